What follows belongs to an exercise in optimizing a design on an open flow for small area, a short achievable clock period and few clock cycles per item; a production flow would make more cautious choices. In this exercise RTL edits were held to simulation tests only and were not proved equivalent to the original. The runs stand in the order in which they began. Some may have run side by side, so a run need not build on the results above it, and the first need not be the original design. Some runs may be left out. An edit can pass the tests and still lose a function that they never use. Power and IR drop assume default switching activity.

## config.mk

```make
export PLATFORM = sky130hd
export DESIGN_NAME = icache_top
export DESIGN_NICKNAME = icache_top
export VERILOG_FILES = /design/flow/design.v
export SDC_FILE = /design/flow/constraint.sdc
export NUM_CORES = 4
export LEC_CHECK = 0
export CAP_MARGIN = 20
export CORE_MARGIN = 2
export CORE_UTILIZATION = 40
export SLEW_MARGIN = 20
export SYNTH_MEMORY_MAX_BITS = 16384
```

## constraint.sdc

```tcl
create_clock -name core_clock -period 6.0 [get_ports {Clk}]
set_input_delay 1.2000 -clock core_clock [delete_from_list [all_inputs] [get_ports {Clk}]]
set_output_delay 1.2000 -clock core_clock [all_outputs]
set_load 0.01 [all_outputs]
```

## design.v

```verilog
`timescale 1ns/1ps
package icache_pkg;
    localparam int ADDR_W = 32;
    localparam int WORD_W = 32;
    localparam int NUM_SETS    = 8;
    localparam int NUM_WAYS    = 4;
    localparam int BLOCK_WORDS = 4;
    localparam int MEM_CREDITS_MAX = 4;    
endpackage
`timescale 1ns/1ps
module icache_tag_array (
    input  logic        Clk,
    input  logic        arst_n,
    input  logic [2:0]  set_idx,
    input  logic [24:0] tag,
    input  logic        alloc,       
    output logic        hit,
    output logic [3:0]  hit_oh,
    output logic [1:0]  victim
);
    logic [24:0] tags [8][4];
    logic [1:0]  ptr  [8];
    logic        full [8];
    always_comb begin
        hit    = 1'b0;
        hit_oh = '0;
        for (int w = 0; w < 4; w++) begin
            if ((full[set_idx] || (2'(w) < ptr[set_idx])) && tags[set_idx][w] == tag) begin
                hit_oh[w] = 1'b1;
                hit       = 1'b1;
            end
        end
    end
    assign victim = ptr[set_idx];
    always_ff @(posedge Clk or negedge arst_n) begin
        if (!arst_n) begin
            for (int s = 0; s < 8; s++) begin
                ptr[s]  <= '0;
                full[s] <= 1'b0;
            end
        end else if (alloc) begin
            ptr[set_idx] <= ptr[set_idx] + 2'd1;
            if (ptr[set_idx] == 2'd3) full[set_idx] <= 1'b1;
        end
    end
    always_ff @(posedge Clk) begin
        for (int s = 0; s < 8; s++)
            for (int w = 0; w < 4; w++)
                if (alloc && set_idx == 3'(s) && victim == 2'(w)) tags[s][w] <= tag;
    end
endmodule
`timescale 1ns/1ps
module icache_data_array (
    input  logic        Clk,
    input  logic        we,
    input  logic [2:0]  wset,
    input  logic [1:0]  wway,
    input  logic [1:0]  wword,
    input  logic [31:0] wdata,
    input  logic [2:0]  rset,
    input  logic [1:0]  rword,
    input  logic [3:0]  rway_oh,
    output logic [31:0] rdata
);
    logic [31:0] mem [8][4][4];
    always_ff @(posedge Clk) begin
        for (int s = 0; s < 8; s++)
            for (int w = 0; w < 4; w++)
                for (int i = 0; i < 4; i++)
                    if (we && wset == 3'(s) && wway == 2'(w) && wword == 2'(i))
                        mem[s][w][i] <= wdata;
    end
    always_comb begin
        rdata = '0;
        for (int w = 0; w < 4; w++)
            rdata = rdata | ({32{rway_oh[w]}} & mem[rset][w][rword]);
    end
endmodule
`timescale 1ns/1ps
module icache_top (
    input  logic        Clk,
    input  logic        arst_n,
    input  logic        fetch_req_valid,
    input  logic [31:0] fetch_req_addr,
    input  logic        mem_credit,
    input  logic        mem_beat_valid,
    input  logic [31:0] mem_beat_data,
    output logic        fetch_rsp_valid,
    output logic [31:0] fetch_rsp_instr,
    output logic        busy,
    output logic        mem_req_valid,
    output logic [31:0] mem_req_addr
);
    logic        l_vld, s_vld, busy_q;
    logic [29:0] l_addr, s_addr;           
    logic        accept, done;
    assign accept = fetch_req_valid && !busy_q;
    assign busy   = busy_q;
    logic [1:0]  act;                      
    logic [27:0] fblk [2];                 
    logic [1:0]  fway [2];
    logic        fh, ft;                   
    logic [1:0]  bc;                       
    logic [7:0]  wmask;                    
    logic        lpf;                      
    logic [1:0]  lpk;
    logic [2:0]  credits;
    logic [27:0] blk;
    logic [1:0]  k;
    logic        hit;
    logic [3:0]  hit_oh;
    logic [1:0]  victim;
    logic [31:0] arr_rd;
    logic        alloc, push, r_arr, r_fwd, r_beat;
    assign blk = l_addr[29:2];
    assign k   = l_addr[1:0];
    icache_tag_array u_tags (
        .Clk, .arst_n, .set_idx(blk[2:0]), .tag(blk[27:3]), .alloc,
        .hit, .hit_oh, .victim
    );
    icache_data_array u_data (
        .Clk, .we(mem_beat_valid), .wset(fblk[fh][2:0]), .wway(fway[fh]), .wword(bc),
        .wdata(mem_beat_data), .rset(blk[2:0]), .rword(k), .rway_oh(hit_oh), .rdata(arr_rd)
    );
    logic pm0, pm1, pend, pf, on_head, arrived, arriving, mask_empty, order_ok;
    logic       push_f;
    logic [2:0] head_pos;
    assign pm0        = act[0] && (fblk[0] == blk);
    assign pm1        = act[1] && (fblk[1] == blk);
    assign pend       = pm0 || pm1;
    assign pf         = pm1;
    assign on_head    = (pf == fh);
    assign arrived    = on_head && (k < bc);
    assign arriving   = on_head && (k == bc) && mem_beat_valid;
    assign mask_empty = (wmask == '0);
    assign order_ok   = mask_empty || ((pf == lpf) && (k > lpk)) || ((pf != lpf) && (lpf == fh));
    always_comb begin
        alloc = 1'b0;
        push  = 1'b0;
        r_arr = 1'b0;      
        r_fwd = 1'b0;      
        if (l_vld) begin
            if (pend) begin
                if (arrived)       r_arr = mask_empty;
                else if (arriving) r_fwd = mask_empty;
                else               push  = order_ok;
            end else if (hit) begin
                r_arr = mask_empty;
            end else begin
                alloc = !act[ft] && (credits != 3'd0);
                push  = alloc;
            end
        end
    end
    assign push_f   = pend ? pf : ft;
    assign done     = alloc || push || r_arr || r_fwd;
    assign head_pos = {fh, bc};
    assign r_beat   = mem_beat_valid && wmask[head_pos];    
    always_ff @(posedge Clk or negedge arst_n) begin
        if (!arst_n) begin
            l_vld           <= 1'b0;
            s_vld           <= 1'b0;
            busy_q          <= 1'b0;
            act             <= '0;
            fh              <= 1'b0;
            ft              <= 1'b0;
            bc              <= '0;
            wmask           <= '0;
            lpf             <= 1'b0;
            lpk             <= '0;
            credits         <= '0;
            fetch_rsp_valid <= 1'b0;
            mem_req_valid   <= 1'b0;
        end else begin
            if (done) begin
                l_vld <= s_vld || accept;
                s_vld <= s_vld && accept;
            end else begin
                l_vld <= l_vld || accept;
                s_vld <= s_vld || (l_vld && accept);
            end
            busy_q <= !done && ((l_vld && s_vld) || (l_vld && accept));
            if (mem_credit && !alloc) begin
                if (credits != 3'(icache_pkg::MEM_CREDITS_MAX)) credits <= credits + 3'd1;
            end else if (!mem_credit && alloc) begin
                credits <= credits - 3'd1;
            end
            if (alloc) begin
                act[ft] <= 1'b1;
                ft      <= !ft;
            end
            if (mem_beat_valid) begin
                bc <= bc + 2'd1;
                if (bc == 2'd3) begin
                    act[fh] <= 1'b0;
                    fh      <= !fh;
                end
            end
            for (int i = 0; i < 8; i++) begin
                if (push && {push_f, k} == 3'(i))          wmask[i] <= 1'b1;
                else if (r_beat && head_pos == 3'(i))      wmask[i] <= 1'b0;
            end
            if (push) begin
                lpf <= push_f;
                lpk <= k;
            end
            fetch_rsp_valid <= r_beat || r_arr || r_fwd;
            mem_req_valid   <= alloc;
        end
    end
    always_ff @(posedge Clk) begin
        if ((done && s_vld) || (accept && (done || !l_vld)))
            l_addr <= s_vld ? s_addr : fetch_req_addr[31:2];
        if (accept && l_vld && !done) s_addr <= fetch_req_addr[31:2];
        if (alloc) begin
            fblk[ft] <= blk;
            fway[ft] <= victim;
            mem_req_addr <= {blk, 4'b0};
        end
        if (r_beat || r_fwd || r_arr) fetch_rsp_instr <= r_arr ? arr_rd : mem_beat_data;
    end
endmodule
```

## run.sh

```bash
#!/bin/bash
# synth_recipe.tcl (not shown) runs the flow's synth.tcl, then flattens the netlist and writes it again
# the make line also repeats each setting of config.mk as NAME=value (left out here)
make -C /OpenROAD-flow-scripts/flow DESIGN_CONFIG=/design/flow/config.mk WORK_HOME=/design/flow/orfs CLKGATE_MAP_FILE= SYNTH_SCRIPT=/design/flow/synth_recipe.tcl finish
```

==> results of run 1 <==
==> kinds of logic (layout without fill, tap and decap cells) <==
logic type,count (synthesis),in the layout,share of synthesized area
AO/OA/AOI/OAI,2449,2449,0.0961
XOR/XNOR,147,147,0.00681
adder cells (fa/ha/maj),15,15,0.00102
buffers and inverters,658,1672,0.0143
flip-flops,5125,5125,0.813
multiplexers,325,325,0.0249
other,1,13,0.0000198
AND/OR/NAND/NOR,1738,1738,0.0442
==> per-stage QoR <==
step / setup TNS, ns / total power, W / worst slack (ns)
global route: 0 / 0.0934 / 0.158
global placement: 0 / 0.0599 / 0.218
detailed placement: 0 / 0.0601 / 0.458
floorplan: -18.12 / 0.0510 / -0.0906
CTS: 0 / 0.0909 / 0.358
finish: 0 / 0.0913 / 0.291
==> power breakdown <==
group | total [W] | internal, W | switching (W) | leakage [nW]
sequential | 0.0423 | 0.0415 | 0.000728 | 46.3
clock | 0.0314 | 0.0176 | 0.0138 | 7.87
combinational | 0.0177 | 0.00499 | 0.0127 | 16.0
total | 0.0913 | 0.0641 | 0.0272 | 70.1
==> placed cells by master, fill, tap and decap left out, types with 33 or more instances in the layout <==
master / netlist / layout
edfxtp_1: 5076 / 5076
a22oi_1: 2053 / 2053
nand2_1: 738 / 738
clkbuf_16: 0 / 530
buf_4: 19 / 460
nand4_1: 290 / 290
buf_12: 1 / 168
nor2_1: 205 / 138
nor3_1: 138 / 137
mux2i_1: 136 / 136
and2_2: 0 / 125
clkbuf_1: 501 / 112
clkinv_1: 2 / 107
clkdlybuf4s50_1: 0 / 96
mux4_2: 95 / 95
xnor2_1: 86 / 86
o21ai_0: 77 / 76
nor4_1: 76 / 75
clkinv_2: 0 / 74
a21oi_1: 65 / 65
mux2_2: 62 / 62
xor2_1: 61 / 61
a221oi_1: 58 / 58
nand3_1: 58 / 58
dfrtp_1: 49 / 49
o211ai_1: 42 / 42
nor2_2: 1 / 35
nor2_4: 0 / 33
==> final timing paths <==
check | to | slack [ns] | depth (start not counted)
hold reg to reg | u_tags.full[7]$_DFFE_PN0P_ | 0.47 | 1
max in group asynchronous | u_tags.full[4]$_DFFE_PN0P_ | 5.08 | 2
min in group core_clock | u_tags.full[7]$_DFFE_PN0P_ | 0.47 | 1
setup reg to reg | fetch_rsp_instr[16]$_DFFE_PP_ | 0.29 | 12
hold / removal | mem_req_valid$_DFF_PN0_ | 0.28 | 2
setup / recovery | fetch_rsp_instr[16]$_DFFE_PP_ | 0.29 | 12
==> routing by layer <==
metal	part of all wire	wire, um	global-route usage	up-vias
met5	0.00026	172	0	-
met2	0.45	300000	0.418	9451
met3	0.13	88600	0.0555	1670
met1	0.36	239000	0.364	58600
li1	-	-	-	44200
met4	0.052	34300	0.115	28
==> registers in the layout (all words and copies together), names as in the netlist <==
| register | cells |
|---|---|
| u_tags.tags | 800 |
| busy_q | 1 |
| credits | 3 |
| fblk | 56 |
| fway | 4 |
| u_tags.ptr | 16 |
| l_addr | 30 |
| ft | 1 |
| s_addr | 30 |
| mem_req_addr | 28 |
| act | 2 |
| u_tags.full | 8 |
| u_data.mem | 4096 |
| wmask | 8 |
| mem_req_valid | 1 |
| lpf | 1 |
| fh | 1 |
| bc | 2 |
| lpk | 2 |
| fetch_rsp_valid | 1 |
| fetch_rsp_instr | 32 |
| l_vld | 1 |
| s_vld | 1 |
==> final cells by class <==
| class | instances | area, sq um | share of cell area |
|---|---|---|---|
| diodes | 9 | 22.5 | 0.000103 |
| clock buffers | 642 | 13700 | 0.0625 |
| clock inverters | 275 | 2510 | 0.0115 |
| inverters | 29 | 109 | 0.000497 |
| multi-input cells | 4678 | 33300 | 0.152 |
| flip-flops and latches | 5125 | 154000 | 0.702 |
| well taps | 6223 | 7790 | 0.0356 |
| repair buffers | 726 | 7790 | 0.0356 |
==> worst reg2reg max path, stage by stage (launching register included) <==
cell and delay (ns):
edfxtp_1 0.64, inv_2 0.86, nor2_1 0.40, a221o_1 0.42, xor2_1 0.15, nor4_1 0.63
nand3_1 0.18, nor3_2 0.58, buf_4 0.25, buf_4 0.48, a22oi_1 0.63, nand3_1 0.22
mux2_4 0.16
==> flow_summary.toml, run 1 <==
[floorplanning]
core_sq_um = 471000
pin_count = 136
core.rowCount = 252
start_util = 0.402
die_w_um = 691
dieHeight_um = 691
dieArea_sq_um = 478000

[yosys]
synth_area_leader_cell = "edfxtp_1"
synth_top_cell_area_share = 0.806
syn_inst = 10500
synth_area_leaders = "edfxtp_1, a22oi_1, nand2_1"
synthFlopType = "edfxtp_1"
ys_ff_latch = 5125
netlist_area_sq_um = 189000
seq_area_frac_synth = 0.813
async_reset_ff_frac = 0.00956
ys_warn_count = 7
ys_types = 81
yosysMostFrequentCell = "edfxtp_1"
netlist_top_cells_count = "edfxtp_1, a22oi_1, nand2_1"
syn_area_per_cell_sq_um = 18.1
synth_edf_count = 5076

[sta]
period_minus_slack_ns = 5.71
whs_ns = 0.284
rsz0062_at_grt = "false"
setup_violations = 0
slew_headroom = 0.166
fmax_ghz = 0.175
tightest_slew_ns = 1.25
period_share = 0.951
fin_skew_ns = 0.0962
final_hold_viol_count = 0
drv_slew = 0

[finish]
postLayoutCoreUtil = 0.465
finish.instance_area_sq_um = 219000
nNetsFinal = 11200
fill_cells = 39100
area_growth_pct = 15.8
drive_above_1_share = 0.152
instances_no_fill = 17700

[cts]
cts_resized = 0
cts_buffer_depth = 4
clk_pin_slew_ns = 0.06
postCtsSetupBuffers = 0
cts_inserted_buffers = 518
cts_root_buf = "clkbuf_16"
htreeDepth = 6
hold_buffers = 0
clock-sinks = 5125
clock_latency_ns = 1.10
cts_tree = "built"

[worst_hold_path]
hold_class = "input pin to async pin"

[pwr]
ir_drop_mv = 0.328
leakagePower_nw = 70.1
power.density_nw_per_um2 = 417

[setup_path]
startpoint_type = "flip-flop"
r2r-start = "l_addr[3]$_DFFE_PP_"
cp_top_family = "simple AND/OR/NAND/NOR gates"
cp_slowest_cell = "inv_2"
cp-startpoint = "l_addr[3]$_DFFE_PP_"
worstPathCellList = "inv_2 > nor2_1 > a221o_1 > xor2_1 > nor4_1 > nand3_1 > nor3_2 > buf_4 > buf_4 > a22oi_1 > nand3_1 > mux2_4"
crit_buf_inv = 3
max_stage_delay_ns = 0.86
worstPathMaxFanout = 33
required_ns = 6.94
crit_type = "flip-flop to flip-flop"
end_kind = "flip-flop"
critPathArrivalTime_ns = 6.65

[placed_design]
dp_cells = 16800
dpl-instance-area_sq_um = 203000
gp_congestion = 0.859
hpwl_mm = 365
io_buffers = 129

[drt]
ant_nets = 0
drc_errors = 0
avgViaCountPerCell = 6.43
first_pass_iters = 8
drtIter0Drc = 22400
drt_wl_total_mm = 662
vias = 114000
wl_per_cell_um = 37.4

[flow_run]
cap_violations = 0

[global_route]
grt_pass1_vias = 109000
grt_pass1_wl_mm = 894
grt_max_degree = 98
antenna_found_initial = 49
track_usage = 0.267
grt-ovfl-total = 0

[outcome]
status = "timing/DRC/antenna clean"
Testbench counts, summed over its fixed seeds: cycles 16,449, fetches 12,000.
==> run 2: changes to the inputs <==
==> design.v (replaced) <==
`timescale 1ns/1ps
package icache_pkg;
    localparam int ADDR_W = 32;
    localparam int WORD_W = 32;
    localparam int NUM_SETS    = 8;
    localparam int NUM_WAYS    = 4;
    localparam int BLOCK_WORDS = 4;
    localparam int MEM_CREDITS_MAX = 4;    
endpackage
`timescale 1ns/1ps
module icache_tag_array (
    input  logic        Clk,
    input  logic        arst_n,
    input  logic [2:0]  set_idx,
    input  logic [24:0] tag,
    output logic        hit,
    output logic [3:0]  hit_oh,
    input  logic        alloc,
    input  logic [2:0]  alloc_set,
    input  logic [24:0] alloc_tag,
    output logic [1:0]  victim
);
    logic [24:0] tags [8][4];
    logic [1:0]  ptr  [8];
    logic        full [8];
    logic [3:0] eq [8];
    logic [7:0] set_oh;
    assign set_oh = 8'b1 << set_idx;
    always_comb begin
        for (int s = 0; s < 8; s++)
            for (int w = 0; w < 4; w++)
                eq[s][w] = (full[s] || (2'(w) < ptr[s])) && tags[s][w] == tag;
        hit_oh = '0;
        for (int s = 0; s < 8; s++)
            hit_oh = hit_oh | ({4{set_oh[s]}} & eq[s]);
        hit = |hit_oh;
    end
    assign victim = ptr[alloc_set];
    always_ff @(posedge Clk or negedge arst_n) begin
        if (!arst_n) begin
            for (int s = 0; s < 8; s++) begin
                ptr[s]  <= '0;
                full[s] <= 1'b0;
            end
        end else if (alloc) begin
            ptr[alloc_set] <= ptr[alloc_set] + 2'd1;
            if (ptr[alloc_set] == 2'd3) full[alloc_set] <= 1'b1;
        end
    end
    always_ff @(posedge Clk) begin
        for (int s = 0; s < 8; s++)
            for (int w = 0; w < 4; w++)
                if (alloc && alloc_set == 3'(s) && victim == 2'(w)) tags[s][w] <= alloc_tag;
    end
endmodule
`timescale 1ns/1ps
module icache_data_array (
    input  logic        Clk,
    input  logic        we,
    input  logic [2:0]  wset,
    input  logic [1:0]  wway,
    input  logic [1:0]  wword,
    input  logic [31:0] wdata,
    input  logic [31:0] rrow_oh,     
    input  logic [3:0]  rway_oh,
    output logic [31:0] rdata
);
    logic [31:0] mem [32][4];        
    always_ff @(posedge Clk) begin
        for (int r = 0; r < 32; r++)
            for (int w = 0; w < 4; w++)
                if (we && {wset, wword} == 5'(r) && wway == 2'(w))
                    mem[r][w] <= wdata;
    end
    logic [31:0] way_rd [4];
    always_comb begin
        for (int w = 0; w < 4; w++) begin
            way_rd[w] = '0;
            for (int r = 0; r < 32; r++)
                way_rd[w] = way_rd[w] | ({32{rrow_oh[r]}} & mem[r][w]);
        end
        rdata = '0;
        for (int w = 0; w < 4; w++)
            rdata = rdata | ({32{rway_oh[w]}} & way_rd[w]);
    end
endmodule
`timescale 1ns/1ps
module icache_top (
    input  logic        Clk,
    input  logic        arst_n,
    input  logic        fetch_req_valid,
    input  logic [31:0] fetch_req_addr,
    input  logic        mem_credit,
    input  logic        mem_beat_valid,
    input  logic [31:0] mem_beat_data,
    output logic        fetch_rsp_valid,
    output logic [31:0] fetch_rsp_instr,
    output logic        busy,
    output logic        mem_req_valid,
    output logic [31:0] mem_req_addr
);
    logic        dv, tv, sv, busy_q;
    logic [29:0] d_addr, t_addr, s_addr;   
    logic        accept, done, d_free, t_free;
    assign accept = fetch_req_valid && !busy_q;
    assign busy   = busy_q;
    logic [1:0]  act;                      
    logic [27:0] fblk [2];                 
    logic [1:0]  fway [2];
    logic        fh, ft;                   
    logic [1:0]  bc;                       
    logic [7:0]  wmask;                    
    logic        lpf;                      
    logic [1:0]  lpk;
    logic [2:0]  credits;
    logic [27:0] t_blk, d_blk;
    logic        t_pm0, t_pm1;
    logic [3:0]  t_hit_oh;
    logic [1:0]  victim;
    logic        alloc;
    assign t_blk = t_addr[29:2];
    assign d_blk = d_addr[29:2];
    icache_tag_array u_tags (
        .Clk, .arst_n,
        .set_idx(t_blk[2:0]), .tag(t_blk[27:3]), .hit(), .hit_oh(t_hit_oh),
        .alloc, .alloc_set(d_blk[2:0]), .alloc_tag(d_blk[27:3]), .victim
    );
    assign t_pm0 = act[0] && (fblk[0] == t_blk);
    assign t_pm1 = act[1] && (fblk[1] == t_blk);
    logic        same_blk, same_set;
    logic        n_pend, n_pf;
    logic [3:0]  n_hit_oh, victim_oh, kill, inject;
    assign same_blk  = (t_blk == d_blk);
    assign same_set  = (t_blk[2:0] == d_blk[2:0]);
    assign victim_oh = 4'b0001 << victim;
    assign kill      = {4{alloc && same_set}} & victim_oh;
    assign inject    = {4{alloc && same_blk}} & victim_oh;
    assign n_hit_oh  = (t_hit_oh & ~kill) | inject;
    assign n_pend    = t_pm0 || t_pm1 || (alloc && same_blk);
    assign n_pf      = (alloc && same_blk) ? ft : t_pm1;
    logic        d_hit, d_pend, d_pf;
    assign d_hit = |d_hit_oh;
    logic [3:0]  d_hit_oh;
    logic [31:0] d_rsel;            
    logic [1:0]  k;
    logic [31:0] arr_rd;
    assign k = d_addr[1:0];
    icache_data_array u_data (
        .Clk, .we(mem_beat_valid), .wset(fblk[fh][2:0]), .wway(fway[fh]), .wword(bc),
        .wdata(mem_beat_data), .rrow_oh(d_rsel), .rway_oh(d_hit_oh), .rdata(arr_rd)
    );
    logic arrived, mask_empty, order_ok, push, r_arr, r_beat, r_fwd;
    logic       push_f;
    logic [2:0] head_pos, push_pos;
    assign arrived    = !act[d_pf] || ((d_pf == fh) && (k < bc));
    assign mask_empty = (wmask == '0);
    assign order_ok   = mask_empty || ((d_pf == lpf) && (k > lpk)) || ((d_pf != lpf) && (lpf == fh));
    always_comb begin
        alloc = 1'b0;
        push  = 1'b0;
        r_arr = 1'b0;
        if (dv) begin
            if (d_pend && !arrived) begin
                push  = order_ok;
            end else if (d_hit) begin
                r_arr = mask_empty;
            end else begin
                alloc = !act[ft] && (credits != 3'd0);
                push  = alloc;
            end
        end
    end
    assign push_f   = alloc ? ft : d_pf;
    assign push_pos = {push_f, k};
    assign done     = alloc || push || r_arr;
    assign head_pos = {fh, bc};
    assign r_beat   = mem_beat_valid && wmask[head_pos];
    assign r_fwd    = mem_beat_valid && push && !alloc && (push_pos == head_pos);
    assign d_free = !dv || done;
    assign t_free = !tv || d_free;
    always_ff @(posedge Clk or negedge arst_n) begin
        if (!arst_n) begin
            dv              <= 1'b0;
            tv              <= 1'b0;
            sv              <= 1'b0;
            busy_q          <= 1'b0;
            act             <= '0;
            fh              <= 1'b0;
            ft              <= 1'b0;
            bc              <= '0;
            wmask           <= '0;
            lpf             <= 1'b0;
            lpk             <= '0;
            credits         <= '0;
            fetch_rsp_valid <= 1'b0;
            mem_req_valid   <= 1'b0;
        end else begin
            if (d_free) dv <= tv;
            if (t_free) begin
                tv <= sv || accept;
                sv <= 1'b0;
            end else begin
                sv <= sv || accept;
            end
            busy_q <= !d_free && tv && (sv || accept);
            if (mem_credit && !alloc) begin
                if (credits != 3'(icache_pkg::MEM_CREDITS_MAX)) credits <= credits + 3'd1;
            end else if (!mem_credit && alloc) begin
                credits <= credits - 3'd1;
            end
            if (alloc) begin
                act[ft] <= 1'b1;
                ft      <= !ft;
            end
            if (mem_beat_valid) begin
                bc <= bc + 2'd1;
                if (bc == 2'd3) begin
                    act[fh] <= 1'b0;
                    fh      <= !fh;
                end
            end
            for (int i = 0; i < 8; i++) begin
                if (push && !r_fwd && push_pos == 3'(i)) wmask[i] <= 1'b1;
                else if (r_beat && head_pos == 3'(i))     wmask[i] <= 1'b0;
            end
            if (push) begin
                lpf <= push_f;
                lpk <= k;
            end
            fetch_rsp_valid <= r_beat || r_fwd || r_arr;
            mem_req_valid   <= alloc;
        end
    end
    always_ff @(posedge Clk) begin
        if (d_free) begin
            d_addr   <= t_addr;
            d_rsel   <= 32'b1 << {t_blk[2:0], t_addr[1:0]};
            d_hit_oh <= n_hit_oh;
            d_pend   <= n_pend;
            d_pf     <= n_pf;
        end
        if (t_free) t_addr <= sv ? s_addr : fetch_req_addr[31:2];
        if (!sv)    s_addr <= fetch_req_addr[31:2];
        if (alloc) begin
            mem_req_addr <= {d_blk, 4'b0};
            fblk[ft] <= d_blk;
            fway[ft] <= victim;
        end
        if (r_beat || r_fwd || r_arr) fetch_rsp_instr <= r_arr ? arr_rd : mem_beat_data;
    end
endmodule
--- a/config.mk
+++ b/config.mk
@@ -8,5 +8,6 @@
 export CAP_MARGIN = 20
 export CORE_MARGIN = 2
-export CORE_UTILIZATION = 40
+export CORE_UTILIZATION = 60
+export SETUP_SLACK_MARGIN = 3.0
 export SLEW_MARGIN = 20
 export SYNTH_MEMORY_MAX_BITS = 16384
==> flow_summary.toml, run 2 <==
[outcome]
status = "timing/DRC/antenna clean"

[yosys]
synth_area_leader_cell = "edfxtp_1"
synth_area_leaders = "edfxtp_1, a22oi_1, xnor2_1"
synth_comb_area_leader = "compound AO/OA/AOI/OAI gates"
syn_inst = 10300
synth_compound_area_frac = 0.0939
seq_area_frac_synth = 0.812
syn_area_per_cell_sq_um = 18.6
ys_ff_latch = 5193
synthXorXnorAreaFrac = 0.0407
yosysMostFrequentCell = "edfxtp_1"
async_reset_ff_frac = 0.00944
yosys-mux-area-fraction = 0.00332
synth_top_cell_area_share = 0.803
synthFlopType = "edfxtp_1"
synth_edf_count = 5114
synth-adder-area-share = 0.000889
yosys.area_share.simple = 0.0355
netlist_top_cells_count = "edfxtp_1, a22oi_1, xnor2_1"
ys_types = 68
ys_warn_count = 9
netlist_area_sq_um = 191000

[finish]
regMostFlops = "u_data.mem"
drive_above_1_share = 0.183
fill_cells = 19900
layout_common_cells = "edfxtp_1, a22oi_1, clkbuf_16, buf_4, xnor2_1"
area_growth_pct = 17.8
nNetsFinal = 11300
reg_top3 = "u_data.mem: 4096 flops, u_tags.tags: 800 flops, fblk: 56 flops"
layout_commonest_cell = "edfxtp_1"
largest_reg_flops = 4096

[setup_path]
end_kind = "flip-flop"
reg2reg_depth = 10
r2r-start = "d_rsel[0]$_SDFFCE_PP0P_"
r2r-end = "fetch_rsp_instr[24]$_DFFE_PP_"
r2r_setup_slack_ns = 2.68
worstPathMaxFanout = 5
critPathArrivalTime_ns = 4.11
required_ns = 6.79
startpoint_type = "flip-flop"
crit_type = "flip-flop to flip-flop"

[placed_design]
io_buffers = 129
preCtsSetupSlack_ns = 1.27
hpwl_mm = 353
gp_congestion = 0.868

[global_route]
grt-ovfl-total = 0
grt_pass1_wl_mm = 944
grt_max_degree = 86
antenna_found_initial = 43
grt_pass1_vias = 111000
track_usage = 0.435

[sta]
slew_headroom = 0.238
timing.final.ws_setup_ns = 2.68
final_hold_viol_count = 0
setup_violations = 0
tightest_slew_ns = 1.14
tns_ns = 0
drv_slew = 0
fin_skew_ns = 0.0545
fmax_ghz = 0.301
period_minus_slack_ns = 3.32
period_share = 0.553
rsz0062_at_grt = "true"

[cts]
hold_buffers = 0
cts_root_buf = "clkbuf_16"
cts_tree = "built"
clock-sinks = 5193
cts_inserted_buffers = 537
clk_pin_slew_ns = 0.06
clock_latency_ns = 1.06
htreeDepth = 6
cts_buffer_depth = 4

[floorplanning]
core_sq_um = 318000
dieArea_sq_um = 323000
dieHeight_um = 569
start_util = 0.602
core.rowCount = 207
pin_count = 136
die_w_um = 569

[drt]
drt_wl_total_mm = 731
drc_errors = 0
wl_per_cell_um = 46.0
ant_nets = 0
first_pass_iters = 9
vias = 119000
avgViaCountPerCell = 7.50
drtIter0Drc = 25100

[worst_hold_path]
hold_class = "input pin to async pin"

[pwr]
total_power_w = 0.0997
leakagePower_nw = 72.6
ir_drop_mv = 0.494
power.density_nw_per_um2 = 442

[flow_run]
cap_violations = 0
run 2: cell types whose count changed in the layout (fill, tap and decap cells not counted), moves of 90 or more:
| cell | change |
|---|---|
| nor2_4 | +97 |
| a22oi_1 | -533 |
| xnor2_1 | +383 |
| xor2_1 | +358 |
| nor3_1 | -90 |
| nand3_1 | +236 |
| buf_6 | +119 |
| and2_2 | -120 |
| a221oi_1 | +143 |
| mux2i_1 | -132 |
| nand2_1 | -685 |
| a22o_1 | +240 |
run 2: worst max path at each step:
stage                            startpoint                       endpoint  slack (ns)
floorplan                 bc[1]$_DFFE_PN0P_            d_addr[0]$_DFFE_PP_        1.91
global placement             mem_beat_valid   u_data.mem[88][25]$_DFFE_PP_        1.39
detailed placement           mem_beat_valid   u_data.mem[88][25]$_DFFE_PP_        1.27
CTS                 d_rsel[0]$_SDFFCE_PP0P_  fetch_rsp_instr[24]$_DFFE_PP_        2.80
global route        d_rsel[0]$_SDFFCE_PP0P_  fetch_rsp_instr[24]$_DFFE_PP_        2.73
finish              d_rsel[0]$_SDFFCE_PP0P_  fetch_rsp_instr[24]$_DFFE_PP_        2.68
run 2: layout make-up:
type                            instances  area (sq um)  area share
Inverter                               16          65.1    0.000289
Timing Repair Buffer                 1004         11400      0.0506
Sequential cell                      5193        155000       0.690
Multi-Input combinational cell       4512         36900       0.164
Antenna cell                           37          92.6    0.000411
Clock inverter                        226          1500     0.00667
Tap cell                             4180          5230      0.0232
Clock buffer                          718         14700      0.0654
run 2: cells by family (layout without fill, tap and decap cells):
kind of cell | count (synthesis) | in the layout
compound gates | 2290 | 2290
xor+xnor | 888 | 888
buf+inv | 624 | 1964
other cells | 1 | 41
fa+ha+maj | 13 | 13
simple gates | 1250 | 1266
mux | 51 | 51
flops | 5193 | 5193
run 2: power breakdown:
part           switching, W  internal [W]
logic                0.0185       0.00716
registers          0.000750        0.0417
clock network        0.0136        0.0179
total                0.0329        0.0668
run 2: repair_timing:
item                                    in CTS  in global routing
pin swaps                                  135                158
gates resized for setup                    541                288
endpoints found under the hold margin        0                  0
setup buffers                              259                 73
endpoints found under the setup margin    5208               3256
gates cloned                                26                 37
run 2: routing by layer:
layer | GRT usage | up-vias | routed length (um)
met5 | 0 | - | 268
met4 | 0.220 | 36 | 45200
met3 | 0.113 | 2067 | 112000
met2 | 0.667 | 11400 | 331000
met1 | 0.582 | 61100 | 243000
li1 | - | 44600 | -
run 2: worst max-delay path, cell delays in order (launching register included):
cell and delay (ns):
edfxtp_1 0.52, buf_12 0.20, buf_6 0.11, buf_12 0.12, buf_12 0.13, a22o_1 0.23
a221oi_2 0.16, nand3_1 0.15, o41ai_4 1.00, nand3_2 0.21, o22a_1 0.23
run 2: metrics by stage:
step | std cells | util | area, sq um | hold slack [ns]
after floorplan | 10300 | - | 192000 | 0.421
after global placement | 14500 | 0.634 | 201000 | 0.452
after detailed placement | 14500 | 0.634 | 201000 | 0.460
after CTS | 15700 | 0.702 | 223000 | 0.333
after global routing | 15900 | 0.709 | 225000 | 0.387
final | 15900 | 0.710 | 225000 | 0.346
Testbench counts for the RTL of run 2, summed over its fixed seeds: cycles 16,457, fetches 12,000.
==> run 3: changes to the inputs <==
--- a/config.mk
+++ b/config.mk
@@ -9,4 +9,6 @@
 export CORE_MARGIN = 2
 export CORE_UTILIZATION = 60
+export CTS_CLUSTER_DIAMETER = 80
+export CTS_CLUSTER_SIZE = 30
 export SETUP_SLACK_MARGIN = 3.0
 export SLEW_MARGIN = 20
==> flow_summary.toml, run 3 <==
[floorplanning]
core.rowCount = 207
die_w_um = 569
start_util = 0.602
dieArea_sq_um = 323000
pin_count = 136
dieHeight_um = 569
core_sq_um = 318000

[pwr]
pwr-share-comb = 0.300
p_seq_frac = 0.489
power.density_nw_per_um2 = 401
power.switching_w = 0.0305
clock_power_share = 0.211
leakagePower_nw = 68.1
power.internal_w = 0.0562
swShare = 0.352
ir_drop_mv = 0.501

[setup_path]
startpoint_type = "flip-flop"
crit_type = "flip-flop to flip-flop"
endpoint = "fetch_rsp_instr[24]$_DFFE_PP_"
worstPathMaxFanout = 19
required_ns = 6.70
r2r_setup_slack_ns = 2.70
cp-startpoint = "d_rsel[23]$_SDFFCE_PN0P_"
critPathArrivalTime_ns = 4.00
r2r-start = "d_rsel[23]$_SDFFCE_PN0P_"
reg2reg_depth = 8
r2r-end = "fetch_rsp_instr[24]$_DFFE_PP_"
end_kind = "flip-flop"

[yosys]
async_reset_ff_frac = 0.00944
ys_warn_count = 9
netlist_top_cells_count = "edfxtp_1, a22oi_1, xnor2_1"
ys_types = 68
syn_area_per_cell_sq_um = 18.6
synth_area_leader_cell = "edfxtp_1"
seq_area_frac_synth = 0.812
synth_edf_count = 5114
yosysMostFrequentCell = "edfxtp_1"
netlist_area_sq_um = 191000
synthFlopType = "edfxtp_1"
syn_inst = 10300
synth_top_cell_area_share = 0.803
synth_area_leaders = "edfxtp_1, a22oi_1, xnor2_1"
ys_ff_latch = 5193

[finish]
reg_top3 = "u_data.mem: 4096 flops, u_tags.tags: 800 flops, fblk: 56 flops"
area_growth_pct = 13.1
largest_reg_flops = 4096
layout_common_cells = "edfxtp_1, a22oi_1, buf_4, xnor2_1, xor2_1"
postLayoutCoreUtil = 0.681
nNetsFinal = 11100
regMostFlops = "u_data.mem"
drive_above_1_share = 0.163
layout_commonest_cell = "edfxtp_1"

[drt]
drtIter0Drc = 25400
drc_errors = 0
avgViaCountPerCell = 7.62
first_pass_iters = 9
ant_nets = 0
wl_per_cell_um = 47.3
drt_wl_total_mm = 724
vias = 117000

[global_route]
grt-ovfl-total = 0
grt_max_degree = 86
track_usage = 0.431
grt_pass1_wl_mm = 933
grt_pass1_vias = 108000
antenna_found_initial = 51

[sta]
fin_skew_ns = 0.0600
final_hold_viol_count = 0
tns_ns = 0
period_minus_slack_ns = 3.30
slew_headroom = 0.224
period_share = 0.550
setup_violations = 0
tightest_slew_ns = 1.16
drv_slew = 0
fmax_ghz = 0.303
rsz0062_at_grt = "true"

[cts]
cts_buffer_depth = 4
clk_pin_slew_ns = 0.11
cts_tree = "built"
clock_latency_ns = 0.99
clock-sinks = 5193
cts_root_buf = "clkbuf_16"
cts_inserted_buffers = 210
htreeDepth = 4

[placed_design]
hpwl_mm = 353
io_buffers = 129
gp_congestion = 0.868

[outcome]
status = "timing/DRC/antenna clean"

[worst_hold_path]
hold_class = "input pin to async pin"

[flow_run]
cap_violations = 0
run 3: cell types whose count changed in the layout (fill, tap and decap cells not counted), moves of 16 or more:
cell       previous run  this run
clkbuf_16           588       242
buf_16               21        37
buf_4               549       566
clkbuf_1            150        30
clkinv_2             78        11
clkinv_1            110        12
run 3: kinds of logic (layout without fill, tap and decap cells):
logic type / after synthesis / after routing / synth area share
compound gates: 2290 / 2290 / 0.0939
xor+xnor: 888 / 888 / 0.0407
fa+ha+maj: 13 / 13 / 0.000889
buf+inv: 624 / 1390 / 0.0135
flops: 5193 / 5193 / 0.812
mux: 51 / 51 / 0.00332
other cells: 1 / 31 / 0.0000196
simple gates: 1250 / 1270 / 0.0355
run 3: power by group through the flow:
stage | registers, W | clock network [W] | logic (W)
after floorplan | 0.0432 | 0 | 0.00979
after global placement | 0.0435 | 0 | 0.0207
after detailed placement | 0.0435 | 0 | 0.0209
after CTS | 0.0424 | 0.0181 | 0.0234
after global routing | 0.0424 | 0.0192 | 0.0259
final | 0.0424 | 0.0183 | 0.0260
run 3: worst max-delay path, cell delays in order (launching register included):
cell,delay [ns]
edfxtp_1,0.38
buf_4,0.19
buf_4,0.18
buf_6,0.22
a22oi_1,0.28
nand4_1,0.20
o41ai_4,1.05
nand3_2,0.21
o22a_1,0.26
run 3: how the worst min path moves through the flow:
stage                         startpoint                 endpoint  cells past startpoint
floorplan           t_addr[11]$_DFFE_PP_     d_addr[11]$_DFFE_PP_                      0
global placement      s_addr[17]$_DFF_P_       s_addr[17]$_DFF_P_                      1
detailed placement    s_addr[23]$_DFF_P_       s_addr[23]$_DFF_P_                      1
CTS                               arst_n  mem_req_valid$_DFF_PN0_                      2
global route                      arst_n  mem_req_valid$_DFF_PN0_                      2
finish                            arst_n  mem_req_valid$_DFF_PN0_                      2
run 3: per-stage QoR:
stage,power [W],area (sq um),setup slack [ns],hold slack (ns),cells
finish,0.0867,216000,2.70,0.386,15300
global route,0.0876,216000,2.75,0.445,15300
global placement,0.0642,201000,1.39,0.452,14500
floorplan,0.0530,192000,1.91,0.421,10300
CTS,0.0839,213000,2.79,0.372,15100
detailed placement,0.0645,201000,1.27,0.460,14500
run 3: cell type report:
cell class / count / area, sq um
multi-input cells: 4516 / 37100
well taps: 4180 / 5230
diodes: 27 / 67.6
inverters: 16 / 62.6
repair buffers: 1046 / 12000
clock inverters: 80 / 807
fillers: 20700 / 101000
clock buffers: 248 / 5570
flip-flops and latches: 5193 / 155000
run 3: per-layer routing:
metal  GRT usage  up-vias  wire length (um)
met4       0.214       24             45000
met5           0        -               158
met1       0.578    60000            239000
li1            -    43600                 -
met2       0.666    11100            328000
met3       0.106     1842            112000
run 3: what timing repair did:
action                                  in CTS  in global routing
gates cloned                                34                 36
pin swaps                                  142                151
setup buffers                              264                107
hold buffers                                 0                  0
gates resized for setup                    550                317
endpoints found under the setup margin    5210               2758
==> run 4: changes to the inputs <==
--- a/design.v
+++ b/design.v
@@ -16,8 +16,9 @@
     output logic        hit,
     output logic [3:0]  hit_oh,
+    output logic [1:0]  victim,      
     input  logic        alloc,
     input  logic [2:0]  alloc_set,
     input  logic [24:0] alloc_tag,
-    output logic [1:0]  victim
+    input  logic [3:0]  alloc_way_oh
 );
     logic [24:0] tags [8][4];
@@ -36,5 +37,5 @@
         hit = |hit_oh;
     end
-    assign victim = ptr[alloc_set];
+    assign victim = ptr[set_idx];
     always_ff @(posedge Clk or negedge arst_n) begin
         if (!arst_n) begin
@@ -43,7 +44,11 @@
                 full[s] <= 1'b0;
             end
-        end else if (alloc) begin
-            ptr[alloc_set] <= ptr[alloc_set] + 2'd1;
-            if (ptr[alloc_set] == 2'd3) full[alloc_set] <= 1'b1;
+        end else begin
+            for (int s = 0; s < 8; s++) begin
+                if (alloc && alloc_set == 3'(s)) begin
+                    ptr[s] <= ptr[s] + 2'd1;
+                    if (ptr[s] == 2'd3) full[s] <= 1'b1;
+                end
+            end
         end
     end
@@ -51,5 +56,5 @@
         for (int s = 0; s < 8; s++)
             for (int w = 0; w < 4; w++)
-                if (alloc && alloc_set == 3'(s) && victim == 2'(w)) tags[s][w] <= alloc_tag;
+                if (alloc && alloc_set == 3'(s) && alloc_way_oh[w]) tags[s][w] <= alloc_tag;
     end
 endmodule
@@ -58,11 +63,9 @@
     input  logic        Clk,
     input  logic        we,
-    input  logic [2:0]  wset,
-    input  logic [1:0]  wway,
-    input  logic [1:0]  wword,
+    input  logic [31:0] wrow_oh,     
+    input  logic [3:0]  wway_oh,
     input  logic [31:0] wdata,
     input  logic [31:0] rrow_oh,     
-    input  logic [3:0]  rway_oh,
-    output logic [31:0] rdata
+    output logic [3:0][31:0] rdata   
 );
     logic [31:0] mem [32][4];        
@@ -70,17 +73,13 @@
         for (int r = 0; r < 32; r++)
             for (int w = 0; w < 4; w++)
-                if (we && {wset, wword} == 5'(r) && wway == 2'(w))
+                if (we && wrow_oh[r] && wway_oh[w])
                     mem[r][w] <= wdata;
     end
-    logic [31:0] way_rd [4];
     always_comb begin
         for (int w = 0; w < 4; w++) begin
-            way_rd[w] = '0;
+            rdata[w] = '0;
             for (int r = 0; r < 32; r++)
-                way_rd[w] = way_rd[w] | ({32{rrow_oh[r]}} & mem[r][w]);
-        end
-        rdata = '0;
-        for (int w = 0; w < 4; w++)
-            rdata = rdata | ({32{rway_oh[w]}} & way_rd[w]);
+                rdata[w] = rdata[w] | ({32{rrow_oh[r]}} & mem[r][w]);
+        end
     end
 endmodule
@@ -118,4 +117,5 @@
     logic [3:0]  t_hit_oh;
     logic [1:0]  victim;
+    logic [3:0]  d_victim_oh;
     logic        alloc;
     assign t_blk = t_addr[29:2];
@@ -123,6 +123,6 @@
     icache_tag_array u_tags (
         .Clk, .arst_n,
-        .set_idx(t_blk[2:0]), .tag(t_blk[27:3]), .hit(), .hit_oh(t_hit_oh),
-        .alloc, .alloc_set(d_blk[2:0]), .alloc_tag(d_blk[27:3]), .victim
+        .set_idx(t_blk[2:0]), .tag(t_blk[27:3]), .hit(), .hit_oh(t_hit_oh), .victim,
+        .alloc, .alloc_set(d_blk[2:0]), .alloc_tag(d_blk[27:3]), .alloc_way_oh(d_victim_oh)
     );
     assign t_pm0 = act[0] && (fblk[0] == t_blk);
@@ -130,8 +130,12 @@
     logic        same_blk, same_set;
     logic        n_pend, n_pf;
-    logic [3:0]  n_hit_oh, victim_oh, kill, inject;
+    logic [3:0]  n_hit_oh, victim_oh, kill, inject, n_victim_oh;
+    logic [1:0]  d_victim;
     assign same_blk  = (t_blk == d_blk);
     assign same_set  = (t_blk[2:0] == d_blk[2:0]);
-    assign victim_oh = 4'b0001 << victim;
+    assign victim_oh = d_victim_oh;           
+    assign d_victim  = {d_victim_oh[3] | d_victim_oh[2], d_victim_oh[3] | d_victim_oh[1]};
+    assign n_victim_oh = (alloc && same_set) ? {d_victim_oh[2:0], d_victim_oh[3]}
+                                             : 4'b0001 << victim;
     assign kill      = {4{alloc && same_set}} & victim_oh;
     assign inject    = {4{alloc && same_blk}} & victim_oh;
@@ -144,9 +148,9 @@
     logic [31:0] d_rsel;            
     logic [1:0]  k;
-    logic [31:0] arr_rd;
+    logic [3:0][31:0] arr_rd;
     assign k = d_addr[1:0];
     icache_data_array u_data (
-        .Clk, .we(mem_beat_valid), .wset(fblk[fh][2:0]), .wway(fway[fh]), .wword(bc),
-        .wdata(mem_beat_data), .rrow_oh(d_rsel), .rway_oh(d_hit_oh), .rdata(arr_rd)
+        .Clk, .we(mem_beat_valid), .wrow_oh(w_row_oh), .wway_oh(w_way_oh),
+        .wdata(mem_beat_data), .rrow_oh(d_rsel), .rdata(arr_rd)
     );
     logic arrived, mask_empty, order_ok, push, r_arr, r_beat, r_fwd;
@@ -156,6 +160,6 @@
     assign mask_empty = (wmask == '0);
     assign order_ok   = mask_empty || ((d_pf == lpf) && (k > lpk)) || ((d_pf != lpf) && (lpf == fh));
+    assign alloc = dv && !d_hit && !act[ft] && (credits != 3'd0);
     always_comb begin
-        alloc = 1'b0;
         push  = 1'b0;
         r_arr = 1'b0;
@@ -166,5 +170,4 @@
                 r_arr = mask_empty;
             end else begin
-                alloc = !act[ft] && (credits != 3'd0);
                 push  = alloc;
             end
@@ -179,4 +182,20 @@
     assign d_free = !dv || done;
     assign t_free = !tv || d_free;
+    logic [31:0] w_row_oh;
+    logic [3:0]  w_way_oh;
+    logic        fh_n;
+    logic [1:0]  bc_n;
+    logic [2:0]  wset_n;
+    logic [1:0]  wway_n;
+    assign fh_n   = fh ^ (mem_beat_valid && bc == 2'd3);
+    assign bc_n   = bc + 2'(mem_beat_valid);
+    assign wset_n = (alloc && ft == fh_n) ? d_blk[2:0] : fblk[fh_n][2:0];
+    assign wway_n = (alloc && ft == fh_n) ? d_victim   : fway[fh_n];
+    logic [27:0] req_blk;
+    assign mem_req_addr = {req_blk, 4'b0};
+    logic        p_valid, p_arr;
+    logic [3:0]  p_way_oh;
+    logic [3:0][31:0] p_words;
+    logic [31:0] p_beat;
     always_ff @(posedge Clk or negedge arst_n) begin
         if (!arst_n) begin
@@ -194,4 +213,5 @@
             credits         <= '0;
             fetch_rsp_valid <= 1'b0;
+            p_valid         <= 1'b0;
             mem_req_valid   <= 1'b0;
         end else begin
@@ -228,5 +248,6 @@
                 lpk <= k;
             end
-            fetch_rsp_valid <= r_beat || r_fwd || r_arr;
+            p_valid         <= r_beat || r_fwd || r_arr;
+            fetch_rsp_valid <= p_valid;
             mem_req_valid   <= alloc;
         end
@@ -235,4 +256,5 @@
         if (d_free) begin
             d_addr   <= t_addr;
+            d_victim_oh <= n_victim_oh;
             d_rsel   <= 32'b1 << {t_blk[2:0], t_addr[1:0]};
             d_hit_oh <= n_hit_oh;
@@ -242,10 +264,22 @@
         if (t_free) t_addr <= sv ? s_addr : fetch_req_addr[31:2];
         if (!sv)    s_addr <= fetch_req_addr[31:2];
+        w_row_oh <= 32'b1 << {wset_n, bc_n};
+        w_way_oh <= 4'b1 << wway_n;
+        req_blk  <= d_blk;          
         if (alloc) begin
-            mem_req_addr <= {d_blk, 4'b0};
             fblk[ft] <= d_blk;
-            fway[ft] <= victim;
-        end
-        if (r_beat || r_fwd || r_arr) fetch_rsp_instr <= r_arr ? arr_rd : mem_beat_data;
+            fway[ft] <= d_victim;
+        end
+        p_arr    <= r_arr;
+        p_way_oh <= d_hit_oh;
+        p_words  <= arr_rd;
+        p_beat   <= mem_beat_data;
+        begin
+            fetch_rsp_instr <= p_arr ? (({32{p_way_oh[0]}} & p_words[0]) |
+                                        ({32{p_way_oh[1]}} & p_words[1]) |
+                                        ({32{p_way_oh[2]}} & p_words[2]) |
+                                        ({32{p_way_oh[3]}} & p_words[3]))
+                                     : p_beat;
+        end
     end
 endmodule
--- a/config.mk
+++ b/config.mk
@@ -11,5 +11,5 @@
 export CTS_CLUSTER_DIAMETER = 80
 export CTS_CLUSTER_SIZE = 30
-export SETUP_SLACK_MARGIN = 3.0
+export SETUP_SLACK_MARGIN = 3.6
 export SLEW_MARGIN = 20
 export SYNTH_MEMORY_MAX_BITS = 16384
==> flow_summary.toml, run 4 <==
[setup_path]
crit_buf_inv = 1
critPathArrivalTime_ns = 1.56
worstPathMaxFanout = 1
cp_top_family = "flip-flops"
crit_type = "flip-flop to output port"
startpoint_type = "flip-flop"
worstPathCellList = "buf_6"
end_kind = "output port"
required_ns = 4.80
cp_slowest_cell = "dfxtp_4"
max_stage_delay_ns = 0.42

[placed_design]
gp_congestion = 0.831
io_buffers = 129
hpwl_mm = 318
dp_cells = 14700
preCtsSetupSlack_ns = 1.95

[yosys]
synth_top_cell_area_share = 0.776
synth_edf_count = 5058
syn_area_per_cell_sq_um = 18.4
yosysMostFrequentCell = "edfxtp_1"
synth_area_leaders = "edfxtp_1, a22oi_1, dfxtp_1"
async_reset_ff_frac = 0.00926
ys_types = 72
seq_area_frac_synth = 0.812
netlist_top_cells_count = "edfxtp_1, a22oi_1, xnor2_1"
netlist_area_sq_um = 196000
ys_ff_latch = 5399
ys_warn_count = 8
synthFlopType = "edfxtp_1"
synth_area_leader_cell = "edfxtp_1"
syn_inst = 10600

[cts]
cts_buffer_depth = 4
cts_tree = "built"
clock_latency_ns = 1.03
clk_pin_slew_ns = 0.11
cts_root_buf = "clkbuf_16"
cts_inserted_buffers = 215
clock-sinks = 5399
htreeDepth = 4
hold_buffers = 0

[sta]
tns_ns = 0
tightest_slew_ns = 1.56
slew_headroom = -0.0433
period_share = 0.461
rsz0062_at_grt = "true"
period_minus_slack_ns = 2.76
fmax_ghz = 0.362
fin_skew_ns = 0.0615
timing.final.ws_setup_ns = 3.24
setup_violations = 0
whs_ns = 0.280
drv_slew = 27
final_hold_viol_count = 0

[drt]
drt_wl_total_mm = 755
vias = 120000
wl_per_cell_um = 48.5
drc_errors = 0
avgViaCountPerCell = 7.69
ant_nets = 0
first_pass_iters = 6
drtIter0Drc = 24500

[finish]
instances_no_fill = 15600
regMostFlops = "u_data.mem"
layout_commonest_cell = "edfxtp_1"
nNetsFinal = 11100
layout_common_cells = "edfxtp_1, a22oi_1, xnor2_1, nand4_1, xor2_1"
largest_reg_flops = 4096
reg_top3 = "u_data.mem: 4096 flops, u_tags.tags: 800 flops, p_words: 128 flops"
drive_above_1_share = 0.137
area_growth_pct = 11.4

[floorplanning]
pin_count = 136
die_w_um = 575
core_sq_um = 325000
dieArea_sq_um = 331000
dieHeight_um = 575
core.rowCount = 209
start_util = 0.603

[global_route]
grt_max_degree = 133
grt_pass1_wl_mm = 962
track_usage = 0.437
antenna_found_initial = 50
grt-ovfl-total = 0
grt_pass1_vias = 110000

[pwr]
ir_drop_mv = 0.667
leakagePower_nw = 68.1
total_power_w = 0.0922
power.density_nw_per_um2 = 423

[outcome]
status = "complete, but fails checks"
failed_checks = "capacitance limit, slew limit"

[flow_run]
cap_violations = 1

[worst_hold_path]
hold_class = "input pin to async pin"
[run 4: changes by cell type after synthesis, sizes merged, moves of 32 or more]
cell    before   now
nor2       180    84
and3         9   134
nand3      335   300
xnor2      469   531
a22oi     1536  1600
edfxtp    5114  5058
a31oi        3    35
o41ai      129     2
dfxtp       30   291
or4          5   130
xor2       419   368
nand2       94    59
[run 4: per-layer routing]
layer  up-vias  track usage  part of all wire
met4        46        0.255             0.074
met3      2465        0.121              0.15
met2     11300        0.672              0.45
li1      44400            -                 -
met1     61400        0.564              0.32
met5         -      0.00230           0.00085
[run 4: area by class of cell]
class	count	area, sq um
flip-flops and latches	5399	159000
fillers	21400	107000
multi-input cells	4718	37800
repair buffers	651	8690
clock buffers	335	6130
well taps	4325	5410
clock inverters	55	579
inverters	38	166
diodes	45	113
repair inverters	1	7.51
[run 4: through the flow]
step / area (sq um) / util
global route: 218000 / 0.671
CTS: 215000 / 0.661
detailed placement: 203000 / 0.626
finish: 218000 / 0.672
floorplan: 197000 / -
global placement: 203000 / 0.626
[run 4: path summary, 6_finish.rpt]
path / start / slack [ns] / endpoint / cells after the start
worst max-delay path: fetch_rsp_instr[23]$_DFF_P_ / 3.24 / fetch_rsp_instr[23] / 1
worst max register to register: d_rsel[2]$_SDFFCE_PP0P_ / 3.31 / p_words[72]$_DFF_P_ / 5
worst min-delay path: arst_n / 0.28 / sv$_DFF_PN0_ / 1
min in group core_clock: p_valid$_DFF_PN0_ / 0.38 / fetch_rsp_valid$_DFF_PN0_ / 0
max in group asynchronous: arst_n / 5.06 / u_tags.ptr[1][1]$_DFFE_PN0P_ / 1
worst min register to register: p_valid$_DFF_PN0_ / 0.38 / fetch_rsp_valid$_DFF_PN0_ / 0
[run 4: worst register-to-register path, cell delays in order (launching register included)]
cell and delay [ns]:
edfxtp_1 0.46, buf_12 0.24, buf_8 0.77, a22oi_1 0.27, nand3_1 0.17, or4_4 0.66
[run 4: repair_timing]
action | CTS | global route
pin swaps | 72 | 93
endpoints found under the setup margin | 4105 | 3161
setup buffers | 120 | 103
resized for setup | 731 | 313
cloned | 158 | 61
[run 4: cell families after synthesis]
| logic type | synth area share |
|---|---|
| DFF | 0.812 |
| AOI/OAI and AO/OA | 0.0893 |
| and+or+nand+nor | 0.0401 |
| xor gates and xnor gates | 0.0403 |
| buffers and inverters | 0.0138 |
| muxes | 0.00277 |
| adders and majority gates | 0.00170 |
| other | 0.0000192 |
[run 4: power breakdown]
part | leakage (nW) | switching (W) | total [W] | internal, W
combinational | 16.3 | 0.0203 | 0.0283 | 0.00801
clock | 3.25 | 0.0116 | 0.0190 | 0.00744
sequential | 48.5 | 0.00148 | 0.0450 | 0.0435
Testbench counts for the RTL of run 4, summed over its fixed seeds: cycles 16,465, fetches 12,000.
==> run 5: changes to the inputs <==
--- a/design.v
+++ b/design.v
@@ -103,5 +103,4 @@
     logic        accept, done, d_free, t_free;
     assign accept = fetch_req_valid && !busy_q;
-    assign busy   = busy_q;
     logic [1:0]  act;                      
     logic [27:0] fblk [2];                 
@@ -212,7 +211,5 @@
             lpk             <= '0;
             credits         <= '0;
-            fetch_rsp_valid <= 1'b0;
             p_valid         <= 1'b0;
-            mem_req_valid   <= 1'b0;
         end else begin
             if (d_free) dv <= tv;
@@ -249,6 +246,4 @@
             end
             p_valid         <= r_beat || r_fwd || r_arr;
-            fetch_rsp_valid <= p_valid;
-            mem_req_valid   <= alloc;
         end
     end
@@ -271,4 +266,7 @@
             fway[ft] <= d_victim;
         end
+        busy            <= !d_free && tv && (sv || accept);
+        fetch_rsp_valid <= p_valid;
+        mem_req_valid   <= alloc;
         p_arr    <= r_arr;
         p_way_oh <= d_hit_oh;
==> flow_summary.toml, run 5 <==
[cts]
clk_pin_slew_ns = 0.12
cts_tree = "built"
cts_root_buf = "clkbuf_16"
cts_inserted_buffers = 211
htreeDepth = 4
clock_latency_ns = 0.99
cts_buffer_depth = 4
clock-sinks = 5400

[finish]
area_growth_pct = 11.9
nNetsFinal = 11200
reg_top3 = "u_data.mem: 4096 flops, u_tags.tags: 800 flops, p_words: 128 flops"
layout_commonest_cell = "edfxtp_1"
largest_reg_flops = 4096
fill_cells = 21300
drive_above_1_share = 0.143
layout_common_cells = "edfxtp_1, a22oi_1, xnor2_1, nand4_1, xor2_1"
instances_no_fill = 15700
regMostFlops = "u_data.mem"

[setup_path]
endpoint = "d_hit_oh[0]$_DFFE_PP_"
worstPathCellList = "buf_4 > buf_4 > or3b_4 > nor4_4 > nand4_1 > o22ai_4 > nor3_1 > a31oi_1"
worst-path-stages = 8
cp-startpoint = "t_addr[3]$_DFFE_PP_"
cp_slowest_cell = "or3b_4"
startpoint_type = "flip-flop"
required_ns = 6.81
cp_top_family = "simple AND/OR/NAND/NOR gates"
critPathArrivalTime_ns = 3.53
crit_type = "flip-flop to flip-flop"
r2r_setup_slack_ns = 3.29
reg2reg_depth = 8
crit_top_cell = "buf_4"
worstPathMaxFanout = 6
end_kind = "flip-flop"
r2r-end = "d_hit_oh[0]$_DFFE_PP_"
r2r-start = "t_addr[3]$_DFFE_PP_"
max_stage_delay_ns = 0.53
crit_buf_inv = 2

[drt]
first_pass_iters = 8
ant_nets = 0
wl_per_cell_um = 49.3
drt_wl_total_mm = 774
avgViaCountPerCell = 7.78
drc_errors = 0
drtIter0Drc = 24600
vias = 122000

[worst_hold_path]
hold_class = "flip-flop to flip-flop"
min_delay_path_depth = 0

[sta]
tns_ns = 0
fin_skew_ns = 0.0491
period_minus_slack_ns = 2.71
fmax_ghz = 0.369
drv_slew = 0
final_hold_viol_count = 0
slew_headroom = 0.0882
period_share = 0.452
rsz0062_at_grt = "true"
setup_violations = 0
tightest_slew_ns = 1.37

[global_route]
grt_pass1_vias = 110000
grt_pass1_wl_mm = 985
track_usage = 0.450
grt-ovfl-total = 0
antenna_found_initial = 48
grt_max_degree = 128

[floorplanning]
core_sq_um = 325000
die_w_um = 575
dieArea_sq_um = 331000
start_util = 0.603
core.rowCount = 209
pin_count = 136
dieHeight_um = 575

[yosys]
ys_ff_latch = 5400
synthFlopType = "edfxtp_1"
synth_edf_count = 5058
yosysMostFrequentCell = "edfxtp_1"
netlist_top_cells_count = "edfxtp_1, a22oi_1, xnor2_1"
synth_area_leader_cell = "edfxtp_1"
netlist_area_sq_um = 196000
synth_top_cell_area_share = 0.776
async_reset_ff_frac = 0.00889
ys_warn_count = 8
syn_inst = 10600
seq_area_frac_synth = 0.812
synth_area_leaders = "edfxtp_1, a22oi_1, dfxtp_1"
ys_types = 69
syn_area_per_cell_sq_um = 18.4

[pwr]
leakagePower_nw = 68.6
power.density_nw_per_um2 = 424
ir_drop_mv = 0.481
total_power_w = 0.0928

[placed_design]
hpwl_mm = 323
dp_cells = 14700
io_buffers = 129
gp_congestion = 0.849

[flow_run]
cap_violations = 0

[outcome]
status = "timing/DRC/antenna clean"
## run 5: cell types whose count changed after synthesis, moves of 4 or more
| cell | before | now |
|---|---|---|
| a21oi_1 | 6 | 10 |
| buf_1 | 97 | 101 |
| buf_2 | 101 | 91 |
| nand2_1 | 59 | 54 |
| nand4_1 | 384 | 395 |
| nor3_1 | 30 | 18 |
| o2111ai_1 | 12 | 16 |
| o21ai_0 | 32 | 17 |
| xnor2_1 | 530 | 565 |
| xor2_1 | 368 | 333 |
## run 5: metrics by stage
step                hold slack, ns   util  area (sq um)  setup slack, ns
floorplan                    0.324      -        197000             2.87
global placement             0.330  0.626        203000             2.01
detailed placement           0.339  0.626        203000             1.96
CTS                          0.364  0.665        216000             3.30
global route                 0.383  0.675        219000             3.26
finish                       0.361  0.675        219000             3.29
## run 5: power by group
part	switching [W]	leakage (nW)	total (W)	internal (W)
Clock	0.0115	3.20	0.0189	0.00744
Sequential	0.00189	48.5	0.0454	0.0435
Combinational	0.0201	16.8	0.0285	0.00841
Total	0.0335	68.6	0.0928	0.0593
## run 5: cell families after synthesis
kind of cell,after synthesis,synth area share
fa+ha+maj,26,0.00170
other cells,1,0.0000192
compound gates,2242,0.0891
xor+xnor,899,0.0403
mux,47,0.00282
buf+inv,672,0.0138
flops,5400,0.812
simple gates,1340,0.0402
## run 5: worst min-delay path by stage
stage	start	to	slack [ns]
2_1_floorplan	p_valid$_DFF_PN0_	fetch_rsp_valid$_DFF_P_	0.32
3_3_place_gp	p_valid$_DFF_PN0_	fetch_rsp_valid$_DFF_P_	0.33
3_5_place_dp	p_valid$_DFF_PN0_	fetch_rsp_valid$_DFF_P_	0.34
4_1_cts	p_valid$_DFF_PN0_	fetch_rsp_valid$_DFF_P_	0.36
5_1_grt	p_valid$_DFF_PN0_	fetch_rsp_valid$_DFF_P_	0.38
6_report	p_valid$_DFF_PN0_	fetch_rsp_valid$_DFF_P_	0.36
## run 5: area by class of cell
| class | instances | area, sq um | area share |
|---|---|---|---|
| flip-flops and latches | 5400 | 159000 | 0.726 |
| multi-input cells | 4762 | 38400 | 0.175 |
| repair buffers | 718 | 9280 | 0.0423 |
| clock buffers | 343 | 6050 | 0.0276 |
| well taps | 4325 | 5410 | 0.0247 |
| clock inverters | 46 | 577 | 0.00263 |
| diodes | 72 | 180 | 0.000822 |
| inverters | 38 | 164 | 0.000748 |
## run 5: repair_timing
item	CTS	global route
pin swaps	101	78
resized for setup	799	303
endpoints found under the setup margin	4869	4557
setup buffers	176	80
cloned	201	75
hold buffers	0	0
## run 5: layer usage
| layer | vias up | GRT usage | share of wire |
|---|---|---|---|
| li1 | 44800 | - | - |
| met1 | 62600 | 0.569 | 0.32 |
| met2 | 12100 | 0.684 | 0.45 |
| met3 | 2651 | 0.130 | 0.15 |
| met4 | 34 | 0.295 | 0.080 |
| met5 | - | 0 | 0.00060 |
Testbench counts for the RTL of run 5, summed over its fixed seeds: cycles 16,465, fetches 12,000.
==> run 6: changes to the inputs <==
--- a/design.v
+++ b/design.v
@@ -112,4 +112,7 @@
     logic [1:0]  lpk;
     logic [2:0]  credits;
+    logic        cred_ok, slot_free;
+    logic [1:0]  act_n;
+    logic        ft_n;
     logic [27:0] t_blk, d_blk;
     logic        t_pm0, t_pm1;
@@ -159,5 +162,5 @@
     assign mask_empty = (wmask == '0);
     assign order_ok   = mask_empty || ((d_pf == lpf) && (k > lpk)) || ((d_pf != lpf) && (lpf == fh));
-    assign alloc = dv && !d_hit && !act[ft] && (credits != 3'd0);
+    assign alloc = dv && !d_hit && slot_free && cred_ok;
     always_comb begin
         push  = 1'b0;
@@ -191,4 +194,10 @@
     assign wset_n = (alloc && ft == fh_n) ? d_blk[2:0] : fblk[fh_n][2:0];
     assign wway_n = (alloc && ft == fh_n) ? d_victim   : fway[fh_n];
+    always_comb begin
+        act_n = act;
+        if (alloc) act_n[ft] = 1'b1;
+        if (mem_beat_valid && bc == 2'd3) act_n[fh] = 1'b0;
+    end
+    assign ft_n = ft ^ alloc;
     logic [27:0] req_blk;
     assign mem_req_addr = {req_blk, 4'b0};
@@ -211,4 +220,6 @@
             lpk             <= '0;
             credits         <= '0;
+            cred_ok         <= 1'b0;
+            slot_free       <= 1'b1;
             p_valid         <= 1'b0;
         end else begin
@@ -226,4 +237,7 @@
                 credits <= credits - 3'd1;
             end
+            if (mem_credit && !alloc)      cred_ok <= 1'b1;
+            else if (!mem_credit && alloc) cred_ok <= (credits != 3'd1);
+            slot_free <= !act_n[ft_n];
             if (alloc) begin
                 act[ft] <= 1'b1;
--- a/config.mk
+++ b/config.mk
@@ -10,6 +10,6 @@
 export CORE_UTILIZATION = 60
 export CTS_CLUSTER_DIAMETER = 80
-export CTS_CLUSTER_SIZE = 30
-export SETUP_SLACK_MARGIN = 3.6
+export CTS_CLUSTER_SIZE = 24
+export SETUP_SLACK_MARGIN = 3.3
 export SLEW_MARGIN = 20
 export SYNTH_MEMORY_MAX_BITS = 16384
==> flow_summary.toml, run 6 <==
[drt]
drtIter0Drc = 21000
vias = 114000
wl_per_cell_um = 44.1
drc_errors = 0
first_pass_iters = 8
ant_nets = 0
avgViaCountPerCell = 7.39
drt_wl_total_mm = 680

[sta]
period_share = 0.464
final_hold_viol_count = 0
period_minus_slack_ns = 2.79
tightest_slew_ns = 1.19
slew_headroom = 0.207
whs_ns = 0.355
tns_ns = 0
setup_violations = 0
rsz0062_at_grt = "true"
fin_skew_ns = 0.0381
drv_slew = 0
fmax_ghz = 0.359

[yosys]
syn_area_per_cell_sq_um = 18.4
ys_ff_latch = 5402
yosysMostFrequentCell = "edfxtp_1"
syn_inst = 10600
synth_area_leader_cell = "edfxtp_1"
netlist_area_sq_um = 196000
synth_area_leaders = "edfxtp_1, a22oi_1, dfxtp_1"
synth_edf_count = 5058
ys_types = 76
ys_warn_count = 8
seq_area_frac_synth = 0.812
netlist_top_cells_count = "edfxtp_1, a22oi_1, xnor2_1"
synthFlopType = "edfxtp_1"
async_reset_ff_frac = 0.00926
synth_top_cell_area_share = 0.775

[pwr]
power.switching_w = 0.0363
swShare = 0.373
pwr-share-comb = 0.319
power.density_nw_per_um2 = 457
ir_drop_mv = 0.799
clock_power_share = 0.212
power.internal_w = 0.0611
leakagePower_nw = 66.3
p_seq_frac = 0.469

[finish]
largest_reg_flops = 4096
regArea_sq_um = 159000
layout_commonest_cell = "edfxtp_1"
multi_input_area_sq_um = 35200
reg_top3 = "u_data.mem: 4096 flops, u_tags.tags: 800 flops, p_words: 128 flops"
layout_common_cells = "edfxtp_1, a22oi_1, xnor2_1, nand4_1, buf_4"
fill_cells = 22200
area_growth_pct = 8.75
nNetsFinal = 11000
drive_above_1_share = 0.103
regMostFlops = "u_data.mem"

[cts]
clock-sinks = 5402
cts_root_buf = "clkbuf_16"
clock_latency_ns = 0.98
htreeDepth = 5
clk_pin_slew_ns = 0.09
cts_tree = "built"
cts_buffer_depth = 4
cts_inserted_buffers = 265

[setup_path]
worstPathMaxFanout = 65
end_kind = "flip-flop"
r2r-start = "d_rsel[4]$_SDFFCE_PP0P_"
required_ns = 6.86
max_stage_delay_ns = 0.50
crit_top_cell = "buf_12"
startpoint_type = "flip-flop"
worstPathCellList = "buf_12 > buf_12 > buf_4 > a22o_1 > a221oi_1 > nand3_1 > or4_1"
r2r_setup_slack_ns = 3.21
critPathArrivalTime_ns = 3.64
endpoint = "p_words[24]$_DFF_P_"
crit_type = "flip-flop to flip-flop"
cp-startpoint = "d_rsel[4]$_SDFFCE_PP0P_"
reg2reg_depth = 7
r2r-end = "p_words[24]$_DFF_P_"
cp_slowest_cell = "or4_1"

[global_route]
grt_pass1_vias = 107000
track_usage = 0.406
gr-usage-met1 = 0.546
grt-ovfl-total = 0
busiest_layer = "met2"
antenna_found_initial = 23
grt_max_degree = 96
met3_usage = 0.0818
grt_pass1_wl_mm = 909
use_met2 = 0.656

[placed_design]
io_buffers = 129
hpwl_mm = 345
gp_congestion = 0.849

[floorplanning]
dieHeight_um = 575
pin_count = 136
die_w_um = 575
dieArea_sq_um = 331000
start_util = 0.604
core_sq_um = 325000
core.rowCount = 209

[flow_run]
cap_violations = 0

[worst_hold_path]
hold_path_startpoint = "p_valid$_DFF_PN0_"
hold_class = "flip-flop to flip-flop"

[outcome]
status = "timing/DRC/antenna clean"
==> run 6: routing by layer <==
layer / share of wire / vias up
met5: 0.000078 / -
met4: 0.049 / 8
met3: 0.12 / 1400
met2: 0.48 / 8893
met1: 0.35 / 59800
li1: - / 43800
==> run 6: cell type report <==
type	count	area share
diodes	18	0.000211
clock buffers	447	0.0363
clock inverters	18	0.000628
inverters	39	0.000769
multi-input cells	4600	0.165
flip-flops and latches	5402	0.747
well taps	4325	0.0254
repair buffers	563	0.0247
==> run 6: worst min path at each step <==
stage	to	slack (ns)	cells after the start
5_1_grt	fetch_rsp_valid$_DFF_P_	0.36	0
2_1_floorplan	fetch_rsp_valid$_DFF_P_	0.32	0
6_report	fetch_rsp_valid$_DFF_P_	0.36	0
4_1_cts	fetch_rsp_valid$_DFF_P_	0.36	0
3_5_place_dp	fetch_rsp_valid$_DFF_P_	0.34	0
3_3_place_gp	fetch_rsp_valid$_DFF_P_	0.32	0
==> run 6: through the flow <==
step	utilization	power [W]	instances	cell area (sq um)	worst slack [ns]
6_report	0.656	0.0974	15400	213000	3.21
5_1_grt	0.656	0.0988	15400	213000	3.26
4_1_cts	0.655	0.0961	15400	212000	3.05
3_5_place_dp	0.628	0.0757	14800	204000	1.83
3_3_place_gp	0.627	0.0754	14800	204000	1.85
2_1_floorplan	-	0.0600	10600	196000	2.67
==> run 6: cell families (layout without fill, tap and decap cells) <==
group           after synthesis  after routing  share of synthesized area
compound gates             2247           2247                     0.0894
xor+xnor                    900            900                     0.0402
simple gates               1350           1371                     0.0402
flops                      5402           5402                      0.812
mux                          45             45                    0.00270
other cells                   1             22                  0.0000191
fa+ha+maj                    33             33                    0.00211
buf+inv                     664           1067                     0.0136
==> run 6: power groups by stage <==
stage	Clock, W	Sequential [W]	Combinational (W)
after floorplan	0	0.0459	0.0141
after global routing	0.0218	0.0457	0.0313
after global placement	0	0.0466	0.0288
after CTS	0.0206	0.0456	0.0299
final	0.0206	0.0457	0.0311
after detailed placement	0	0.0466	0.0291
==> run 6: critical path: cells and delay by family (launching register included) <==
family,cells,cell delay (ns)
flip-flops,1,0.43
AO/OA/AOI/OAI,2,0.48
AND/OR/NAND/NOR,2,0.64
buffers and inverters,3,0.94
==> run 6: timing repair <==
action                                   CTS  global route
endpoints found under the setup margin  2155           830
gates resized for setup                  443            59
hold buffers                               0             0
gates cloned                              12            12
pin swaps                                 13            10
setup buffers                             52            31
Testbench counts for the RTL of run 6, summed over its fixed seeds: cycles 16,465, fetches 12,000.
==> run 7: changes to the inputs <==
--- a/config.mk
+++ b/config.mk
@@ -11,5 +11,5 @@
 export CTS_CLUSTER_DIAMETER = 80
 export CTS_CLUSTER_SIZE = 24
-export SETUP_SLACK_MARGIN = 3.3
+export SETUP_SLACK_MARGIN = 3.6
 export SLEW_MARGIN = 20
 export SYNTH_MEMORY_MAX_BITS = 16384
==> flow_summary.toml, run 7 <==
[outcome]
status = "timing/DRC/antenna clean"

[placed_design]
dpl-instance-area_sq_um = 204000
gp_congestion = 0.853
hpwl_mm = 349
io_buffers = 129
dp_cells = 14800

[drt]
drc_errors = 0
wl_per_cell_um = 47.0
first_pass_iters = 8
vias = 118000
drt_wl_total_mm = 736
avgViaCountPerCell = 7.53
ant_nets = 0
drtIter0Drc = 23900

[yosys]
ys_types = 76
yosys-mux-area-fraction = 0.00270
synth_compound_area_frac = 0.0894
synth_area_leaders = "edfxtp_1, a22oi_1, dfxtp_1"
yosys.area_share.simple = 0.0402
syn_area_per_cell_sq_um = 18.4
syn_inst = 10600
synthFlopType = "edfxtp_1"
ys_warn_count = 8
netlist_top_cells_count = "edfxtp_1, a22oi_1, xnor2_1"
async_reset_ff_frac = 0.00926
netlist_area_sq_um = 196000
yosysMostFrequentCell = "edfxtp_1"
synth_comb_area_leader = "compound AO/OA/AOI/OAI gates"
synth-adder-area-share = 0.00211
synth_top_cell_area_share = 0.775
seq_area_frac_synth = 0.812
synthXorXnorAreaFrac = 0.0402
ys_ff_latch = 5402
synth_edf_count = 5058
synth_area_leader_cell = "edfxtp_1"

[global_route]
use_met2 = 0.667
grt_pass1_vias = 109000
track_usage = 0.429
busiest_layer = "met2"
met3_usage = 0.109
grt-ovfl-total = 0
grt_pass1_wl_mm = 950
grt_max_degree = 131
gr-usage-met1 = 0.562
antenna_found_initial = 46

[sta]
slew_headroom = 0.175
drv_slew = 0
period_share = 0.448
tightest_slew_ns = 1.24
rsz0062_at_grt = "true"
final_hold_viol_count = 0
fin_skew_ns = 0.0467
tns_ns = 0
setup_violations = 0
whs_ns = 0.395
fmax_ghz = 0.372
period_minus_slack_ns = 2.69

[cts]
htreeDepth = 5
clock_latency_ns = 0.97
cts_tree = "built"
clk_pin_slew_ns = 0.10
cts_inserted_buffers = 265
clock-sinks = 5402
hold_buffers = 0
cts_buffer_depth = 4
cts_root_buf = "clkbuf_16"

[floorplanning]
start_util = 0.604
dieArea_sq_um = 331000
die_w_um = 575
core_sq_um = 325000
dieHeight_um = 575
pin_count = 136
core.rowCount = 209

[finish]
regMostFlops = "u_data.mem"
nNetsFinal = 11200
reg_top3 = "u_data.mem: 4096 flops, u_tags.tags: 800 flops, p_words: 128 flops"
fill_cells = 21400
postLayoutCoreUtil = 0.674
largest_reg_flops = 4096
multi_input_area_sq_um = 36300
regArea_sq_um = 159000
instances_no_fill = 15600
finish.instance_area_sq_um = 219000
area_growth_pct = 11.7
drive_above_1_share = 0.136
layout_common_cells = "edfxtp_1, a22oi_1, xnor2_1, buf_4, nand4_1"
layout_commonest_cell = "edfxtp_1"

[setup_path]
crit_top_cell = "nor4_2"
r2r-start = "u_tags.ptr[5][1]$_DFFE_PN0P_"
end_kind = "flip-flop"
cp_slowest_cell = "dfrtp_1"
critPathArrivalTime_ns = 3.42
cp-startpoint = "u_tags.ptr[5][1]$_DFFE_PN0P_"
r2r_setup_slack_ns = 3.31
required_ns = 6.73
startpoint_type = "flip-flop"
max_stage_delay_ns = 0.59
worstPathMaxFanout = 4
crit_type = "flip-flop to flip-flop"
worstPathCellList = "inv_1 > ha_1 > a2111oi_1 > nand4_1 > nor4_2 > nor4_2 > a31oi_2"

[flow_run]
cap_violations = 0

[worst_hold_path]
hold_class = "input pin to async pin"

[pwr]
power.internal_w = 0.0647
p_seq_frac = 0.435
clock_power_share = 0.198
ir_drop_mv = 0.792
power.density_nw_per_um2 = 479
power.switching_w = 0.0403
swShare = 0.384
pwr-share-comb = 0.367
leakagePower_nw = 68.8
run 7: cell counts after synthesis:
No cell type changed its count.
run 7: critical path: cells and delay by family (launching register included):
family / cells / cell delay (ns)
simple gates: 3 / 0.60
compound gates: 2 / 0.90
flops: 1 / 0.59
fa+ha+maj: 1 / 0.25
buf+inv: 1 / 0.14
run 7: logic make-up after synthesis:
| logic type | after synthesis |
|---|---|
| compound gates | 2247 |
| xor+xnor | 900 |
| fa+ha+maj | 33 |
| buf+inv | 664 |
| flops | 5402 |
| mux | 45 |
| other cells | 1 |
| simple gates | 1350 |
run 7: cell type report:
class                      count  area share
sequential                  5402       0.727
multi-input combinational   4588       0.166
timing repair buffer         812      0.0454
clock buffer                 443      0.0352
tap                         4325      0.0247
clock inverter                15    0.000772
inverter                      39    0.000755
antenna                       24    0.000274
run 7: power by group through the flow:
stage,clock network [W],logic (W),registers (W)
after floorplan,0,0.0141,0.0459
after global placement,0,0.0286,0.0469
after detailed placement,0,0.0290,0.0468
after global routing,0.0219,0.0381,0.0457
final,0.0208,0.0385,0.0457
after CTS,0.0207,0.0349,0.0456
run 7: final timing paths:
path                                         end  cells after the start
max                        d_hit_oh[0]$_DFFE_PP_                      7
min                                 sv$_DFF_PN0_                      2
max reg2reg                d_hit_oh[0]$_DFFE_PP_                      7
min reg2reg                  p_way_oh[0]$_DFF_P_                      0
max in group asynchronous      bc[0]$_DFFE_PN0P_                      2
min in group core_clock      p_way_oh[0]$_DFF_P_                      0
run 7: timing repair:
item,CTS,global route
setup buffers,179,88
pin swaps,48,84
resized for setup,719,251
setup endpoints to repair,3280,1289
cloned,60,22
run 7: per-layer routing:
layer | wire length, um | share of wire
met3 | 105000 | 0.14
met2 | 337000 | 0.46
met4 | 49000 | 0.067
met1 | 245000 | 0.33
met5 | 393 | 0.00053
run 7: stage by stage:
step / power, W / setup WS [ns]
final: 0.105 / 3.31
after global routing: 0.106 / 3.30
after CTS: 0.101 / 3.28
after detailed placement: 0.0759 / 1.86
after global placement: 0.0755 / 1.65
after floorplan: 0.0600 / 2.67
==> run 8: changes to the inputs <==
--- a/design.v
+++ b/design.v
@@ -112,7 +112,4 @@
     logic [1:0]  lpk;
     logic [2:0]  credits;
-    logic        cred_ok, slot_free;
-    logic [1:0]  act_n;
-    logic        ft_n;
     logic [27:0] t_blk, d_blk;
     logic        t_pm0, t_pm1;
@@ -162,5 +159,5 @@
     assign mask_empty = (wmask == '0);
     assign order_ok   = mask_empty || ((d_pf == lpf) && (k > lpk)) || ((d_pf != lpf) && (lpf == fh));
-    assign alloc = dv && !d_hit && slot_free && cred_ok;
+    assign alloc = dv && !d_hit && !act[ft] && (credits != 3'd0);
     always_comb begin
         push  = 1'b0;
@@ -194,10 +191,4 @@
     assign wset_n = (alloc && ft == fh_n) ? d_blk[2:0] : fblk[fh_n][2:0];
     assign wway_n = (alloc && ft == fh_n) ? d_victim   : fway[fh_n];
-    always_comb begin
-        act_n = act;
-        if (alloc) act_n[ft] = 1'b1;
-        if (mem_beat_valid && bc == 2'd3) act_n[fh] = 1'b0;
-    end
-    assign ft_n = ft ^ alloc;
     logic [27:0] req_blk;
     assign mem_req_addr = {req_blk, 4'b0};
@@ -220,6 +211,4 @@
             lpk             <= '0;
             credits         <= '0;
-            cred_ok         <= 1'b0;
-            slot_free       <= 1'b1;
             p_valid         <= 1'b0;
         end else begin
@@ -237,7 +226,4 @@
                 credits <= credits - 3'd1;
             end
-            if (mem_credit && !alloc)      cred_ok <= 1'b1;
-            else if (!mem_credit && alloc) cred_ok <= (credits != 3'd1);
-            slot_free <= !act_n[ft_n];
             if (alloc) begin
                 act[ft] <= 1'b1;
==> flow_summary.toml, run 8 <==
[outcome]
status = "timing/DRC/antenna clean"

[cts]
cts_root_buf = "clkbuf_16"
clock_latency_ns = 0.99
clk_pin_slew_ns = 0.10
htreeDepth = 5
clock-sinks = 5400
cts_buffer_depth = 4
cts_tree = "built"
cts_inserted_buffers = 265

[placed_design]
io_buffers = 129
hpwl_mm = 323
gp_congestion = 0.849
dpl-instance-area_sq_um = 203000

[setup_path]
worstPathMaxFanout = 16
r2r-start = "w_row_oh[5]$_SDFF_PP0_"
cp_top_family = "flip-flops"
max_stage_delay_ns = 1.20
critPathArrivalTime_ns = 3.27
end_kind = "flip-flop"
cp_slowest_cell = "dfxtp_1"
required_ns = 6.59
cp-startpoint = "w_row_oh[5]$_SDFF_PP0_"
crit_buf_inv = 0
startpoint_type = "flip-flop"
crit_type = "flip-flop to flip-flop"
worstPathCellList = "and3_2"

[finish]
finish.instance_area_sq_um = 221000
reg_top3 = "u_data.mem: 4096 flops, u_tags.tags: 800 flops, p_words: 128 flops"
area_growth_pct = 13.1
fill_cells = 21100
layout_commonest_cell = "edfxtp_1"
regMostFlops = "u_data.mem"
layout_common_cells = "edfxtp_1, a22oi_1, xnor2_1, nand4_1, xor2_1"
drive_above_1_share = 0.149
largest_reg_flops = 4096
nNetsFinal = 11300

[yosys]
netlist_area_sq_um = 196000
ys_ff_latch = 5400
async_reset_ff_frac = 0.00889
syn_inst = 10600
synthFlopType = "edfxtp_1"
syn_area_per_cell_sq_um = 18.4
ys_warn_count = 8
synth_area_leader_cell = "edfxtp_1"
ys_types = 69
synth_edf_count = 5058
seq_area_frac_synth = 0.812
synth_top_cell_area_share = 0.776
yosysMostFrequentCell = "edfxtp_1"
netlist_top_cells_count = "edfxtp_1, a22oi_1, xnor2_1"
synth_area_leaders = "edfxtp_1, a22oi_1, dfxtp_1"

[worst_hold_path]
hold_class = "flip-flop to flip-flop"
hold_path_startpoint = "p_valid$_DFF_PN0_"

[sta]
fmax_ghz = 0.373
slew_headroom = 0.102
period_minus_slack_ns = 2.68
whs_ns = 0.357
drv_slew = 0
setup_violations = 0
final_hold_viol_count = 0
rsz0062_at_grt = "true"
tns_ns = 0
tightest_slew_ns = 1.35
period_share = 0.447
fin_skew_ns = 0.0646

[global_route]
grt_pass1_wl_mm = 990
track_usage = 0.452
antenna_found_initial = 54
grt_pass1_vias = 112000
grt-ovfl-total = 0
grt_max_degree = 125

[drt]
drtIter0Drc = 25000
drt_wl_total_mm = 778
drc_errors = 0
ant_nets = 0
wl_per_cell_um = 49.1
avgViaCountPerCell = 7.76
vias = 123000
first_pass_iters = 7

[floorplanning]
start_util = 0.603
core_sq_um = 325000
pin_count = 136
core.rowCount = 209
dieHeight_um = 575
dieArea_sq_um = 331000
die_w_um = 575

[pwr]
power.density_nw_per_um2 = 429
ir_drop_mv = 0.496
leakagePower_nw = 69.6

[flow_run]
cap_violations = 0
==> run 8: cell types whose count changed in the layout (fill, tap and decap cells not counted), sizes merged, moves of 7 or more <==
cell | before | now
o221ai | 7 | 0
nor4 | 123 | 154
buf | 730 | 700
nand2 | 63 | 54
and3 | 131 | 247
and2 | 44 | 132
nor2 | 114 | 82
mux2 | 32 | 39
ha | 33 | 25
diode | 24 | 59
==> run 8: cell type report <==
type,count,area [sq um],area share
multi-input combinational,4768,38300,0.173
tap,4325,5410,0.0244
inverter,38,169,0.000763
antenna,59,148,0.000667
timing repair buffer,779,10400,0.0471
sequential,5400,159000,0.719
clock buffer,440,7680,0.0347
clock inverter,18,213,0.000961
==> run 8: worst paths after layout <==
| path | end | slack [ns] | cells past startpoint |
|---|---|---|---|
| worst max-delay path | u_data.mem[23][26]$_DFFE_PP_ | 3.32 | 1 |
| worst min-delay path | fetch_rsp_valid$_DFF_P_ | 0.36 | 0 |
| worst max register to register | u_data.mem[23][26]$_DFFE_PP_ | 3.32 | 1 |
| worst min register to register | fetch_rsp_valid$_DFF_P_ | 0.36 | 0 |
| max in group asynchronous | u_tags.ptr[3][0]$_DFFE_PN0P_ | 4.89 | 2 |
| min in group asynchronous | sv$_DFF_PN0_ | 0.41 | 2 |
==> run 8: cell families (layout without fill, tap and decap cells) <==
logic type	Yosys count	count (layout)	synth area share
multiplexers	47	50	0.00282
flip-flops	5400	5400	0.812
XOR/XNOR	899	899	0.0403
other	1	63	0.0000192
AO/OA/AOI/OAI	2242	2242	0.0891
adder cells (fa/ha/maj)	26	26	0.00170
AND/OR/NAND/NOR	1340	1547	0.0402
buffers and inverters	672	1275	0.0138
==> run 8: per-stage QoR <==
stage	std cells	worst slack, ns	power, W	util
floorplan	10600	2.87	0.0559	-
global placement	14700	2.01	0.0671	0.626
detailed placement	14700	1.96	0.0674	0.626
CTS	15600	3.23	0.0915	0.671
global route	15800	3.29	0.0955	0.682
finish	15800	3.32	0.0950	0.682
==> run 8: timing repair <==
action                      CTS  global route
gates resized for setup     808           285
pin swaps                   106            55
cloned                      218            67
setup buffers               202           113
hold buffers                  0             0
setup endpoints to repair  4855          4758
==> run 8: report_power, final <==
part / switching, W / total (W) / leakage, nW / internal, W
clock: 0.0118 / 0.0208 / 3.78 / 0.00903
combinational: 0.0203 / 0.0288 / 17.3 / 0.00853
sequential: 0.00186 / 0.0453 / 48.5 / 0.0435
==> run 8: per-layer routing <==
metal / vias to the layer above / share of wire / routed length, um / GRT usage
met5: - / 0.00051 / 396 / 0
met1: 63000 / 0.32 / 249000 / 0.569
met2: 12000 / 0.44 / 344000 / 0.688
li1: 45000 / - / - / -
met4: 24 / 0.083 / 64900 / 0.294
met3: 2754 / 0.15 / 120000 / 0.134
Testbench counts for the RTL of run 8, summed over its fixed seeds: cycles 16,465, fetches 12,000.
==> run 9: changes to the inputs <==
--- a/design.v
+++ b/design.v
@@ -12,5 +12,5 @@
     input  logic        Clk,
     input  logic        arst_n,
-    input  logic [2:0]  set_idx,
+    input  logic [7:0]  set_oh,      
     input  logic [24:0] tag,
     output logic        hit,
@@ -26,6 +26,4 @@
     logic        full [8];
     logic [3:0] eq [8];
-    logic [7:0] set_oh;
-    assign set_oh = 8'b1 << set_idx;
     always_comb begin
         for (int s = 0; s < 8; s++)
@@ -37,5 +35,9 @@
         hit = |hit_oh;
     end
-    assign victim = ptr[set_idx];
+    always_comb begin
+        victim = '0;
+        for (int s = 0; s < 8; s++)
+            victim = victim | ({2{set_oh[s]}} & ptr[s]);
+    end
     always_ff @(posedge Clk or negedge arst_n) begin
         if (!arst_n) begin
@@ -112,5 +114,9 @@
     logic [1:0]  lpk;
     logic [2:0]  credits;
+    logic        cred_ok, slot_free;
+    logic [1:0]  act_n;
+    logic        ft_n;
     logic [27:0] t_blk, d_blk;
+    logic [7:0]  t_set_oh;                 
     logic        t_pm0, t_pm1;
     logic [3:0]  t_hit_oh;
@@ -122,5 +128,5 @@
     icache_tag_array u_tags (
         .Clk, .arst_n,
-        .set_idx(t_blk[2:0]), .tag(t_blk[27:3]), .hit(), .hit_oh(t_hit_oh), .victim,
+        .set_oh(t_set_oh), .tag(t_blk[27:3]), .hit(), .hit_oh(t_hit_oh), .victim,
         .alloc, .alloc_set(d_blk[2:0]), .alloc_tag(d_blk[27:3]), .alloc_way_oh(d_victim_oh)
     );
@@ -159,5 +165,5 @@
     assign mask_empty = (wmask == '0);
     assign order_ok   = mask_empty || ((d_pf == lpf) && (k > lpk)) || ((d_pf != lpf) && (lpf == fh));
-    assign alloc = dv && !d_hit && !act[ft] && (credits != 3'd0);
+    assign alloc = dv && !d_hit && slot_free && cred_ok;
     always_comb begin
         push  = 1'b0;
@@ -185,10 +191,19 @@
     logic        fh_n;
     logic [1:0]  bc_n;
-    logic [2:0]  wset_n;
-    logic [1:0]  wway_n;
     assign fh_n   = fh ^ (mem_beat_valid && bc == 2'd3);
     assign bc_n   = bc + 2'(mem_beat_valid);
-    assign wset_n = (alloc && ft == fh_n) ? d_blk[2:0] : fblk[fh_n][2:0];
-    assign wway_n = (alloc && ft == fh_n) ? d_victim   : fway[fh_n];
+    logic        w_new;
+    logic [31:0] w_row_new, w_row_old;
+    logic [3:0]  w_way_old;
+    assign w_new     = alloc && (ft == fh_n);
+    assign w_row_new = 32'b1 << {d_blk[2:0], bc_n};
+    assign w_row_old = 32'b1 << {fblk[fh_n][2:0], bc_n};
+    assign w_way_old = 4'b1 << fway[fh_n];
+    always_comb begin
+        act_n = act;
+        if (alloc) act_n[ft] = 1'b1;
+        if (mem_beat_valid && bc == 2'd3) act_n[fh] = 1'b0;
+    end
+    assign ft_n = ft ^ alloc;
     logic [27:0] req_blk;
     assign mem_req_addr = {req_blk, 4'b0};
@@ -211,4 +226,6 @@
             lpk             <= '0;
             credits         <= '0;
+            cred_ok         <= 1'b0;
+            slot_free       <= 1'b1;
             p_valid         <= 1'b0;
         end else begin
@@ -226,4 +243,7 @@
                 credits <= credits - 3'd1;
             end
+            if (mem_credit && !alloc)      cred_ok <= 1'b1;
+            else if (!mem_credit && alloc) cred_ok <= (credits != 3'd1);
+            slot_free <= !act_n[ft_n];
             if (alloc) begin
                 act[ft] <= 1'b1;
@@ -257,8 +277,11 @@
             d_pf     <= n_pf;
         end
-        if (t_free) t_addr <= sv ? s_addr : fetch_req_addr[31:2];
+        if (t_free) begin
+            t_addr   <= sv ? s_addr : fetch_req_addr[31:2];
+            t_set_oh <= 8'b1 << (sv ? s_addr[4:2] : fetch_req_addr[6:4]);
+        end
         if (!sv)    s_addr <= fetch_req_addr[31:2];
-        w_row_oh <= 32'b1 << {wset_n, bc_n};
-        w_way_oh <= 4'b1 << wway_n;
+        w_row_oh <= w_new ? w_row_new   : w_row_old;
+        w_way_oh <= w_new ? d_victim_oh : w_way_old;
         req_blk  <= d_blk;          
         if (alloc) begin
==> flow_summary.toml, run 9 <==
[outcome]
status = "timing/DRC/antenna clean"

[yosys]
synth_area_leader_cell = "edfxtp_1"
synth_edf_count = 5066
netlist_area_sq_um = 196000
synthFlopType = "edfxtp_1"
netlist_top_cells_count = "edfxtp_1, a22oi_1, xor2_1"
ys_types = 67
synth_area_leaders = "edfxtp_1, a22oi_1, dfxtp_1"
syn_inst = 10600
ys_warn_count = 8
syn_area_per_cell_sq_um = 18.4
synth_top_cell_area_share = 0.776
yosysMostFrequentCell = "edfxtp_1"
seq_area_frac_synth = 0.813
async_reset_ff_frac = 0.00924
ys_ff_latch = 5410

[drt]
ant_nets = 0
drt_wl_total_mm = 765
first_pass_iters = 8
drtIter0Drc = 24900
drc_errors = 0
avgViaCountPerCell = 7.66
wl_per_cell_um = 48.3
vias = 121000

[pwr]
power.internal_w = 0.0632
swShare = 0.375
power.density_nw_per_um2 = 456
power.switching_w = 0.0379
ir_drop_mv = 0.658
clock_power_share = 0.206
leakagePower_nw = 70.6
p_seq_frac = 0.453
pwr-share-comb = 0.341

[sta]
slew_headroom = 0.0421
final_hold_viol_count = 0
period_minus_slack_ns = 2.95
tns_ns = 0
tightest_slew_ns = 1.44
fmax_ghz = 0.339
fin_skew_ns = 0.0566
rsz0062_at_grt = "true"
period_share = 0.491
setup_violations = 0
drv_slew = 0

[setup_path]
crit_buf_inv = 1
startpoint_type = "flip-flop"
required_ns = 6.73
critPathArrivalTime_ns = 3.68
max_stage_delay_ns = 0.70
end_kind = "flip-flop"
worstPathCellList = "buf_6 > xor2_1 > nor4_1 > nand4_1 > nor4_4 > nor4_4 > a41oi_2"
cp_slowest_cell = "nand4_1"
cp_top_family = "simple AND/OR/NAND/NOR gates"
crit_top_cell = "nor4_4"
worstPathMaxFanout = 4
crit_type = "flip-flop to flip-flop"

[global_route]
use_met2 = 0.673
antenna_found_initial = 70
track_usage = 0.433
grt_pass1_vias = 110000
grt_max_degree = 100
met3_usage = 0.107
grt_pass1_wl_mm = 959
grt-ovfl-total = 0
gr-usage-met1 = 0.568
busiest_layer = "met2"

[cts]
cts_buffer_depth = 4
cts_tree = "built"
clock-sinks = 5410
clk_pin_slew_ns = 0.10
cts_root_buf = "clkbuf_16"
clock_latency_ns = 0.97
htreeDepth = 5
cts_inserted_buffers = 265

[finish]
drive_above_1_share = 0.154
largest_reg_flops = 4096
area_growth_pct = 13.2
fill_cells = 21100
nNetsFinal = 11400
regMostFlops = "u_data.mem"
reg_top3 = "u_data.mem: 4096 flops, u_tags.tags: 800 flops, p_words: 128 flops"
layout_common_cells = "edfxtp_1, a22oi_1, xor2_1, buf_4, nand4_1"
instances_no_fill = 15900
postLayoutCoreUtil = 0.683
layout_commonest_cell = "edfxtp_1"

[flow_run]
cap_violations = 0

[placed_design]
hpwl_mm = 326
gp_congestion = 0.852
io_buffers = 129
dp_cells = 14700

[floorplanning]
core_sq_um = 325000
core.rowCount = 209
dieArea_sq_um = 331000
die_w_um = 575
start_util = 0.604
dieHeight_um = 575
pin_count = 136

[worst_hold_path]
hold_class = "flip-flop to flip-flop"
[run 9: changes by cell type in the layout (fill, tap and decap cells not counted), sizes merged, moves of 14 or more]
| cell | delta |
|---|---|
| xor2 | +231 |
| xnor2 | -230 |
| nand4 | -51 |
| buf | +47 |
| and3 | -42 |
| clkbuf | +25 |
| nor4 | +23 |
| nor2 | +21 |
| nor3 | +16 |
| and2 | -14 |
[run 9: final cells by class]
class | instances | area [sq um] | area share
Antenna cell | 53 | 133 | 0.000598
Clock buffer | 444 | 7690 | 0.0347
Clock inverter | 17 | 203 | 0.000914
Inverter | 44 | 196 | 0.000886
Multi-Input combinational cell | 4717 | 37900 | 0.171
Sequential cell | 5410 | 159000 | 0.719
Tap cell | 4325 | 5410 | 0.0244
Timing Repair Buffer | 840 | 10900 | 0.0490
[run 9: power by group through the flow]
stage / Combinational (W) / Sequential (W) / Clock (W)
after detailed placement: 0.0257 / 0.0467 / 0
after floorplan: 0.0126 / 0.0457 / 0
after global placement: 0.0254 / 0.0466 / 0
after global routing: 0.0341 / 0.0458 / 0.0218
final: 0.0345 / 0.0458 / 0.0208
after CTS: 0.0299 / 0.0457 / 0.0206
[run 9: worst paths after layout]
check                                startpoint                 endpoint  slack, ns  depth (start not counted)
max                        t_addr[12]$_DFFE_PP_    d_hit_oh[3]$_DFFE_PP_       3.05                          7
min                           p_valid$_DFF_PN0_  fetch_rsp_valid$_DFF_P_       0.35                          0
max reg2reg                t_addr[12]$_DFFE_PP_    d_hit_oh[3]$_DFFE_PP_       3.05                          7
min reg2reg                   p_valid$_DFF_PN0_  fetch_rsp_valid$_DFF_P_       0.35                          0
max in group asynchronous                arst_n        bc[0]$_DFFE_PN0P_       4.93                          2
min in group asynchronous                arst_n      cred_ok$_DFFE_PN0P_       0.39                          2
[run 9: repair_timing]
item,in CTS,in global routing
setup endpoints to repair,4103,1636
endpoints found under the hold margin,0,0
hold buffers,0,0
setup buffers,250,122
pin swaps,122,104
resized for setup,755,358
cloned,183,55
[run 9: cell families after synthesis]
logic type | share of synthesized area
flops | 0.813
mux | 0.00264
simple gates | 0.0397
fa+ha+maj | 0.00211
compound gates | 0.0891
buf+inv | 0.0131
xor+xnor | 0.0403
other cells | 0.0000191
[run 9: metal layers]
metal	wire [um]	share of wire
met1	243000	0.32
met2	341000	0.45
met3	121000	0.16
met4	59200	0.077
met5	264	0.00035
[run 9: stage by stage]
step | hold WS, ns | setup WS, ns | instance area, sq um | power [W]
5_1_grt | 0.372 | 3.09 | 222000 | 0.102
4_1_cts | 0.360 | 3.12 | 218000 | 0.0962
3_5_place_dp | 0.339 | 2.00 | 204000 | 0.0723
2_1_floorplan | 0.324 | 0.457 | 197000 | 0.0584
6_report | 0.354 | 3.05 | 222000 | 0.101
3_3_place_gp | 0.328 | 2.03 | 204000 | 0.0721
[run 9: worst reg2reg max path: cells and delay by family (launching register included)]
kind | cells | cell delay [ns]
buf+inv | 1 | 0.16
xor+xnor | 1 | 0.16
flops | 1 | 0.39
compound gates | 1 | 0.34
simple gates | 4 | 1.67
Testbench counts for the RTL of run 9, summed over its fixed seeds: cycles 16,465, fetches 12,000.

==> static timing again, ports no longer ideal <==
The results above use ideal ports. As a check the final layouts listed here were re-extracted and re-timed, cells and wires unchanged. Step 1 (the two cells are an assumption about what drives the block):
set clk [get_ports {Clk}]
set_driving_cell -lib_cell sky130_fd_sc_hd__clkbuf_16 $clk
set_driving_cell -lib_cell sky130_fd_sc_hd__buf_2 [delete_from_list [all_inputs] $clk]
Step 2 also shifts input and output timing later by t, the mid clock arrival at the registers, as if the neighbouring blocks saw the same clock. a / b / c = ideal / step 1 / step 2; a / b = the first two.
run | shift t [ns] | setup WS [ns] | hold slack, ns | worst setup path at the end | slew at the worst register clock pin (ns)
run 1 | 1.157 | 0.291 / 0.291 / 0.291 | 0.284 / 0.203 / 0.472 | register to register | 0.07 / 0.07
run 2 | 1.153 | 2.682 / 2.682 / 1.729 | 0.346 / 0.252 / 0.470 | input to register | 0.07 / 0.07
run 3 | 1.085 | 2.700 / 2.700 / 1.658 | 0.386 / 0.286 / 0.480 | input to register | 0.12 / 0.12
run 4 | 1.114 | 3.236 / 3.119 / 2.398 | 0.280 / 0.191 / 0.385 | input to register | 0.12 / 0.12
run 5 | 1.079 | 3.286 / 3.258 / 2.443 | 0.361 / 0.285 / 0.361 | input to register | 0.12 / 0.12
run 6 | 1.066 | 3.214 / 3.214 / 2.246 | 0.355 / 0.303 / 0.355 | input to register | 0.10 / 0.10
run 7 | 1.050 | 3.313 / 3.220 / 2.198 | 0.395 / 0.311 / 0.451 | input to register | 0.10 / 0.10
run 8 | 1.086 | 3.318 / 3.254 / 2.433 | 0.357 / 0.305 / 0.357 | input to register | 0.10 / 0.10
run 9 | 1.058 | 3.054 / 3.054 / 2.360 | 0.354 / 0.297 / 0.354 | input to register | 0.11 / 0.11
For run 7, which loses most, drivers alone change the setup slack by -0.093 ns; drivers and shift together by -1.115 ns.
